This is an optimization exercise on Yosys and OpenROAD, whose aim is small area, not a production implementation.
At most, simulation tests tie the RTL to the original design; equivalence was not proved.
Runs are listed by start time; runs that overlapped did not see each other's results, and the first one shown may already differ from the original design.
Some runs may be left out. An edit can pass the tests and still lose a function that they never use.
No functional check of the RTL was part of run 1.
Power is estimated from default activity; no workload was simulated. The clock port is modelled as an ideal driver; clocking choices that lean on that would not hold on a real chip.

<file path="config.mk">
export PLATFORM = sky130hd
export DESIGN_NAME = reg_file
export DESIGN_NICKNAME = reg_file
export VERILOG_FILES = /design/flow/design.v
export SDC_FILE = /design/flow/constraint.sdc
export NUM_CORES = 4
export LEC_CHECK = 0
export CAP_MARGIN = 20
export CORE_MARGIN = 2
export CORE_UTILIZATION = 50
export SLEW_MARGIN = 20
</file>
<file path="constraint.sdc">
create_clock -name core_clock -period 10.0 [get_ports {clk}]
set_input_delay 2.0000 -clock core_clock [delete_from_list [all_inputs] [get_ports {clk}]]
set_output_delay 2.0000 -clock core_clock [all_outputs]
set_load 0.01 [all_outputs]
</file>
<file path="design.v">
module reg_file #(
  parameter int DATA_W = 32,
  parameter int ADDR_W = 5
) (
  input  logic              clk,
  input  logic              rst_n,
  input  logic              we,
  input  logic [ADDR_W-1:0] waddr,
  input  logic [DATA_W-1:0] wdata,
  input  logic [ADDR_W-1:0] raddr1,
  output logic [DATA_W-1:0] rdata1,
  input  logic [ADDR_W-1:0] raddr2,
  output logic [DATA_W-1:0] rdata2
);
  localparam int NREG = 1 << ADDR_W;
  logic [DATA_W-1:0] regs_q [NREG];
  logic              wr_en;
  assign wr_en = we && (waddr != '0);
  always_ff @(posedge clk or negedge rst_n) begin
    if (!rst_n) begin
      for (int i = 0; i < NREG; i++) regs_q[i] <= '0;
    end else if (wr_en) begin
      regs_q[waddr] <= wdata;
    end
  end
  assign rdata1 = (raddr1 == '0) ? '0 : regs_q[raddr1];
  assign rdata2 = (raddr2 == '0) ? '0 : regs_q[raddr2];
endmodule
</file>
<file path="run.sh">
#!/bin/bash
# synth_recipe.tcl (not shown) runs the flow's synth.tcl, then flattens the netlist and writes it again
# the make line also repeats each setting of config.mk as NAME=value (left out here)
make -C /OpenROAD-flow-scripts/flow DESIGN_CONFIG=/design/flow/config.mk WORK_HOME=/design/flow/orfs CLKGATE_MAP_FILE= SYNTH_SCRIPT=/design/flow/synth_recipe.tcl finish
</file>
==> summary.md, run 1 <==
| Metric | Value |
|---|---|
| Worst rel slew slack | 7.26% |
| Global-route wire length before repair | 355 mm |
| Share of total power in combinational logic | 15.7% |
| Antenna Nets Post-Route | 0 |
| CP arrival | 6430 ps |
| Met2 Usage GRT | 61.8% |
| GRT met3 Usage | 19.3% |
| Hold_buf cts | 0 |
| Worst path cell trace | clkdlybuf4s50_1 -> nor3b_4 -> buf_4 -> buf_4 -> nand3_1 -> nand4_1 -> nor4_1 -> a21oi_1 -> clkdlybuf4s50_1 |
| CP endpoint kind | primary output |
| Sw Pwr | 3.47 mW |
| Final worst path period share | 84.3% |
| VDD IR max | 0.134 mV |
| Area share of the largest cell type after synthesis | 46.8% |
| Initial core utilization | 50.4% |
| Fill cell count | 9,121 |
| Switching Share | 30.0% |
| Layout cell share with drive strength beyond 1 | 29.3% |
| Overall routing resource usage | 46.2% |
| Post-synthesis sequential area ratio | 46.8% |
| Final hold violation count | 0 |
| Cts bufs inserted | 107 |
| Grt total ovfl | 0 |
| Clock Root Buffer | clkbuf_16 |
| Post-Synthesis Cell Area | 0.0530 mm² |
| GR Util met1 | 60.2% |
| Resize count post-CTS | 0 |
| Clk buf depth | 3 |
| Setup TNS | 0 ps |
| Routability cong. | 0.986 |
| Synth warnings | 2 |
| Clk pwr share | 36.2% |
| H-tree levels | 3 |
| Num Clock Sinks | 992 |
| WL final | 255 mm |
| Min Clock Period, post-route | 8430 ps |
| DP HPWL | 141 mm |
| HP Class | reg -> reg |
| Max FFs per register | 992 |
| Sequential Power Share | 48.1% |
| Drt drc | 0 |
| Iteration-0 DRC Markers | 10,100 |
| Largest reg by FF count | regs_q |
| Final setup fails | 0 |
| # IOs | 114 |
| First-pass DRT Iterations | 7 |
| Biggest regs | regs_q: 992 flops |
| CP max stage delay | 1030 ps |
| Slew Viols, Final | 0 |
| Nets | 4,852 |
| EDFF count, synth | 0 |
| Area leader, netlist | dfrtp_1 |
| Top achievable clock speed | 0.119 GHz |
| Slowest cell on the critical path | clkdlybuf4s50_1 |
| Asr flop ratio synth | 100% |
| PortBufs | 113 |
| Vias per cell | 7.87 |
| Initial antenna violation count | 24 |
| Pwr/cell area | 197 mW/mm² |
| Die area | 0.109 mm² |
| Tightest Pin Transition | 1390 ps |
| Ys flop type | dfrtp_1 |
| Clk_skew | 0 ps |
| Area delta synth->final | 10.7% |
| Register bit total from synthesis | 992 |
| Critical path peak fanout | 51 |
| Vias after detailed routing | 49,500 |
| CP Class | in -> out |
| Clock insertion delay at the later pin of the skew report | 730 ps |
| Critical Path RT | 8000 ps |
| Multi-input logic area | 0.0261 mm² |
| Setup Buffers After CTS | 0 |
| Die W | 330 µm |
| TritonCTS clock tree | done |
| Syn Inst Count | 4,998 |
| Cell leakage power | 25.0 nW |
| Distinct cell type count after synthesis | 73 |
| Crit path launch type | input pin |
| Status | timing/DRC/antenna clean |
| Largest net degree at the start of global routing | 158 |
| Core outline area | 0.105 mm² |
| GRT Max-Usage Layer | met2 |
| RSZ-0062 raised after global routing | false |
| Final Power | 11.6 mW |
| FF+latch area | 0.0248 mm² |
| CTS clk-pin slew, worst paths | 50 ps |
| Synth area leaders | dfrtp_1 (47%), mux2_2 (21%), nand3_1 (11%) |
| Die Y-Extent | 330 µm |
| Most frequent cells in the layout | nand3_1 (1,132), mux2_2 (998), dfrtp_1 (992) |
| Post-synthesis net count | 5,048 |
| Num rows | 119 |
| Synth Area per Inst | 10.6 µm² |
| Commonest non-fill, non-tap cell in the layout | nand3_1 |
| MaxCap Viol Count | 0 |
| Wirelength per Cell | 40.5 µm |
| P_int | 8.09 mW |
| Vias in the first global route | 46,300 |
-- metrics by stage --
step	util, %	setup slack (ps)	area [µm²]	cells	hold slack (ps)
2_1_floorplan	-	4530	53000	4998	485
3_3_place_gp	52.3	1920	55000	6082	505
3_5_place_dp	52.3	1910	55000	6082	513
4_1_cts	55.7	1890	58700	6277	527
5_1_grt	55.7	1710	58700	6284	540
6_report	55.8	1570	58700	6296	530
-- path summary, 6_finish.rpt --
check	startpoint	to	slack [ps]	cells past startpoint
min in group asynchronous	rst_n	regs_q[7][28]	1340	1
max in group asynchronous	rst_n	regs_q[12][2]	6460	3
setup / recovery	raddr2[2]	rdata2[0]	1570	9
hold reg to reg	regs_q[10][1]	regs_q[10][1]	530	1
hold / removal	regs_q[10][1]	regs_q[10][1]	530	1
setup reg to reg	regs_q[13][24]	regs_q[13][24]	9100	1
-- synth_stat cells, types with 4 or more instances --
| master | number |
|---|---|
| o21ai_0 | 11 |
| a31oi_1 | 53 |
| buf_2 | 202 |
| a221o_1 | 29 |
| nand2b_1 | 9 |
| o211ai_1 | 4 |
| clkbuf_1 | 270 |
| nor3_2 | 4 |
| nor3b_1 | 10 |
| nand3_1 | 1134 |
| dfrtp_1 | 992 |
| a32oi_1 | 8 |
| and3_1 | 132 |
| a211o_1 | 4 |
| and2_1 | 23 |
| mux2_2 | 998 |
| a211oi_1 | 5 |
| nand3b_1 | 9 |
| nor2b_1 | 15 |
| a221oi_1 | 7 |
| o31a_1 | 7 |
| a22o_1 | 39 |
| nor4_1 | 76 |
| a32o_1 | 6 |
| nor4bb_1 | 8 |
| nand4_1 | 290 |
| nor3_1 | 24 |
| a2111oi_0 | 33 |
| or3_1 | 4 |
| and4_1 | 27 |
| and3b_1 | 11 |
| a22oi_1 | 156 |
| a41oi_1 | 4 |
| a222oi_1 | 20 |
| nand2_1 | 57 |
| nor2_2 | 6 |
| nor2_1 | 36 |
| buf_6 | 10 |
| buf_1 | 86 |
| nand4b_1 | 4 |
| buf_4 | 7 |
| mux2i_1 | 14 |
| a21oi_1 | 107 |
| and2_0 | 5 |
-- worst max-delay path, delay by kind of cell --
family	cells	cell delay, ps
compound gates	1	580
buf+inv	4	3110
simple gates	4	680
-- power by group through the flow --
stage / combinational, mW / clock (mW) / sequential, mW
final: 1.82 / 4.18 / 5.57
after detailed placement: 1.76 / 0 / 5.57
after CTS: 1.77 / 4.16 / 5.50
after floorplan: 1.16 / 0 / 5.28
after global placement: 1.72 / 0 / 5.56
after global routing: 1.90 / 4.34 / 5.62
-- layer usage --
layer / up-vias / wire [µm]
li1: 18600 / -
met1: 24600 / 92600
met2: 4944 / 100000
met3: 1347 / 41300
met4: 32 / 20600
met5: - / 400
-- logic make-up (layout without fill, tap and decap cells) --
family | Yosys count | count (layout) | share of synthesized area, %
AND/OR/NAND/NOR | 1903 | 1903 | 19.7
multiplexers | 1014 | 1014 | 21.5
flip-flops | 992 | 992 | 46.8
buffers and inverters | 578 | 468 | 4.76
AO/OA/AOI/OAI | 511 | 511 | 7.13
other | 0 | 17 | 0
-- layout make-up --
cell class	count	area share (%)
well taps	1391	2.97
multi-input cells	3428	44.4
clock inverters	35	0.669
clock buffers	160	5.49
diodes	17	0.0725
inverters	2	0.0128
flip-flops and latches	992	42.3
repair buffers	271	4.07
==> run 2, diff against run 1 <==
==> design.v (replaced) <==
module reg_file #(
  parameter int DATA_W = 32,
  parameter int ADDR_W = 5
) (
  input  logic              clk,
  input  logic              rst_n,
  input  logic              we,
  input  logic [ADDR_W-1:0] waddr,
  input  logic [DATA_W-1:0] wdata,
  input  logic [ADDR_W-1:0] raddr1,
  output logic [DATA_W-1:0] rdata1,
  input  logic [ADDR_W-1:0] raddr2,
  output logic [DATA_W-1:0] rdata2
);
  localparam int NREG = 1 << ADDR_W;
  logic [DATA_W-1:0] data_q [NREG];
  logic [DATA_W-1:0] data_d [NREG];
  logic [NREG-1:0]   valid_q;
  logic [NREG-1:0]   wsel;
  logic [NREG-1:0]   wsel_n;
  logic [NREG-1:0]   rsel1;
  logic [NREG-1:0]   rsel2;
  always_comb begin
    wsel = '0;
    if (we) wsel[waddr] = 1'b1;
    wsel[0] = 1'b0;
  end
  assign wsel_n = ~wsel;
  always_ff @(posedge clk or negedge rst_n) begin
    if (!rst_n) valid_q[NREG-1:1] <= '0;
    else        valid_q[NREG-1:1] <= valid_q[NREG-1:1] | wsel[NREG-1:1];
  end
  assign valid_q[0] = 1'b0;
  assign data_q[0] = '0;
  assign data_d[0] = '0;
  for (genvar i = 1; i < NREG; i++) begin : g_reg
    for (genvar b = 0; b < DATA_W; b++) begin : g_bit
      rf_hold u_hold (.q(data_q[i][b]), .d(wdata[b]), .s(wsel[i]), .sn(wsel_n[i]), .y(data_d[i][b]));
    end
    always_ff @(posedge clk) data_q[i] <= data_d[i];
  end
  always_comb begin
    rsel1 = '0;
    rsel2 = '0;
    rsel1[raddr1] = 1'b1;
    rsel2[raddr2] = 1'b1;
    rsel1 = rsel1 & valid_q;
    rsel2 = rsel2 & valid_q;
  end
  for (genvar b = 0; b < DATA_W; b++) begin : g_rd
    logic [NREG-2:0] col;
    for (genvar i = 1; i < NREG; i++) begin : g_col
      assign col[i-1] = data_q[i][b];
    end
    rf_mux31 u_rd1 (.sel(rsel1[NREG-1:1]), .dat(col), .y(rdata1[b]));
    rf_mux31 u_rd2 (.sel(rsel2[NREG-1:1]), .dat(col), .y(rdata2[b]));
  end
endmodule
module rf_hold (
  input  logic q,
  input  logic d,
  input  logic s,
  input  logic sn,
  output logic y
);
  assign y = (q & sn) | (d & s);
endmodule
module rf_aoi222 (
  input  logic [2:0] s,
  input  logic [2:0] d,
  output logic       y
);
  assign y = ~((s[0] & d[0]) | (s[1] & d[1]) | (s[2] & d[2]));
endmodule
module rf_nand2 (
  input  logic s,
  input  logic d,
  output logic y
);
  assign y = ~(s & d);
endmodule
module rf_nand4 (
  input  logic [3:0] a,
  output logic       y
);
  assign y = ~&a;
endmodule
module rf_nand3 (
  input  logic [2:0] a,
  output logic       y
);
  assign y = ~&a;
endmodule
module rf_or3 (
  input  logic [2:0] a,
  output logic       y
);
  assign y = |a;
endmodule
module rf_mux31 (
  input  logic [30:0] sel,
  input  logic [30:0] dat,
  output logic        y
);
  logic [10:0] t;    
  logic [2:0]  u;    
  for (genvar g = 0; g < 10; g++) begin : g_aoi
    rf_aoi222 u_aoi (.s(sel[3*g+2:3*g]), .d(dat[3*g+2:3*g]), .y(t[g]));
  end
  rf_nand2 u_last (.s(sel[30]), .d(dat[30]), .y(t[10]));
  rf_nand4 u_n0 (.a(t[3:0]),  .y(u[0]));
  rf_nand4 u_n1 (.a(t[7:4]),  .y(u[1]));
  rf_nand3 u_n2 (.a(t[10:8]), .y(u[2]));
  rf_or3   u_o  (.a(u), .y(y));
endmodule
--- a/config.mk
+++ b/config.mk
@@ -9,3 +9,5 @@
 export CORE_MARGIN = 2
 export CORE_UTILIZATION = 50
 export SLEW_MARGIN = 20
+export SYNTH_HIERARCHICAL = 1
+export SYNTH_MINIMUM_KEEP_SIZE = 0
==> summary.md, run 2 <==
| Metric | Value |
|---|---|
| Antenna Nets Post-Route | 0 (unchanged) |
| Largest reg by FF count | data_q |
| Syn Inst Count | 3,329 (-33%) |
| Sequential Power Share | 50.8% (+2.7 points) |
| Die area | 0.0819 mm² (-25%) |
| Die W | 286 µm (-13%) |
| Layout cell share with drive strength beyond 1 | 12.1% (-17 points) |
| Min Clock Period, post-route | 8780 ps (+351 ps) |
| CP max stage delay | 790 ps (-240 ps) |
| Clock Root Buffer | clkbuf_16 |
| P_int | 8.41 mW (+4.0%) |
| Tightest Pin Transition | 1250 ps (-137 ps) |
| Commonest cells post-synth | a22o_1 (992), dfxtp_1 (992), a222oi_1 (640) |
| DP HPWL | 107 mm (-24%) |
| Final hold violation count | 0 (unchanged) |
| Status | timing/DRC/antenna clean |
| Asr flop ratio synth | 3.03% (-97 points) |
| Final Power | 11.5 mW (-0.21%) |
| Top achievable clock speed | 0.114 GHz (-4.0%) |
| Post-synthesis net count | 3,390 (-33%) |
| Clk pwr share | 35.3% (-0.9 points) |
| CP endpoint kind | primary output |
| Grt total ovfl | 0 (unchanged) |
| Setup Buffers After CTS | 0 (unchanged) |
| Hold_buf cts | 0 (unchanged) |
| MaxCap Viol Count | 0 (unchanged) |
| Drt drc | 0 (unchanged) |
| Register bit total from synthesis | 1,023 (+3.1%) |
| Wirelength per Cell | 38.0 µm (-6.3%) |
| Largest net degree at the start of global routing | 33 (-79%) |
| Nets | 3,747 (-23%) |
| FF+latch area | 0.0206 mm² (-17%) |
| Worst path cell trace | clkdlybuf4s50_1 -> inv_1 -> ha_1 -> xnor2_1 -> nand3b_1 -> a21oi_4 -> buf_4 -> a222oi_1 -> nand4_1 -> or3_1 -> clkdlybuf4s50_1 |
| Initial antenna violation count | 1 (-96%) |
| Vias after detailed routing | 40,400 (-18%) |
| Sw Pwr | 3.12 mW (-10%) |
| Max FFs per register | 992 (unchanged) |
| Biggest regs | data_q: 992 flops, valid_q: 31 flops |
| Vias per cell | 8.38 (+6.5%) |
| Most frequent cells in the layout | a22o_1 (992), dfxtp_1 (992), a222oi_1 (640) |
| Iteration-0 DRC Markers | 9,077 (-9.9%) |
| Switching Share | 27.1% (-2.9 points) |
| Cts bufs inserted | 104 (-2.8%) |
| Core outline area | 0.0789 mm² (-25%) |
| Slowest cell on the critical path | nand3b_1 |
| RSZ-0062 raised after global routing | false |
| Area share of the largest cell type after synthesis | 49.9% (+3.0 points) |
| First-pass DRT Iterations | 14 (+7) |
| Vias in the first global route | 38,600 (-17%) |
| Pwr/cell area | 241 mW/mm² (+22%) |
| Resize count post-CTS | 0 (unchanged) |
| PortBufs | 113 (unchanged) |
| TritonCTS clock tree | done |
| # IOs | 114 (unchanged) |
| Clk buf depth | 3 (unchanged) |
| Cell leakage power | 17.8 nW (-29%) |
| H-tree levels | 3 (unchanged) |
| EDFF count, synth | 0 (unchanged) |
| Synth area leaders | dfxtp_1 (50%), a22o_1 (22%), a222oi_1 (16%) |
| CP Class | in -> out |
| Fill cell count | 6,370 (-30%) |
| Crit path max-delay family | simple AND/OR/NAND/NOR gates |
| Initial core utilization | 50.5% (+0.15 points) |
| Slew Viols, Final | 0 (unchanged) |
| Area delta synth->final | 20.3% |
| Crit path launch type | input pin |
| Post-Synthesis Cell Area | 0.0398 mm² (-25%) |
| Synth Area per Inst | 12.0 µm² (+13%) |
| Post-synthesis sequential area ratio | 51.8% (+5.0 points) |
| Share of total power in combinational logic | 13.9% (-1.8 points) |
| Num Clock Sinks | 1,023 (+3.1%) |
| Final worst path period share | 87.8% (+3.5 points) |
| Critical path peak fanout | 22 (-57%) |
| Ys flop type | dfxtp_1 |
| HP Class | reg -> reg |
| VDD IR max | 0.173 mV (+29%) |
| Critical Path RT | 8000 ps (about the same) |
| Overall routing resource usage | 42.5% (-3.6 points) |
| Die Y-Extent | 286 µm (-13%) |
| Synth warnings | 13 (+11) |
| Clock insertion delay at the later pin of the skew report | 670 ps (-60 ps) |
| CTS clk-pin slew, worst paths | 60 ps (about the same) |
| CP arrival | 6780 ps (+350 ps) |
| Multi-input logic area | 0.0196 mm² (-25%) |
| Area leader, netlist | dfxtp_1 |
| Clk_skew | 0 ps (unchanged) |
| Cell mode on critical path | clkdlybuf4s50_1 |
| Crit path buf inv count | 4 (unchanged) |
| Global-route wire length before repair | 262 mm (-26%) |
| Final setup fails | 0 (unchanged) |
| Distinct cell type count after synthesis | 63 (-14%) |
| Routability cong. | 0.958 (-2.8%) |
| Worst rel slew slack | 16.2% (+8.9 points) |
| WL final | 183 mm (-28%) |
| Setup TNS | 0 ps (unchanged) |
| Num rows | 103 (-13%) |
[run 2: routing by layer]
layer	global-route usage [%]	share of wire, %	up-vias
met3	12.3	15	722
met5	0	0	-
met1	56.4	37	19800
li1	-	-	16100
met2	60.6	41	3861
met4	27.0	7.3	0
[run 2: cells by family (layout without fill, tap and decap cells)]
group                      count (synthesis)  in the layout  share of synthesized area [%]
AOI/OAI and AO/OA                       1749           1749                           40.1
xor gates and xnor gates                   7              7                          0.192
adders and majority gates                 11             11                          0.346
buffers and inverters                     66            509                          0.707
DFF                                     1023           1023                           51.8
muxes                                      9              9                          0.236
other                                      0              6                              0
and+or+nand+nor                          464            464                           6.65
[run 2: per-stage QoR]
| stage | cell area [µm²] | hold slack, ps | instances | utilization, % | setup slack, ps |
|---|---|---|---|---|---|
| after floorplan | 39800 | 441 | 3329 | - | 558 |
| after global placement | 44000 | 482 | 4618 | 55.8 | 1480 |
| after detailed placement | 44100 | 483 | 4622 | 56.0 | 1360 |
| after CTS | 47700 | 497 | 4814 | 60.5 | 1360 |
| after global routing | 47900 | 511 | 4823 | 60.7 | 1100 |
| final | 47900 | 496 | 4828 | 60.8 | 1220 |
[run 2: per-module statistics from Yosys (local to each module, per instance), a selection]
module	flip-flops and latches	copies in the design	area, µm²	cells inside
rf_nand2	0	64	3.75	1
rf_nand4	0	128	6.26	1
rf_hold	0	992	8.76	1
rf_aoi222	0	640	10.0	1
rf_nand3	0	64	5.00	1
rf_or3	0	64	6.26	1
reg_file	1023	1	23000	1377
[run 2: path summary, 6_finish.rpt]
check	start	endpoint	slack [ps]	depth (start not counted)
max in group asynchronous	rst_n	valid_q[20]	7880	2
max	raddr1[0]	rdata1[5]	1220	11
min	valid_q[1]	valid_q[1]	500	1
min reg2reg	valid_q[1]	valid_q[1]	500	1
min in group asynchronous	rst_n	valid_q[3]	1740	2
max reg2reg	valid_q[16]	valid_q[16]	8920	3
[run 2: power by group through the flow]
| stage | Sequential (mW) | Combinational, mW | Clock, mW |
|---|---|---|---|
| finish | 5.86 | 1.61 | 4.07 |
| global route | 5.96 | 1.69 | 4.23 |
| CTS | 5.81 | 1.58 | 4.07 |
| detailed placement | 5.89 | 1.58 | 0 |
| global placement | 5.81 | 1.51 | 0 |
| floorplan | 5.67 | 1.10 | 0 |
[run 2: final cells by class]
cell class                      instances  share of cell area, %
Timing Repair Buffer                  287                   5.52
Clock buffer                          162                   6.65
Inverter                               30                  0.235
Tap cell                             1050                   2.74
Antenna cell                            6                 0.0313
Multi-Input combinational cell       2240                   41.0
Clock inverter                         30                  0.804
Sequential cell                      1023                   43.1
==> run 3, diff against run 2 <==
==> flow/run.sh (new file) <==
#!/bin/bash
set -e
cp standard.sh standard.sh.txt
cat >> "$FLOW_CONFIG" <<'EOF'
export BUFFER_PORTS_ARGS = -buffer_cell sky130_fd_sc_hd__buf_1
export CTS_ARGS = -sink_clustering_enable -repair_clock_nets -dont_use_dummy_load
EOF
cp "$FLOW_CONFIG" config_used.mk.txt
bash standard.sh > standard.log 2>&1
==> standard.sh (new file) <==
#!/bin/bash
# synth_recipe.tcl (not shown) runs the flow's synth.tcl, then flattens the netlist and writes it again
# the make line also repeats each setting of config.mk as NAME=value (left out here)
make -C /OpenROAD-flow-scripts/flow DESIGN_CONFIG=/design/flow/config.mk WORK_HOME=/design/flow/orfs CLKGATE_MAP_FILE= SYNTH_SCRIPT=/design/flow/synth_recipe.tcl "${@:-finish}"
--- a/config.mk
+++ b/config.mk
@@ -11,3 +11,5 @@
 export SLEW_MARGIN = 20
 export SYNTH_HIERARCHICAL = 1
 export SYNTH_MINIMUM_KEEP_SIZE = 0
+export BUFFER_PORTS_ARGS = -buffer_cell sky130_fd_sc_hd__buf_1
+export CTS_ARGS = -sink_clustering_enable -repair_clock_nets -dont_use_dummy_load
removed: run.sh
==> summary.md, run 3 <==
| Metric | Value |
|---|---|
| Status | timing/DRC/antenna clean |
| Post-synthesis net count | 3,390 (unchanged) |
| Num rows | 103 (unchanged) |
| R2r startpoint | valid_q[16] |
| Biggest regs | data_q: 992 flops, valid_q: 31 flops |
| Drt drc | 0 (unchanged) |
| Grt total ovfl | 0 (unchanged) |
| CP endpoint kind | primary output |
| Area leader, netlist | dfxtp_1 |
| MaxCap Viol Count | 0 (unchanged) |
| Hold endpoint | data_q[26][10] |
| Vias in the first global route | 38,900 (+0.78%) |
| Ys flop type | dfxtp_1 |
| Vias after detailed routing | 40,000 (-1.1%) |
| Register bit total from synthesis | 1,023 (unchanged) |
| Initial core utilization | 50.5% (unchanged) |
| CP max stage delay | 930 ps (+140 ps) |
| Final worst path period share | 79.5% (-8.3 points) |
| Main combinational cell family by area after synthesis | compound AO/OA/AOI/OAI gates |
| Sequential Power Share | 54.3% (+3.5 points) |
| Die Y-Extent | 286 µm (unchanged) |
| Num Clock Sinks | 1,023 (unchanged) |
| Reg-to-reg critical path endpoint | valid_q[16] |
| CP arrival | 5950 ps (-830 ps) |
| Initial antenna violation count | 0 (-1) |
| TritonCTS clock tree | done |
| CTS clk-pin slew, worst paths | 60 ps (about the same) |
| Min Clock Period, post-route | 7950 ps (-831 ps) |
| Cell mode on critical path | buf_1 |
| Area delta synth->final | 15.6% |
| Post-Synthesis Cell Area | 0.0398 mm² (unchanged) |
| Crit path launch type | input pin |
| Overall routing resource usage | 42.6% (+0.085 points) |
| Layout cell share with drive strength beyond 1 | 10.4% (-1.8 points) |
| Synth area leaders | dfxtp_1 (50%), a22o_1 (22%), a222oi_1 (16%) |
| Setup TNS | 0 ps (unchanged) |
| Die area | 0.0819 mm² (unchanged) |
| XOR/XNOR share of the synthesized area | 0.192% (unchanged) |
| RSZ-0062 raised after global routing | false |
| Wirelength per Cell | 38.7 µm (+2.0%) |
| Post-synthesis sequential area ratio | 51.8% (unchanged) |
| Clock insertion delay at the later pin of the skew report | 650 ps (-20 ps) |
| Largest reg by FF count | data_q |
| Resize count post-CTS | 0 (unchanged) |
| Syn Inst Count | 3,329 (unchanged) |
| Worst R2R Path Depth | 3 (unchanged) |
| Critical Path RT | 8000 ps (about the same) |
| Synth warnings | 13 (unchanged) |
| Clk pwr share | 31.4% (-3.9 points) |
| Final worst slack | 2050 ps (+831 ps) |
| Max FFs per register | 992 (unchanged) |
| Vias per cell | 8.48 (+1.2%) |
| Synth Area per Inst | 12.0 µm² (unchanged) |
| Core outline area | 0.0789 mm² (unchanged) |
| PortBufs | 113 (unchanged) |
| Largest net degree at the start of global routing | 33 (unchanged) |
| WL final | 183 mm (-0.32%) |
| EDFF count, synth | 0 (unchanged) |
| Tightest Pin Transition | 1260 ps (+7.67 ps) |
| Hold_buf cts | 0 (unchanged) |
| Cell leakage power | 17.0 nW (-4.9%) |
| Complex-gate fraction of the synthesized area | 40.1% (unchanged) |
| Routability cong. | 1.02 (+6.6%) |
| Switching Share | 27.5% (+0.40 points) |
| First-pass DRT Iterations | 14 (unchanged) |
| Worst rel slew slack | 15.7% (-0.51 points) |
| Area share of the largest cell type after synthesis | 49.9% (unchanged) |
| VDD IR max | 0.159 mV (-8.1%) |
| DP HPWL | 105 mm (-2.5%) |
| CP Class | in -> out |
| Final core utilization | 58.4% (-2.4 points) |
| Sw Pwr | 2.96 mW (-5.1%) |
| Hold path depth | 1 (unchanged) |
| Cts bufs inserted | 106 (+1.9%) |
| Share of total power in combinational logic | 14.3% (+0.4 points) |
| Nets | 3,730 (-0.45%) |
| HP Class | reg -> reg |
| Place WS | 2230 ps (+868 ps) |
| Hold Crit Start | data_q[26][10] |
| Global-route wire length before repair | 262 mm (about the same) |
| Slew Viols, Final | 0 (unchanged) |
| Distinct cell type count after synthesis | 63 (unchanged) |
| Final setup fails | 0 (unchanged) |
| Most frequent cells in the layout | a22o_1 (992), dfxtp_1 (992), a222oi_1 (640) |
| Die W | 286 µm (unchanged) |
| Worst path cell trace | buf_1 -> inv_1 -> ha_1 -> xnor2_1 -> nand3b_1 -> a21oi_4 -> buf_4 -> a222oi_1 -> nand4_1 -> or3_1 -> buf_1 |
| Hold WS | 509 ps (+12.8 ps) |
| Clk_skew | 0 ps (unchanged) |
| Commonest cells post-synth | a22o_1 (992), dfxtp_1 (992), a222oi_1 (640) |
| P_int | 7.83 mW (-7.0%) |
| Clk buf depth | 3 (unchanged) |
| Adder-Cell Fraction of Synth Area | 0.346% (unchanged) |
| Antenna Nets Post-Route | 0 (unchanged) |
| Iteration-0 DRC Markers | 8,762 (-3.5%) |
| Setup Buffers After CTS | 0 (unchanged) |
| Simple-Gate Fraction of Synth Area | 6.65% (unchanged) |
| Top achievable clock speed | 0.126 GHz (+10%) |
| Critical path peak fanout | 17 (-23%) |
| Mux share of post-synthesis cell area | 0.236% (unchanged) |
| Clock Root Buffer | clkbuf_16 |
| H-tree levels | 3 (unchanged) |
| # IOs | 114 (unchanged) |
| Slowest cell on the critical path | a21oi_4 |
| Pwr/cell area | 234 mW/mm² (-2.6%) |
| Final hold violation count | 0 (unchanged) |
| Asr flop ratio synth | 3.03% (unchanged) |
| R2R setup slack | 8950 ps (+30 ps) |
-- run 3: cell types whose count changed in the layout (fill, tap and decap cells not counted), sizes merged --
cell	delta
buf	+91
bufinv	-7
clkinvlp	-1
inv	-3
clkinv	-19
clkdlybuf4s50	-111
clkbuf	-55
diode	-3
-- run 3: cells by family (layout without fill, tap and decap cells) --
family	Yosys count	count (layout)
adder cells (fa/ha/maj)	11	11
XOR/XNOR	7	7
multiplexers	9	9
buffers and inverters	66	404
other	0	3
AND/OR/NAND/NOR	464	464
flip-flops	1023	1023
AO/OA/AOI/OAI	1749	1749
-- run 3: power groups by stage --
stage / clock [mW] / sequential [mW] / combinational [mW]
2_1_floorplan: 0 / 5.67 / 1.10
3_3_place_gp: 0 / 5.81 / 1.45
3_5_place_dp: 0 / 5.89 / 1.51
4_1_cts: 3.39 / 5.82 / 1.51
5_1_grt: 3.56 / 5.96 / 1.63
6_report: 3.39 / 5.86 / 1.54
-- run 3: worst max path at each step --
stage / from / to / slack [ps] / cells after the start
final: raddr1[0] / rdata1[18] / 2050 / 11
after global routing: raddr1[0] / rdata1[11] / 1980 / 11
after floorplan: raddr2[0] / rdata2[0] / 560 / 9
after detailed placement: raddr1[0] / rdata1[28] / 2230 / 11
after global placement: raddr1[0] / rdata1[28] / 2390 / 11
after CTS: raddr1[0] / rdata1[28] / 2230 / 11
-- run 3: Yosys stat by module, one instance, submodules excluded, excerpt --
module     cell area [µm²]  cells inside  flip-flops and latches
rf_nand3              5.00             1                       0
reg_file             23000          1377                    1023
rf_nand4              6.26             1                       0
rf_hold               8.76             1                       0
rf_or3                6.26             1                       0
rf_nand2              3.75             1                       0
rf_aoi222             10.0             1                       0
-- run 3: cell type report --
type,count,area (µm²)
antenna,3,7.51
clock buffer,106,2650
fill,6602,32800
inverter,30,113
multi-input combinational,2240,19600
sequential,1023,20600
tap,1050,1310
timing repair buffer,268,1680
-- run 3: layer usage --
layer	vias up	part of all wire, %	global-route usage [%]
met5	-	0	0
met4	0	7.1	27.6
met3	744	15	12.0
met2	3790	41	60.9
met1	19500	37	56.4
li1	16000	-	-
-- run 3: through the flow --
| step | power (mW) | cells | cell area [µm²] |
|---|---|---|---|
| 2_1_floorplan | 6.77 | 3329 | 39800 |
| 3_3_place_gp | 7.26 | 4604 | 43200 |
| 3_5_place_dp | 7.40 | 4608 | 43300 |
| 4_1_cts | 10.7 | 4714 | 46000 |
| 5_1_grt | 11.1 | 4717 | 46000 |
| 6_report | 10.8 | 4720 | 46000 |
-- run 3: worst max-delay path, delay by kind of cell --
family / cells / cell delay, ps
simple gates: 3 / 1260
buf+inv: 4 / 1030
fa+ha+maj: 1 / 310
xor+xnor: 1 / 250
compound gates: 2 / 1080
==> run 4, diff against run 3 <==
--- a/design.v
+++ b/design.v
@@ -20,12 +20,29 @@
   logic [NREG-1:0]   wsel_n;
   logic [NREG-1:0]   rsel1;
   logic [NREG-1:0]   rsel2;
+  logic [3:0] wlo, rlo1, rlo2;
+  logic [7:0] whi, rhi1, rhi2;
   always_comb begin
-    wsel = '0;
-    if (we) wsel[waddr] = 1'b1;
-    wsel[0] = 1'b0;
+    for (int k = 0; k < 4; k++) begin
+      wlo[k]  = (waddr[1:0]  == 2'(k));
+      rlo1[k] = (raddr1[1:0] == 2'(k));
+      rlo2[k] = (raddr2[1:0] == 2'(k));
+    end
+    for (int k = 0; k < 8; k++) begin
+      whi[k]  = we && (waddr[4:2] == 3'(k));
+      rhi1[k] = (raddr1[4:2] == 3'(k));
+      rhi2[k] = (raddr2[4:2] == 3'(k));
+    end
   end
-  assign wsel_n = ~wsel;
+  assign wsel[0]   = 1'b0;
+  assign wsel_n[0] = 1'b1;
+  assign rsel1[0]  = 1'b0;
+  assign rsel2[0]  = 1'b0;
+  for (genvar i = 1; i < NREG; i++) begin : g_sel
+    rf_wdec u_wdec (.lo(wlo[i%4]), .hi(whi[i/4]), .s(wsel[i]), .sn(wsel_n[i]));
+    rf_and3 u_rdec1 (.a(rlo1[i%4]), .b(rhi1[i/4]), .c(valid_q[i]), .y(rsel1[i]));
+    rf_and3 u_rdec2 (.a(rlo2[i%4]), .b(rhi2[i/4]), .c(valid_q[i]), .y(rsel2[i]));
+  end
   always_ff @(posedge clk or negedge rst_n) begin
     if (!rst_n) valid_q[NREG-1:1] <= '0;
     else        valid_q[NREG-1:1] <= valid_q[NREG-1:1] | wsel[NREG-1:1];
@@ -39,14 +56,6 @@
     end
     always_ff @(posedge clk) data_q[i] <= data_d[i];
   end
-  always_comb begin
-    rsel1 = '0;
-    rsel2 = '0;
-    rsel1[raddr1] = 1'b1;
-    rsel2[raddr2] = 1'b1;
-    rsel1 = rsel1 & valid_q;
-    rsel2 = rsel2 & valid_q;
-  end
   for (genvar b = 0; b < DATA_W; b++) begin : g_rd
     logic [NREG-2:0] col;
     for (genvar i = 1; i < NREG; i++) begin : g_col
@@ -55,6 +64,23 @@
     rf_mux31 u_rd1 (.sel(rsel1[NREG-1:1]), .dat(col), .y(rdata1[b]));
     rf_mux31 u_rd2 (.sel(rsel2[NREG-1:1]), .dat(col), .y(rdata2[b]));
   end
+endmodule
+module rf_wdec (
+  input  logic lo,
+  input  logic hi,
+  output logic s,
+  output logic sn
+);
+  assign s  = lo & hi;
+  assign sn = ~(lo & hi);
+endmodule
+module rf_and3 (
+  input  logic a,
+  input  logic b,
+  input  logic c,
+  output logic y
+);
+  assign y = a & b & c;
 endmodule
 module rf_hold (
   input  logic q,
==> flow/run.sh (replaced) <==
#!/bin/bash
# The standard layout (standard.sh), with two changes to how it is made:
# - the input and output port buffers are sky130_fd_sc_hd__buf_1;
# - the clock tree uses larger sink clusters and no dummy loads.
# Each tool's output goes to a log file in this folder.
set -e
cat >> "$FLOW_CONFIG" <<'EOF'
export BUFFER_PORTS_ARGS = -buffer_cell sky130_fd_sc_hd__buf_1
export CTS_ARGS = -sink_clustering_enable -repair_clock_nets -dont_use_dummy_load -sink_clustering_size 25 -sink_clustering_max_diameter 80
EOF
cp "$FLOW_CONFIG" config_used.mk.txt
bash standard.sh > standard.log 2>&1
==> config.mk (replaced) <==
export PLATFORM = sky130hd
export DESIGN_NAME = reg_file
export DESIGN_NICKNAME = reg_file
export VERILOG_FILES = /design/flow/design.v
export SDC_FILE = /design/flow/constraint.sdc
export NUM_CORES = 4
export LEC_CHECK = 0
export CAP_MARGIN = 0
export CORE_MARGIN = 2
export CORE_UTILIZATION = 50
export SLEW_MARGIN = 0
export SYNTH_HIERARCHICAL = 1
export SYNTH_MINIMUM_KEEP_SIZE = 0
export BUFFER_PORTS_ARGS = -buffer_cell sky130_fd_sc_hd__buf_1
export CTS_ARGS = -sink_clustering_enable -repair_clock_nets -dont_use_dummy_load -sink_clustering_size 25 -sink_clustering_max_diameter 80
==> summary.md, run 4 <==
| Metric | Value |
|---|---|
| Area leader, netlist | dfxtp_1 |
| TritonCTS clock tree | done |
| Resize count post-CTS | 0 (unchanged) |
| Distinct cell type count after synthesis | 20 (-68%) |
| Multi-input logic area | 0.0181 mm² (-7.7%) |
| CP arrival | 5420 ps (-530 ps) |
| Num Clock Sinks | 1,023 (unchanged) |
| Largest net degree at the start of global routing | 34 (+3.0%) |
| Layout check faults | capacitance limit, slew limit |
| MaxCap Viol Count | 2 (+2) |
| CTS clk-pin slew, worst paths | 80 ps (+20 ps) |
| Fill cell count | 6,544 (-0.88%) |
| Slew Viols, Final | 57 (+57) |
| Global-route wire length before repair | 260 mm (-0.65%) |
| Hold_buf cts | 0 (unchanged) |
| Iteration-0 DRC Markers | 7,956 (-9.2%) |
| H-tree levels | 2 (-1) |
| Max FFs per register | 992 (unchanged) |
| Largest reg by FF count | data_q |
| Drt drc | 0 (unchanged) |
| Critical Path RT | 8000 ps (about the same) |
| Register bit total from synthesis | 1,023 (unchanged) |
| DP HPWL | 102 mm (-2.6%) |
| Nets | 3,480 (-6.7%) |
| Clock Root Buffer | clkbuf_16 |
| # IOs | 114 (unchanged) |
| Clk_skew | 0 ps (unchanged) |
| Post-synthesis net count | 3,216 (-5.1%) |
| Die area | 0.0796 mm² (-2.9%) |
| Critical path peak fanout | 23 (+6) |
| Setup Buffers After CTS | 0 (unchanged) |
| Commonest cells post-synth | a22o_1 (992), dfxtp_1 (992), a222oi_1 (640) |
| Cell leakage power | 15.9 nW (-6.0%) |
| VDD IR max | 0.168 mV (+5.7%) |
| Slowest cell on the critical path | and3_1 |
| Antenna Nets Post-Route | 0 (unchanged) |
| Pwr/cell area | 214 mW/mm² (-8.9%) |
| Worst path cell trace | buf_1 -> nor2b_1 -> and3_1 -> buf_4 -> a222oi_1 -> nand4_1 -> or3_1 -> buf_1 |
| Die Y-Extent | 282 µm (-1.5%) |
| Clk buf depth | 3 (unchanged) |
| Initial core utilization | 50.7% (+0.24 points) |
| RSZ-0062 raised after global routing | false |
| Syn Inst Count | 3,166 (-4.9%) |
| Most frequent cells in the layout | a22o_1 (992), dfxtp_1 (992), a222oi_1 (640) |
| Vias per cell | 8.61 (+1.6%) |
| Top achievable clock speed | 0.135 GHz (+7.2%) |
| Initial antenna violation count | 12 (+12) |
| Num rows | 101 (-1.9%) |
| CP Class | in -> out |
| Hold Crit Start | valid_q[30] |
| FF+latch area | 0.0206 mm² (unchanged) |
| EDFF count, synth | 0 (unchanged) |
| Synth area leaders | dfxtp_1 (51%), a22o_1 (22%), a222oi_1 (17%) |
| Final setup fails | 0 (unchanged) |
| Layout cell share with drive strength beyond 1 | 7.41% (-3.0 points) |
| PortBufs | 113 (unchanged) |
| Biggest regs | data_q: 992 flops, valid_q: 31 flops |
| Setup TNS | 0 ps (unchanged) |
| Final worst path period share | 74.2% (-5.3 points) |
| Status | complete, but fails checks |
| R2r startpoint | valid_q[21] |
| Vias after detailed routing | 38,400 (-3.9%) |
| Wirelength per Cell | 41.6 µm (+7.6%) |
| Synth warnings | 13 (unchanged) |
| Overall routing resource usage | 44.8% (+2.2 points) |
| Crit path launch type | input pin |
| HP Class | reg -> reg |
| Core outline area | 0.0762 mm² (-3.4%) |
| Asr flop ratio synth | 3.03% (unchanged) |
| Die W | 282 µm (-1.5%) |
| Worst rel slew slack | -3.09% (-19 points) |
| Post-Synthesis Cell Area | 0.0387 mm² (-2.9%) |
| Synth Area per Inst | 12.2 µm² (+2.1%) |
| Post-synthesis sequential area ratio | 53.4% (+1.6 points) |
| Min Clock Period, post-route | 7420 ps (-535 ps) |
| CP endpoint kind | primary output |
| Tightest Pin Transition | 1550 ps (+284 ps) |
| Final Power | 9.07 mW (-16%) |
| Vias in the first global route | 36,900 (-5.2%) |
| Final hold violation count | 0 (unchanged) |
| Grt total ovfl | 0 (unchanged) |
| Clock insertion delay at the later pin of the skew report | 640 ps (about the same) |
| First-pass DRT Iterations | 12 (-2) |
| Routability cong. | 0.900 (-12%) |
| CP max stage delay | 1300 ps (+370 ps) |
| Cts bufs inserted | 49 (-54%) |
| WL final | 186 mm (+1.8%) |
| Ys flop type | dfxtp_1 |
| Cell mode on critical path | buf_1 |
| Area share of the largest cell type after synthesis | 51.4% (+1.5 points) |
| Critical path origin | raddr2[1] |
| Area delta synth->final | 9.80% |
## run 4: modules after synthesis, one instance, submodules excluded, excerpt
module / area, µm² / times used
rf_hold: 8.76 / 992
rf_nand2: 3.75 / 64
rf_and3: 6.26 / 62
rf_or3: 6.26 / 64
reg_file: 21100 / 1
rf_nand4: 6.26 / 128
rf_aoi222: 10.0 / 640
rf_nand3: 5.00 / 64
## run 4: final timing paths
kind	endpoint	slack [ps]	cells after the start
hold reg to reg	valid_q[30]	490	1
max in group asynchronous	valid_q[26]	8020	1
setup reg to reg	valid_q[21]	9180	1
hold / removal	valid_q[30]	490	1
min in group asynchronous	valid_q[16]	1420	1
setup / recovery	rdata2[1]	2580	8
## run 4: metrics by stage
stage	utilization [%]	worst slack, ps	instance area [µm²]	hold WS, ps	std cells
floorplan	-	4470	38700	445	3166
global placement	54.1	3010	41200	458	4409
detailed placement	54.1	2940	41200	462	4409
CTS	55.7	2920	42400	487	4458
global route	55.7	2640	42400	505	4460
finish	55.7	2580	42500	489	4464
## run 4: kinds of logic (layout without fill, tap and decap cells)
logic type / Yosys count / count (layout) / share of synthesized area (%)
AOI/OAI and AO/OA: 1632 / 1632 / 39.0
and+or+nand+nor: 511 / 511 / 7.60
other: 0 / 6 / 0
DFF: 1023 / 1023 / 53.4
buffers and inverters: 0 / 262 / 0
## run 4: area by class of cell
type | count | area share (%)
clock buffers | 49 | 2.89
diodes | 6 | 0.0354
multi-input cells | 2143 | 42.7
well taps | 1030 | 3.04
flip-flops and latches | 1023 | 48.6
repair buffers | 213 | 2.77
## run 4: report_power, final
group	switching (mW)	total, mW	leakage, nW	internal (mW)
Combinational	0.552	1.33	6.73	0.774
Clock	1.33	2.21	0.604	0.877
Sequential	0.640	5.53	8.61	4.89
Total	2.52	9.07	15.9	6.54
## run 4: worst max-delay path, delay by kind of cell
family                 cells  cell delay (ps)
AND/OR/NAND/NOR            4             2470
buffers and inverters      3              780
AO/OA/AOI/OAI              1              140
## run 4: per-layer routing
metal  up-vias  GRT usage [%]  wire [µm]
met3       792           17.5      28600
met4        14           30.6      14500
met5         -           1.34        213
met2      3566           64.3      76500
li1      15100              -          -
met1     18900           55.3      66100
==> run 5, diff against run 4 <==
--- a/config.mk
+++ b/config.mk
@@ -7,7 +7,7 @@
 export LEC_CHECK = 0
 export CAP_MARGIN = 0
 export CORE_MARGIN = 2
-export CORE_UTILIZATION = 50
+export CORE_UTILIZATION = 65
 export SLEW_MARGIN = 0
 export SYNTH_HIERARCHICAL = 1
 export SYNTH_MINIMUM_KEEP_SIZE = 0
==> summary.md, run 5 <==
| Metric | Value |
|---|---|
| Status | timing/DRC/antenna clean |
| EDFF count, synth | 0 (unchanged) |
| CP endpoint kind | primary output |
| Final worst path period share | 74.0% (-0.16 points) |
| Crit path launch type | input pin |
| Clock insertion delay at the later pin of the skew report | 660 ps (+20 ps) |
| TritonCTS clock tree | done |
| Final core utilization | 71.9% (+16 points) |
| Crit path buf inv count | 3 (unchanged) |
| Layout cell share with drive strength beyond 1 | 7.09% (-0.32 points) |
| First-pass DRT Iterations | 19 (+7) |
| Grt total ovfl | 0 (unchanged) |
| CP Class | in -> out |
| Largest reg by FF count | data_q |
| CP arrival | 5400 ps (-20 ps) |
| HP Class | reg -> reg |
| Initial core utilization | 65.6% (+15 points) |
| Drt drc | 0 (unchanged) |
| Die area | 0.0615 mm² (-23%) |
| Largest net degree at the start of global routing | 34 (unchanged) |
| Pwr/cell area | 213 mW/mm² (about the same) |
| Hold_buf cts | 0 (unchanged) |
| Slew Viols, Final | 0 (-100%) |
| Register bit total from synthesis | 1,023 (unchanged) |
| Setup TNS | 0 ps (unchanged) |
| Nets | 3,520 (+1.1%) |
| Clk_skew | 0 ps (unchanged) |
| Critical path peak fanout | 17 (-26%) |
| Resize count post-CTS | 0 (unchanged) |
| Area leader, netlist | dfxtp_1 |
| Max FFs per register | 992 (unchanged) |
| Distinct cell type count after synthesis | 20 (unchanged) |
| Setup Buffers After CTS | 0 (unchanged) |
| Die W | 248 µm (-12%) |
| Cts bufs inserted | 47 (-4.1%) |
| VDD IR max | 0.201 mV (+20%) |
| Syn Inst Count | 3,166 (unchanged) |
| H-tree levels | 2 (unchanged) |
| Top achievable clock speed | 0.135 GHz (+0.21%) |
| Post-Synthesis Cell Area | 0.0387 mm² (unchanged) |
| WL final | 176 mm (-5.5%) |
| Core outline area | 0.0589 mm² (-23%) |
| PortBufs | 113 (unchanged) |
| Initial antenna violation count | 11 (-1) |
| CTS clk-pin slew, worst paths | 100 ps (+20 ps) |
| Worst rel slew slack | 5.00% (+8.1 points) |
| Post-synthesis net count | 3,216 (unchanged) |
| CP max stage delay | 1240 ps (-60 ps) |
| Cell leakage power | 16.1 nW (+1.2%) |
| Overall routing resource usage | 54.9% (+10 points) |
| Vias per cell | 9.41 (+9.2%) |
| Clock Root Buffer | clkbuf_16 |
| RSZ-0062 raised after global routing | false |
| Cell mode on critical path | buf_1 |
| # IOs | 114 (unchanged) |
| Tightest Pin Transition | 1420 ps (-121 ps) |
| Vias after detailed routing | 40,000 (+4.0%) |
| Clk buf depth | 3 (unchanged) |
| Final hold violation count | 0 (unchanged) |
| Min Clock Period, post-route | 7400 ps (-15.8 ps) |
| Critical Path RT | 8000 ps (about the same) |
| Synth warnings | 13 (unchanged) |
| Synth Area per Inst | 12.2 µm² (unchanged) |
| Biggest regs | data_q: 992 flops, valid_q: 31 flops |
| Final setup fails | 0 (unchanged) |
| Slowest cell on the critical path | and3_1 |
| Wirelength per Cell | 41.4 µm (-0.70%) |
| DP HPWL | 94.8 mm (-7.0%) |
| Routability cong. | 1.02 (+13%) |
| Antenna Nets Post-Route | 0 (unchanged) |
| Area share of the largest cell type after synthesis | 51.4% (unchanged) |
| Num Clock Sinks | 1,023 (unchanged) |
| Crit path max-delay family | simple AND/OR/NAND/NOR gates |
| Post-synthesis sequential area ratio | 53.4% (unchanged) |
| Global-route wire length before repair | 249 mm (-4.2%) |
| Commonest cells post-synth | a22o_1 (992), dfxtp_1 (992), a222oi_1 (640) |
| Area delta synth->final | 9.51% |
| Die Y-Extent | 248 µm (-12%) |
| Most frequent cells in the layout | a22o_1 (992), dfxtp_1 (992), a222oi_1 (640) |
| Iteration-0 DRC Markers | 10,500 (+32%) |
| Asr flop ratio synth | 3.03% (unchanged) |
| MaxCap Viol Count | 0 (-2) |
| Worst path cell trace | buf_1 -> nor2b_1 -> and3_1 -> buf_4 -> a222oi_1 -> nand4_1 -> or3_1 -> buf_1 |
| Ys flop type | dfxtp_1 |
| Hold WS | 490 ps (+1.11 ps) |
| Vias in the first global route | 38,200 (+3.4%) |
| Synth area leaders | dfxtp_1 (51%), a22o_1 (22%), a222oi_1 (17%) |
| Num rows | 89 (-12%) |
[run 5: Yosys stat by module (local to each module, per instance), a selection]
module / copies in the design / cell area, µm² / flops+latches / cells inside
reg_file: 1 / 21100 / 1023 / 1090
rf_and3: 62 / 6.26 / 0 / 1
rf_aoi222: 640 / 10.0 / 0 / 1
rf_hold: 992 / 8.76 / 0 / 1
rf_nand2: 64 / 3.75 / 0 / 1
rf_nand3: 64 / 5.00 / 0 / 1
rf_nand4: 128 / 6.26 / 0 / 1
rf_or3: 64 / 6.26 / 0 / 1
rf_wdec: 31 / 10.0 / 0 / 2
[run 5: routing by layer]
metal	GRT usage [%]	share of wire, %	vias to the layer above
li1	-	-	15200
met1	66.2	32	18700
met5	1.99	0.085	-
met3	26.4	20	1326
met4	42.2	10	10
met2	74.5	38	4684
[run 5: power breakdown]
part	internal [mW]	total (mW)	leakage, nW	switching, mW
sequential	4.89	5.56	8.61	0.667
combinational	0.777	1.34	6.95	0.564
clock	0.843	2.13	0.579	1.29
[run 5: per-stage QoR]
step	total power [mW]	std cells	setup WS, ps	cell area [µm²]
6_report	9.03	4249	2600	42300
5_1_grt	9.28	4243	2810	42300
4_1_cts	8.89	4241	3100	42300
3_5_place_dp	6.88	4194	3090	41100
3_3_place_gp	6.75	4194	3160	41100
2_1_floorplan	6.35	3166	4470	38700
[run 5: kinds of logic after synthesis]
kind of cell	share of synthesized area, %
AND/OR/NAND/NOR	7.60
flip-flops	53.4
AO/OA/AOI/OAI	39.0
[run 5: worst paths after layout]
check                             from           to  slack (ps)  cells after the start
max                          raddr2[0]    rdata2[2]        2600                      8
min                         valid_q[5]   valid_q[5]         490                      1
max reg2reg                valid_q[26]  valid_q[26]        9190                      1
min reg2reg                 valid_q[5]   valid_q[5]         490                      1
max in group asynchronous        rst_n  valid_q[15]        7980                      1
min in group asynchronous        rst_n  valid_q[27]        1450                      1
[run 5: area by class of cell]
class,count,area (µm²)
antenna,8,20.0
clock buffer,47,1180
fill,4234,16600
multi-input combinational,2143,18100
sequential,1023,20600
tap,773,967
timing repair buffer,255,1490
==> run 6, diff against run 5 <==
--- a/config.mk
+++ b/config.mk
@@ -5,10 +5,10 @@
 export SDC_FILE = /design/flow/constraint.sdc
 export NUM_CORES = 4
 export LEC_CHECK = 0
-export CAP_MARGIN = 0
+export CAP_MARGIN = 15
 export CORE_MARGIN = 2
-export CORE_UTILIZATION = 65
-export SLEW_MARGIN = 0
+export CORE_UTILIZATION = 50
+export SLEW_MARGIN = 15
 export SYNTH_HIERARCHICAL = 1
 export SYNTH_MINIMUM_KEEP_SIZE = 0
 export BUFFER_PORTS_ARGS = -buffer_cell sky130_fd_sc_hd__buf_1
==> summary.md, run 6 <==
| Metric | Value |
|---|---|
| Met2 wire length | 77.2 mm (+14%) |
| Final worst path period share | 71.4% (-2.6 points) |
| MaxCap Viol Count | 0 (unchanged) |
| Cts bufs inserted | 50 (+6.4%) |
| Vias in the first global route | 37,000 (-3.1%) |
| Critical path peak fanout | 21 (+4) |
| FF+latch area | 0.0206 mm² (unchanged) |
| Largest net degree at the start of global routing | 34 (unchanged) |
| # IOs | 114 (unchanged) |
| Min Clock Period, post-route | 7140 ps (-258 ps) |
| Metal3 WL | 27.9 mm (-20%) |
| HP Class | reg -> reg |
| Wirelength per Cell | 41.8 µm (+1.1%) |
| Synth warnings | 13 (unchanged) |
| Resize count post-CTS | 0 (unchanged) |
| Cell leakage power | 16.0 nW (-1.2%) |
| Final worst slack | 2860 ps (+258 ps) |
| Die Y-Extent | 282 µm (+14%) |
| Status | timing/DRC/antenna clean |
| RSZ-0062 raised after global routing | false |
| Setup TNS | 0 ps (unchanged) |
| Post-place instance area | 0.0412 mm² (+0.17%) |
| CP arrival | 5140 ps (-260 ps) |
| Placed insts | 4,409 (+5.1%) |
| WL final | 187 mm (+6.4%) |
| H-tree levels | 2 (unchanged) |
| Critical Path RT | 8000 ps (about the same) |
| Complex-gate fraction of the synthesized area | 39.0% (unchanged) |
| Sequential Power Share | 60.8% (-0.7 points) |
| P_int | 6.56 mW (+0.74%) |
| DP HPWL | 102 mm (+7.6%) |
| Clk buf depth | 3 (unchanged) |
| Grt total ovfl | 0 (unchanged) |
| Clock Root Buffer | clkbuf_16 |
| Distinct cell type count after synthesis | 20 (unchanged) |
| Vias per cell | 8.68 (-7.8%) |
| Register bit total from synthesis | 1,023 (unchanged) |
| Worst path cell trace | buf_1 -> nor2b_1 -> and3_1 -> buf_4 -> a222oi_1 -> nand3_1 -> or3_1 -> buf_1 |
| PortBufs | 113 (unchanged) |
| Top layer in use | met5 |
| Num rows | 101 (+13%) |
| Sw Pwr | 2.54 mW (+0.91%) |
| Die area | 0.0796 mm² (+29%) |
| Crit path buf inv count | 3 (unchanged) |
| Main combinational cell family by area after synthesis | compound AO/OA/AOI/OAI gates |
| Core outline area | 0.0762 mm² (+29%) |
| Post-synthesis sequential area ratio | 53.4% (unchanged) |
| Drt drc | 0 (unchanged) |
| Biggest regs | data_q: 992 flops, valid_q: 31 flops |
| EDFF count, synth | 0 (unchanged) |
| Top achievable clock speed | 0.140 GHz (+3.6%) |
| Place WS | 3200 ps (+112 ps) |
| Simple-Gate Fraction of Synth Area | 7.60% (unchanged) |
| CP max stage delay | 910 ps (-330 ps) |
| R2r startpoint | valid_q[21] |
| Clk pwr share | 24.6% (+1.0 points) |
| Area leader, netlist | dfxtp_1 |
| Crit path max-delay family | simple AND/OR/NAND/NOR gates |
| VDD IR max | 0.169 mV (-16%) |
| TritonCTS clock tree | done |
| Layout cell share with drive strength beyond 1 | 7.47% (+0.37 points) |
| Nets | 3,481 (-1.1%) |
| Max FFs per register | 992 (unchanged) |
| Critical path origin | raddr2[0] |
| Setup Buffers After CTS | 0 (unchanged) |
| Met1 wire length | 66.5 mm (+20%) |
| Area share of the largest cell type after synthesis | 51.4% (unchanged) |
| Die W | 282 µm (+14%) |
| Adder-Cell Fraction of Synth Area | 0% (unchanged) |
| Num Clock Sinks | 1,023 (unchanged) |
| First-pass DRT Iterations | 15 (-4) |
| CTS clk-pin slew, worst paths | 70 ps (-30 ps) |
| Final core utilization | 55.8% (-16 points) |
| Final Cell Area | 0.0425 mm² (+0.37%) |
| Tightest Pin Transition | 1420 ps (-3.83 ps) |
| Post-Synthesis Cell Area | 0.0387 mm² (unchanged) |
| Vias after detailed routing | 38,800 (-3.0%) |
| Overall routing resource usage | 45.0% (-9.9 points) |
| Iteration-0 DRC Markers | 8,149 (-23%) |
| Hold WS | 490 ps (-0.408 ps) |
| Synth area leaders | dfxtp_1 (51%), a22o_1 (22%), a222oi_1 (17%) |
| Hold_buf cts | 0 (unchanged) |
| Slew Viols, Final | 0 (unchanged) |
| CP Class | in -> out |
| Antenna Nets Post-Route | 0 (unchanged) |
| Cell mode on critical path | buf_1 |
| Largest reg by FF count | data_q |
| Switching Share | 28.0% (+0.036 points) |
| Asr flop ratio synth | 3.03% (unchanged) |
| Initial core utilization | 50.7% (-15 points) |
| Worst rel slew slack | 5.26% (+0.26 points) |
| XOR/XNOR share of the synthesized area | 0% (unchanged) |
| Fill cell count | 6,556 (+55%) |
| Synth Area per Inst | 12.2 µm² (unchanged) |
| Final hold violation count | 0 (unchanged) |
| Clk_skew | 0 ps (unchanged) |
| Routability cong. | 0.900 (-12%) |
| Final setup fails | 0 (unchanged) |
| Hold Crit Start | valid_q[4] |
| Share of total power in combinational logic | 14.6% (-0.2 points) |
| Most frequent cells in the layout | a22o_1 (992), dfxtp_1 (992), a222oi_1 (640) |
| Slowest cell on the critical path | and3_1 |
| Area delta synth->final | 9.91% |
| Global-route wire length before repair | 261 mm (+4.8%) |
| Final Power | 9.10 mW (+0.79%) |
| Commonest cells post-synth | a22o_1 (992), dfxtp_1 (992), a222oi_1 (640) |
| Ys flop type | dfxtp_1 |
| Mux share of post-synthesis cell area | 0% (unchanged) |
| Multi-input logic area | 0.0181 mm² (+0.38%) |
| Initial antenna violation count | 11 (unchanged) |
| Syn Inst Count | 3,166 (unchanged) |
| Post-synthesis net count | 3,216 (unchanged) |
| Clock insertion delay at the later pin of the skew report | 640 ps (-20 ps) |
| Crit path launch type | input pin |
| Layout Cells excl Fill | 4,469 (+5.2%) |
| Pwr/cell area | 214 mW/mm² (+0.41%) |
| CP endpoint kind | primary output |
-- run 6: changes by cell type in the layout (fill, tap and decap cells not counted), sizes merged --
cell / before / now
buf: 254 / 211
clkbuf: 48 / 52
diode: 8 / 10
-- run 6: modules after synthesis, one instance, submodules excluded, excerpt --
module | area [µm²] | times used | flops+latches | cells inside
rf_or3 | 6.26 | 64 | 0 | 1
rf_aoi222 | 10.0 | 640 | 0 | 1
rf_and3 | 6.26 | 62 | 0 | 1
rf_hold | 8.76 | 992 | 0 | 1
reg_file | 21100 | 1 | 1023 | 1090
rf_nand3 | 5.00 | 64 | 0 | 1
rf_nand4 | 6.26 | 128 | 0 | 1
rf_wdec | 10.0 | 31 | 0 | 2
rf_nand2 | 3.75 | 64 | 0 | 1
-- run 6: cell type report --
type	instances	area share (%)
well taps	1030	3.03
multi-input cells	2143	42.6
flip-flops and latches	1023	48.6
diodes	10	0.0589
repair buffers	213	2.77
clock buffers	50	2.94
-- run 6: power groups by stage --
stage	Combinational, mW	Clock (mW)	Sequential, mW
6_report	1.33	2.24	5.53
5_1_grt	1.40	2.38	5.62
4_1_cts	1.30	2.24	5.49
3_5_place_dp	1.30	0	5.58
3_3_place_gp	1.25	0	5.51
2_1_floorplan	0.935	0	5.42
-- run 6: cells by family after synthesis --
group              Yosys count
and+or+nand+nor            511
DFF                       1023
AOI/OAI and AO/OA         1632
-- run 6: metal layers --
metal	GRT usage [%]	up-vias
met2	64.8	3603
met3	16.6	847
met1	55.1	19200
li1	-	15100
met5	1.65	-
met4	32.4	10
-- run 6: path summary, 6_finish.rpt --
kind / endpoint / slack [ps] / depth (start not counted)
setup / recovery: rdata2[1] / 2860 / 8
hold / removal: valid_q[4] / 490 / 1
setup reg to reg: valid_q[21] / 9190 / 1
hold reg to reg: valid_q[4] / 490 / 1
max in group asynchronous: valid_q[4] / 8030 / 1
min in group asynchronous: valid_q[23] / 1400 / 1
==> run 7, diff against run 6 <==
--- a/flow/run.sh
+++ b/flow/run.sh
@@ -6,7 +6,7 @@
 set -e
 cat >> "$FLOW_CONFIG" <<'EOF'
 export BUFFER_PORTS_ARGS = -buffer_cell sky130_fd_sc_hd__buf_1
-export CTS_ARGS = -sink_clustering_enable -repair_clock_nets -dont_use_dummy_load -sink_clustering_size 25 -sink_clustering_max_diameter 80
+export CTS_ARGS = -sink_clustering_enable -repair_clock_nets -dont_use_dummy_load -buf_list sky130_fd_sc_hd__clkbuf_8 -sink_clustering_size 15 -sink_clustering_max_diameter 60
 EOF
 cp "$FLOW_CONFIG" config_used.mk.txt
 bash standard.sh > standard.log 2>&1
--- a/config.mk
+++ b/config.mk
@@ -8,8 +8,9 @@
 export CAP_MARGIN = 15
 export CORE_MARGIN = 2
 export CORE_UTILIZATION = 50
+export PLACE_DENSITY = 0.85
 export SLEW_MARGIN = 15
 export SYNTH_HIERARCHICAL = 1
 export SYNTH_MINIMUM_KEEP_SIZE = 0
 export BUFFER_PORTS_ARGS = -buffer_cell sky130_fd_sc_hd__buf_1
-export CTS_ARGS = -sink_clustering_enable -repair_clock_nets -dont_use_dummy_load -sink_clustering_size 25 -sink_clustering_max_diameter 80
+export CTS_ARGS = -sink_clustering_enable -repair_clock_nets -dont_use_dummy_load -buf_list sky130_fd_sc_hd__clkbuf_8 -sink_clustering_size 15 -sink_clustering_max_diameter 60
==> summary.md, run 7 <==
| Metric | Value |
|---|---|
| Commonest cells post-synth | a22o_1 (992), dfxtp_1 (992), a222oi_1 (640) |
| Final core utilization | 55.6% (-0.22 points) |
| Critical path peak fanout | 32 (+52%) |
| Ys flop type | dfxtp_1 |
| Fill cell count | 6,341 (-3.3%) |
| Grt total ovfl | 0 (unchanged) |
| Core outline area | 0.0762 mm² (unchanged) |
| Most frequent cells in the layout | a22o_1 (992), dfxtp_1 (992), a222oi_1 (640) |
| Met1 wire length | 55.3 mm (-17%) |
| Vias in the first global route | 37,500 (+1.5%) |
| Min Clock Period, post-route | 6900 ps (-240 ps) |
| Initial core utilization | 50.7% (unchanged) |
| DP HPWL | 91.0 mm (-11%) |
| Cts bufs inserted | 78 (+56%) |
| CTS clk-pin slew, worst paths | 90 ps (+20 ps) |
| Top achievable clock speed | 0.145 GHz (+3.5%) |
| Syn Inst Count | 3,166 (unchanged) |
| Antenna Nets Post-Route | 0 (unchanged) |
| Final worst path period share | 69.0% (-2.4 points) |
| Resize count post-CTS | 0 (unchanged) |
| Clk buf depth | 3 (unchanged) |
| Distinct cell type count after synthesis | 20 (unchanged) |
| CP arrival | 4900 ps (-240 ps) |
| Layout cell share with drive strength beyond 1 | 7.92% (+0.45 points) |
| Clk_skew | 0 ps (unchanged) |
| Largest net degree at the start of global routing | 34 (unchanged) |
| Biggest regs | data_q: 992 flops, valid_q: 31 flops |
| Post-Synthesis Cell Area | 0.0387 mm² (unchanged) |
| RSZ-0062 raised after global routing | false |
| Setup TNS | 0 ps (unchanged) |
| Die area | 0.0796 mm² (unchanged) |
| Hold_buf cts | 0 (unchanged) |
| Area share of the largest cell type after synthesis | 51.4% (unchanged) |
| Synth Area per Inst | 12.2 µm² (unchanged) |
| Wirelength per Cell | 37.5 µm (-10%) |
| Clock Root Buffer | clkbuf_8 |
| Clock insertion delay at the later pin of the skew report | 690 ps (+50 ps) |
| EDFF count, synth | 0 (unchanged) |
| Post-synthesis net count | 3,216 (unchanged) |
| Worst rel slew slack | 11.0% (+5.7 points) |
| Routability cong. | 0.947 (+5.2%) |
| Final setup fails | 0 (unchanged) |
| First-pass DRT Iterations | 17 (+2) |
| Num rows | 101 (unchanged) |
| CP endpoint kind | primary output |
| Final hold violation count | 0 (unchanged) |
| Iteration-0 DRC Markers | 10,700 (+31%) |
| Tightest Pin Transition | 1340 ps (-85.5 ps) |
| Largest reg by FF count | data_q |
| Synth area leaders | dfxtp_1 (51%), a22o_1 (22%), a222oi_1 (17%) |
| Vias per cell | 8.71 (+0.39%) |
| Initial antenna violation count | 17 (+6) |
| Metal3 WL | 31.7 mm (+14%) |
| PortBufs | 113 (unchanged) |
| # IOs | 114 (unchanged) |
| TritonCTS clock tree | done |
| Pwr/cell area | 210 mW/mm² (-2.0%) |
| Crit path launch type | input pin |
| Critical Path RT | 8000 ps (about the same) |
| Slew Viols, Final | 0 (unchanged) |
| Hold WS | 491 ps (+1.17 ps) |
| Die Y-Extent | 282 µm (unchanged) |
| Status | timing/DRC/antenna clean |
| Met2 wire length | 65.2 mm (-16%) |
| WL final | 169 mm (-9.6%) |
| Asr flop ratio synth | 3.03% (unchanged) |
| Area delta synth->final | 9.49% |
| Post-synthesis sequential area ratio | 53.4% (unchanged) |
| Drt drc | 0 (unchanged) |
| H-tree levels | 3 (+1) |
| Num Clock Sinks | 1,023 (unchanged) |
| Vias after detailed routing | 39,200 (+1.2%) |
| MaxCap Viol Count | 0 (unchanged) |
| Top layer in use | met5 |
| Die W | 282 µm (unchanged) |
| Register bit total from synthesis | 1,023 (unchanged) |
| Cell leakage power | 15.9 nW (-0.21%) |
| CP Class | in -> out |
| Setup Buffers After CTS | 0 (unchanged) |
| Area leader, netlist | dfxtp_1 |
| Overall routing resource usage | 40.9% (-4.1 points) |
| Global-route wire length before repair | 243 mm (-6.7%) |
| Synth warnings | 13 (unchanged) |
| Nets | 3,513 (+0.92%) |
| Max FFs per register | 992 (unchanged) |
| HP Class | reg -> reg |
| VDD IR max | 0.178 mV (+4.8%) |
run 7: cell counts after synthesis:
Identical to the previous run, type by type.
run 7: critical path: stages:
cell,delay (ps)
buf_1,280
and3b_1,250
and3_1,160
buf_4,270
a222oi_1,390
nand4_1,620
or3_1,700
buf_1,180
run 7: final timing paths:
kind | startpoint | end | slack, ps | cells after the start
setup / recovery | raddr2[4] | rdata2[31] | 3100 | 8
hold / removal | valid_q[30] | valid_q[30] | 490 | 1
setup reg to reg | valid_q[8] | valid_q[8] | 9170 | 1
hold reg to reg | valid_q[30] | valid_q[30] | 490 | 1
max in group asynchronous | rst_n | valid_q[21] | 8130 | 1
min in group asynchronous | rst_n | valid_q[8] | 1350 | 1
run 7: metrics by stage:
step                      instance area (µm²)  instances  setup WS [ps]  power, mW
after floorplan                         38700       3166           4470       6.35
after global placement                  41200       4413           3580       6.77
after detailed placement                41200       4413           3540       6.87
after CTS                               42300       4491           3540       8.77
after global routing                    42300       4493           3020       9.16
final                                   42300       4505           3100       8.89
run 7: Yosys stat by module (local to each module, per instance), a selection:
module,cells inside,cell area [µm²],times used,flops+latches
rf_aoi222,1,10.0,640,0
rf_nand2,1,3.75,64,0
rf_hold,1,8.76,992,0
rf_and3,1,6.26,62,0
rf_or3,1,6.26,64,0
rf_nand4,1,6.26,128,0
rf_wdec,2,10.0,31,0
reg_file,1090,21100,1,1023
rf_nand3,1,5.00,64,0
run 7: area by class of cell:
cell class              count  area (µm²)  share of cell area, %
flip-flops and latches   1023       20600                   48.7
clock buffers              78        1070                   2.54
multi-input cells        2143       18100                   42.7
diodes                     14        35.0                 0.0828
well taps                1030        1290                   3.04
repair buffers            217        1210                   2.85
run 7: cell families (layout without fill, tap and decap cells):
logic type | Yosys count | after routing | synth area share [%]
flip-flops | 1023 | 1023 | 53.4
buffers and inverters | 0 | 295 | 0
other | 0 | 14 | 0
AND/OR/NAND/NOR | 511 | 511 | 7.60
AO/OA/AOI/OAI | 1632 | 1632 | 39.0
run 7: layer usage:
metal  track usage, %  up-vias
li1                 -    15200
met1             49.5    18500
met2             54.9     4309
met3             19.7     1220
met4             31.7       26
met5             3.85        -
run 7: where the power goes:
part	switching, mW	internal, mW
clock network	1.31	0.701
registers	0.648	4.89
logic	0.559	0.774
==> run 8, diff against run 7 <==
--- a/flow/run.sh
+++ b/flow/run.sh
@@ -6,7 +6,7 @@
 set -e
 cat >> "$FLOW_CONFIG" <<'EOF'
 export BUFFER_PORTS_ARGS = -buffer_cell sky130_fd_sc_hd__buf_1
-export CTS_ARGS = -sink_clustering_enable -repair_clock_nets -dont_use_dummy_load -buf_list sky130_fd_sc_hd__clkbuf_8 -sink_clustering_size 15 -sink_clustering_max_diameter 60
+export CTS_ARGS = -sink_clustering_enable -repair_clock_nets -dont_use_dummy_load -sink_clustering_size 30 -sink_clustering_max_diameter 100
 EOF
 cp "$FLOW_CONFIG" config_used.mk.txt
 bash standard.sh > standard.log 2>&1
--- a/config.mk
+++ b/config.mk
@@ -13,4 +13,4 @@
 export SYNTH_HIERARCHICAL = 1
 export SYNTH_MINIMUM_KEEP_SIZE = 0
 export BUFFER_PORTS_ARGS = -buffer_cell sky130_fd_sc_hd__buf_1
-export CTS_ARGS = -sink_clustering_enable -repair_clock_nets -dont_use_dummy_load -buf_list sky130_fd_sc_hd__clkbuf_8 -sink_clustering_size 15 -sink_clustering_max_diameter 60
+export CTS_ARGS = -sink_clustering_enable -repair_clock_nets -dont_use_dummy_load -sink_clustering_size 30 -sink_clustering_max_diameter 100
==> summary.md, run 8 <==
| Metric | Value |
|---|---|
| Vias per cell | 8.73 (+0.19%) |
| Clk_skew | 0 ps (unchanged) |
| Ys flop type | dfxtp_1 |
| Syn Inst Count | 3,166 (unchanged) |
| Area share of the largest cell type after synthesis | 51.4% (unchanged) |
| Synth area leaders | dfxtp_1 (51%), a22o_1 (22%), a222oi_1 (17%) |
| Register bit total from synthesis | 1,023 (unchanged) |
| Setup TNS | 0 ps (unchanged) |
| Final worst path period share | 69.6% (+0.52 points) |
| Grt total ovfl | 0 (unchanged) |
| Pwr/cell area | 210 mW/mm² (about the same) |
| Distinct cell type count after synthesis | 20 (unchanged) |
| # IOs | 114 (unchanged) |
| Num Clock Sinks | 1,023 (unchanged) |
| Synth Area per Inst | 12.2 µm² (unchanged) |
| Main combinational cell family by area after synthesis | compound AO/OA/AOI/OAI gates |
| CP Class | in -> out |
| Area leader, netlist | dfxtp_1 |
| Die Y-Extent | 282 µm (unchanged) |
| VDD IR max | 0.144 mV (-19%) |
| Cell leakage power | 15.8 nW (-0.43%) |
| Cell mode on critical path | buf_1 |
| CP max stage delay | 700 ps (about the same) |
| DP HPWL | 91.0 mm (unchanged) |
| CP arrival | 4960 ps (+60 ps) |
| Asr flop ratio synth | 3.03% (unchanged) |
| Final core utilization | 55.4% (-0.12 points) |
| Complex-gate fraction of the synthesized area | 39.0% (unchanged) |
| Crit path launch type | input pin |
| WL final | 168 mm (-0.35%) |
| Wirelength per Cell | 37.7 µm (+0.67%) |
| Die area | 0.0796 mm² (unchanged) |
| H-tree levels | 2 (-1) |
| Num rows | 101 (unchanged) |
| Core outline area | 0.0762 mm² (unchanged) |
| Slew Viols, Final | 0 (unchanged) |
| Critical path peak fanout | 32 (unchanged) |
| Global-route wire length before repair | 242 mm (-0.58%) |
| Simple-Gate Fraction of Synth Area | 7.60% (unchanged) |
| Resize count post-CTS | 0 (unchanged) |
| TritonCTS clock tree | done |
| CTS clk-pin slew, worst paths | 110 ps (+20 ps) |
| Largest reg by FF count | data_q |
| Nets | 3,475 (-1.1%) |
| Post-place instance area | 0.0412 mm² (unchanged) |
| Drt drc | 0 (unchanged) |
| Clk buf depth | 3 (unchanged) |
| Cts bufs inserted | 40 (-49%) |
| PortBufs | 113 (unchanged) |
| Clock insertion delay at the later pin of the skew report | 640 ps (-50 ps) |
| Setup Buffers After CTS | 0 (unchanged) |
| Critical Path RT | 8000 ps (about the same) |
| Synth warnings | 13 (unchanged) |
| RSZ-0062 raised after global routing | false |
| Status | timing/DRC/antenna clean |
| Overall routing resource usage | 40.5% (-0.40 points) |
| XOR/XNOR share of the synthesized area | 0% (unchanged) |
| R2R setup slack | 9180 ps (about the same) |
| Biggest regs | data_q: 992 flops, valid_q: 31 flops |
| Antenna Nets Post-Route | 0 (unchanged) |
| Commonest cells post-synth | a22o_1 (992), dfxtp_1 (992), a222oi_1 (640) |
| Vias in the first global route | 37,400 (-0.48%) |
| Mux share of post-synthesis cell area | 0% (unchanged) |
| Hold_buf cts | 0 (unchanged) |
| Layout cell share with drive strength beyond 1 | 6.89% (-1.0 points) |
| MaxCap Viol Count | 0 (unchanged) |
| Crit path buf inv count | 3 (unchanged) |
| Max FFs per register | 992 (unchanged) |
| Final hold violation count | 0 (unchanged) |
| Final Cell Area | 0.0422 mm² (-0.22%) |
| Worst path cell trace | buf_1 -> nor3b_1 -> and3_1 -> buf_4 -> a222oi_1 -> nand4_1 -> or3_1 -> buf_1 |
| Initial antenna violation count | 8 (-9) |
| Initial core utilization | 50.7% (unchanged) |
| Vias after detailed routing | 38,900 (-0.84%) |
| Routability cong. | 0.947 (unchanged) |
| First-pass DRT Iterations | 15 (-2) |
| Top achievable clock speed | 0.144 GHz (-0.75%) |
| Post-synthesis net count | 3,216 (unchanged) |
| HP Class | reg -> reg |
| Post-synthesis sequential area ratio | 53.4% (unchanged) |
| Worst rel slew slack | 9.48% (-1.5 points) |
| Die W | 282 µm (unchanged) |
| Tightest Pin Transition | 1360 ps (+22.1 ps) |
| Adder-Cell Fraction of Synth Area | 0% (unchanged) |
| Slowest cell on the critical path | nand4_1 |
| Iteration-0 DRC Markers | 10,500 (-2.2%) |
| Crit path max-delay family | simple AND/OR/NAND/NOR gates |
| Largest net degree at the start of global routing | 34 (unchanged) |
| Most frequent cells in the layout | a22o_1 (992), dfxtp_1 (992), a222oi_1 (640) |
| CP endpoint kind | primary output |
| Post-Synthesis Cell Area | 0.0387 mm² (unchanged) |
| Area delta synth->final | 9.25% |
| Clock Root Buffer | clkbuf_16 |
| Final setup fails | 0 (unchanged) |
| EDFF count, synth | 0 (unchanged) |
| Min Clock Period, post-route | 6960 ps (+52.1 ps) |
## run 8: cell counts after synthesis
Identical to the previous run, type by type.
## run 8: area by class of cell
class / count / area [µm²]
Sequential cell: 1023 / 20600
Multi-Input combinational cell: 2143 / 18100
Antenna cell: 6 / 15.0
Clock buffer: 40 / 1000
Tap cell: 1030 / 1290
Timing Repair Buffer: 217 / 1210
Fill cell: 6338 / 34000
## run 8: final timing paths
check	from	end	cells after the start
setup / recovery	raddr2[3]	rdata2[2]	8
hold / removal	valid_q[31]	valid_q[31]	1
setup reg to reg	valid_q[8]	valid_q[8]	1
hold reg to reg	valid_q[31]	valid_q[31]	1
max in group asynchronous	rst_n	valid_q[11]	1
min in group asynchronous	rst_n	valid_q[8]	1
## run 8: logic make-up (layout without fill, tap and decap cells)
group                  count (synthesis)  after routing
AO/OA/AOI/OAI                       1632           1632
buffers and inverters                  0            257
flip-flops                          1023           1023
other                                  0              6
AND/OR/NAND/NOR                      511            511
## run 8: per-module statistics from Yosys, one instance, submodules excluded, a selection
module,cell area (µm²),copies in the design,cells inside,flops+latches
reg_file,21100,1,1090,1023
rf_wdec,10.0,31,2,0
rf_aoi222,10.0,640,1,0
rf_or3,6.26,64,1,0
rf_and3,6.26,62,1,0
rf_nand4,6.26,128,1,0
rf_nand3,5.00,64,1,0
rf_nand2,3.75,64,1,0
## run 8: metrics by stage
stage               power [mW]  hold WS [ps]  setup WS (ps)  cells
floorplan                 6.35           445           4470   3166
global placement          6.77           458           3580   4413
detailed placement        6.87           463           3540   4413
CTS                       8.74           494           3540   4453
global route              9.12           519           3030   4454
finish                    8.87           496           3040   4459
## run 8: report_power, final
group | internal [mW] | switching [mW] | total [mW] | leakage, nW
Clock | 0.727 | 1.26 | 1.99 | 0.493
Combinational | 0.774 | 0.562 | 1.34 | 6.75
Sequential | 4.89 | 0.650 | 5.54 | 8.61
Total | 6.39 | 2.47 | 8.87 | 15.8
## run 8: per-layer routing
layer / wire [µm] / GRT usage [%]
met5: 413 / 3.42
met4: 15600 / 30.9
met3: 32200 / 19.5
met2: 65400 / 54.7
met1: 54700 / 49.0

-- what the ideal ports hide --
How much do the figures lean on ideal ports? The routed layouts below were timed once more, with nothing changed but the port constraints. Step 1 sets driving cells, clkbuf_16 on the clock port and buf_2 on the other inputs (assumed; they add their load-dependent delay and slew). Step 2, shift: input delay + t, output delay - t, t = (earliest + latest rising clock arrival at the registers) / 2. This alone moves slack from input paths to output paths. Slacks: ideal ports / drivers / drivers and shift; pairs: ideal ports / drivers.
| run | t (ns) | slack for setup (ns) | latest minus earliest clock arrival (ns) |
|---|---|---|---|
| run 1 | 0.789 | 1.568 / 1.541 / 1.541 | 0.033 / 0.034 |
| run 2 | 0.736 | 1.217 / 1.194 / 1.194 | 0.023 / 0.023 |
| run 3 | 0.742 | 2.048 / 2.026 / 2.026 | 0.074 / 0.075 |
| run 4 | 0.714 | 2.583 / 2.492 / 2.492 | 0.054 / 0.054 |
| run 5 | 0.718 | 2.599 / 2.575 / 2.575 | 0.034 / 0.033 |
| run 6 | 0.704 | 2.857 / 2.772 / 2.772 | 0.077 / 0.076 |
| run 7 | 0.785 | 3.097 / 3.069 / 3.069 | 0.072 / 0.073 |
| run 8 | 0.686 | 3.045 / 3.018 / 3.018 | 0.071 / 0.070 |
For run 4, which loses most, drivers alone change the setup slack by -0.091 ns; drivers and shift together by -0.091 ns.
